Context: an optimization exercise on an open-source flow, tuned for small area and a short achievable clock period. The choices shown serve that exercise and are no tape-out recipe.
Function was checked by simulation only, so behaviour that the tests miss may differ from the original.
Runs are listed by start time; runs that overlapped did not see each other's results, and the first one shown may already differ from the original design.
Not every run is shown, and edits may drop behaviour that the tests do not exercise.
Power and IR drop assume default switching activity.

**design/flow/config.mk**
```make
export PLATFORM = sky130hd
export DESIGN_NAME = cpu_bus_responder
export DESIGN_NICKNAME = cpu_bus_responder
export VERILOG_FILES = /design/flow/design.v
export SDC_FILE = /design/flow/constraint.sdc
export NUM_CORES = 4
export LEC_CHECK = 0
export CAP_MARGIN = 20
export CORE_MARGIN = 2
export CORE_UTILIZATION = 30
export SLEW_MARGIN = 20
```
**design/flow/run.sh**
```bash
#!/bin/bash
# synth_recipe.tcl (not shown) runs the flow's synth.tcl, then flattens the netlist and writes it again
# the make line also repeats each setting of config.mk as NAME=value (left out here)
make -C /OpenROAD-flow-scripts/flow DESIGN_CONFIG=/design/flow/config.mk WORK_HOME=/design/flow/orfs CLKGATE_MAP_FILE= SYNTH_SCRIPT=/design/flow/synth_recipe.tcl finish
```
**design/flow/design.v**
```verilog
module cpu_bus_responder #(
  parameter int RAM_DEPTH   = 224,
  parameter int SYNC_STAGES = 2
) (
  input  logic       clock,
  input  logic       reset,
  input  logic [7:0] address,
  input  logic       write_enable,
  input  logic [7:0] write_data,
  output logic [7:0] read_data,
  output logic [7:0] gpio_out,
  input  logic [7:0] gpio_in,
  output logic       timer_irq
);
  localparam logic [8:0] RAM_END      = 9'(RAM_DEPTH);
  localparam logic [7:0] A_GPIO_OUT   = 8'hF0;
  localparam logic [7:0] A_GPIO_IN    = 8'hF1;
  localparam logic [7:0] A_CTRL       = 8'hF2;
  localparam logic [7:0] A_STATUS     = 8'hF3;
  localparam logic [7:0] A_COUNT_LO   = 8'hF4;
  localparam logic [7:0] A_COUNT_HI   = 8'hF5;
  localparam logic [7:0] A_CAPTURE    = 8'hF6;
  localparam logic [7:0] A_COMPARE_LO = 8'hF7;
  localparam logic [7:0] A_COMPARE_HI = 8'hF8;
  logic [7:0]  ram [RAM_DEPTH];
  logic [7:0]  gpio_out_r;
  logic [7:0]  sync_q [SYNC_STAGES];
  logic        ctrl_en, ctrl_com, ctrl_ie;
  logic [3:0]  ctrl_p;
  logic        st_match, st_ovf;
  logic [15:0] count, snap, compare, prescaler;
  logic        ram_hit;
  logic        tick, set_match, set_ovf;
  logic        wr_status;
  logic [15:0] pre_mask, count_ticked, count_next;
  assign ram_hit   = ({1'b0, address} < RAM_END);
  assign wr_status = write_enable && (address == A_STATUS);
  always_comb begin
    pre_mask     = ~(16'hFFFF << ctrl_p);
    tick         = ctrl_en && ((prescaler & pre_mask) == pre_mask);
    set_match    = tick && (count == compare);
    set_ovf      = tick && !set_match && (count == 16'hFFFF);
    count_ticked = count + 16'd1;
    if (set_match && ctrl_com) count_ticked = 16'h0000;
    count_next = tick ? count_ticked : count;
    if (write_enable && address == A_COUNT_LO)      count_next = {count[15:8], write_data};
    else if (write_enable && address == A_COUNT_HI) count_next = {write_data, count[7:0]};
  end
  always_ff @(posedge clock) begin
    if (write_enable && ram_hit) ram[address] <= write_data;
  end
  always_ff @(posedge clock or posedge reset) begin
    if (reset) begin
      for (int i = 0; i < SYNC_STAGES; i++) sync_q[i] <= 8'h00;
    end else begin
      sync_q[0] <= gpio_in;
      for (int i = 1; i < SYNC_STAGES; i++) sync_q[i] <= sync_q[i-1];
    end
  end
  always_ff @(posedge clock or posedge reset) begin
    if (reset) begin
      gpio_out_r <= 8'h00;
      ctrl_en    <= 1'b0;
      ctrl_com   <= 1'b0;
      ctrl_ie    <= 1'b0;
      ctrl_p     <= 4'h0;
      st_match   <= 1'b0;
      st_ovf     <= 1'b0;
      count      <= 16'h0000;
      snap       <= 16'h0000;
      compare    <= 16'h0000;
      prescaler  <= 16'h0000;
    end else begin
      prescaler <= ctrl_en ? prescaler + 16'd1 : 16'h0000;
      count     <= count_next;
      st_match  <= set_match | (st_match & ~(wr_status & write_data[0]));
      st_ovf    <= set_ovf   | (st_ovf   & ~(wr_status & write_data[1]));
      if (write_enable) begin
        case (address)
          A_GPIO_OUT:   gpio_out_r <= write_data;
          A_CTRL: begin
            ctrl_en  <= write_data[0];
            ctrl_com <= write_data[1];
            ctrl_ie  <= write_data[2];
            ctrl_p   <= write_data[7:4];
          end
          A_CAPTURE:    snap <= count;
          A_COMPARE_LO: compare[7:0]  <= write_data;
          A_COMPARE_HI: compare[15:8] <= write_data;
          default: ;
        endcase
      end
    end
  end
  always_comb begin
    read_data = 8'h00;
    if (ram_hit) begin
      read_data = ram[address];
    end else begin
      case (address)
        A_GPIO_OUT:   read_data = gpio_out_r;
        A_GPIO_IN:    read_data = sync_q[SYNC_STAGES-1];
        A_CTRL:       read_data = {ctrl_p, 1'b0, ctrl_ie, ctrl_com, ctrl_en};
        A_STATUS:     read_data = {6'd0, st_ovf, st_match};
        A_COUNT_LO:   read_data = snap[7:0];
        A_COUNT_HI:   read_data = snap[15:8];
        A_COMPARE_LO: read_data = compare[7:0];
        A_COMPARE_HI: read_data = compare[15:8];
        default:      read_data = 8'h00;
      endcase
    end
  end
  assign gpio_out  = gpio_out_r;
  assign timer_irq = ctrl_ie & (st_match | st_ovf);
endmodule
```
**design/flow/constraint.sdc**
```tcl
create_clock -name core_clock -period 10.0 [get_ports {clock}]
set_input_delay 2.0000 -clock core_clock [delete_from_list [all_inputs] [get_ports {clock}]]
set_output_delay 2.0000 -clock core_clock [all_outputs]
set_load 0.01 [all_outputs]
```
==> results.tsv, run 1 <==
metric	value	unit
DRC viols	0	
Top Ports	44	
final setup vio count	0	
r2r setup slk	6.63	ns
CP arrival	6.30	ns
LEAKAGE	26.28	nW
Seq/Total Area, Yosys	75.14	%
Initial DRC Count	4736	
CP Capture Type	output pin	
Worst Slack Setup Final	1.701	ns
FF+latch count, synth	1888	
yosys warns	2	
Nets	3885	
non-filler instance count after layout	7334	
r2r endpoint	count[11]$_DFFE_PP0P_	
die area	253400	um^2
Sink Count	1888	
die width	503.4	um
Via-to-Cell Ratio	5.230	
GPL Wtd Cong	0.8944	
Detail Route Antenna Nets	0	
setup_tns	0	ns
Core Area	248200	um^2
PD cells	191.9	nW/um^2
GRT overflow	0	
HPWL after DPL	123.6	mm
number of global-route vias before repair	37803	
input/output buffers	43	
worst slack, placed	1.694	ns
worst skew pair latency	0.82	ns
status	timing/DRC/antenna clean	
initial antenna violation count	9	
Starting Density	30.14	%
Post-CTS Setup Inserts	0	
VDD IR max	0.1596	mV
Max Slew Vio Count	0	
Die Ht	503.4	um
worst-case clock buffer depth	3	
worst setup path class	in2out	
total CTS buffers	181	
PostCTS Resize Cnt	0	
Critical Path RT	8.00	ns
DRT Pass-1 Iters	8	
final hold vios	0	
CTS tree	built	
clock transition at the registers of the reported paths	0.06	ns
Worst Path Max Fanout	17	
fillcell total	23286	
pin count of the biggest net entering global routing	124	
share of cells above drive strength 1	20.82	%
Avg Inst Size Synth	19.82	um^2
Setup crit end	read_data[5]	
FMAX	0.1205	GHz
commonest cells after routing, fill and taps aside	edfxtp_1 (1,792), mux4_2 (414), nor2_1 (285), mux2i_1 (191), clkbuf_16 (183)	
Max H-tree Level	4	
RSZ-0062 raised after global routing	false	
Routed WL	201.1	mm
Crit. Startpoint	address[7]	
first-pass GRT wire length	285.7	mm
Fin Clk Skew	0.02616	ns
# rows	183	
R2R cell count	7	
GRT Util Overall	15.61	%
Cell variety after synth	71	
vias after detailed routing	38358	
Max-Cap Viols	0	
share of flip-flops with an asynchronous set or reset	5.085	%
cts hold-fix bufs	0	
Critical R2R Launch	prescaler[0]$_DFF_PP0_	
period utilization	82.99	%
post-DR wirelength/cell	27.42	um
Startpoint Class	primary input	
utilization after layout	34.12	%
dpl cells	7001	
Hold Path Class	reg2reg	
area grow syn2layout	13.19	%
most common cell after layout, fill and taps aside	edfxtp_1	
Worst-Margin Slew	1.152	ns
Final Critical Period	8.299	ns
Cells after Synth	3775	
EDFF count, synth	1792	
Clock Tree Root	clkbuf_16	
synthesized area	74810	um^2
commonest register cell after synthesis	edfxtp_1	
Slew HR	23.13	%
hold path depth	0	
==> how the worst min path moves through the flow <==
stage / end / start
after floorplan: sync_q[1][0]$_DFF_PP0_ / sync_q[0][0]$_DFF_PP0_
after global placement: sync_q[1][1]$_DFF_PP0_ / sync_q[0][1]$_DFF_PP0_
after detailed placement: sync_q[1][6]$_DFF_PP0_ / sync_q[0][6]$_DFF_PP0_
after CTS: sync_q[1][0]$_DFF_PP0_ / sync_q[0][0]$_DFF_PP0_
after global routing: sync_q[1][2]$_DFF_PP0_ / sync_q[0][2]$_DFF_PP0_
final: sync_q[1][1]$_DFF_PP0_ / sync_q[0][1]$_DFF_PP0_
==> metal layers <==
metal	GRT usage, %	share of wire [%]	vias up
li1	-	-	15664
met1	21.75	42	20486
met2	24.15	46	1859
met3	3.527	8.8	349
met4	5.130	3.3	0
met5	0	0	-
==> synthesized netlist by cell type, drive strengths merged (21+ instances only) <==
cell / n / share of area, %
xnor2: 25 / 0.29
buf: 119 / 1.2
dfrtp: 96 / 3.2
nor2: 288 / 1.4
edfxtp: 1792 / 72
nand2: 139 / 0.70
a22oi: 68 / 0.68
a21oi: 58 / 0.39
nand3: 53 / 0.35
clkbuf: 107 / 0.54
mux2i: 191 / 2.6
nand4: 21 / 0.18
mux4: 414 / 12
o21ai: 53 / 0.35
mux2: 52 / 0.78
==> where the power goes <==
group / internal, mW / switching (mW)
clock: 3.70 / 2.99
sequential: 8.68 / 0.0211
combinational: 0.290 / 0.572
==> final cells by class <==
type                       instances  area (um^2)  area share [%]
antenna                            3        7.507        0.008866
clock buffer                     220         4718           5.572
clock inverter                   108        975.9           1.153
inverter                          13        53.80         0.06354
multi-input combinational       1648        17310           20.44
sequential                      1888        56210           66.38
tap                             3330         4167           4.920
timing repair buffer             124         1231           1.454
==> state kept, by name, summed over array words and instances (netlist names) <==
register and flops:
compare 16, count 16, ctrl_com 1, ctrl_en 1, ctrl_ie 1, ctrl_p 4, gpio_out_r 8, prescaler 15
ram 1792, snap 16, st_match 1, st_ovf 1, sync_q 16
==> logic make-up (layout without fill, tap and decap cells) <==
| logic type | count (synthesis) | after routing | synth area share, % |
|---|---|---|---|
| xor gates and xnor gates | 27 | 27 | 0.3161 |
| DFF | 1888 | 1888 | 75.14 |
| AOI/OAI and AO/OA | 361 | 361 | 3.382 |
| adders and majority gates | 3 | 3 | 0.04683 |
| muxes | 657 | 657 | 15.80 |
| and+or+nand+nor | 600 | 600 | 3.529 |
| buffers and inverters | 239 | 465 | 1.780 |
| other | 0 | 3 | 0 |
==> worst max-delay path, cell delays in order <==
cell and delay [ns]:
clkdlybuf4s50_1 0.52, buf_4 0.28, nor2_1 0.54, nand2_1 0.67, a211oi_1 0.95, a211oi_1 0.11, a31oi_1 0.31, a311o_1 0.31
clkdlybuf4s50_1 0.59
==> metrics by stage <==
stage	cell area (um^2)	power, mW	hold slack, ns
2_1_floorplan	74810	9.316	0.3312
3_3_place_gp	78910	9.720	0.3397
3_5_place_dp	78920	9.728	0.3357
4_1_cts	84610	16.34	0.3559
5_1_grt	84670	16.68	0.3706
6_report	84680	16.25	0.3523
==> run 2: changes to the inputs <==
--- a/design/flow/design.v
+++ b/design/flow/design.v
@@ -12,7 +12,6 @@
   input  logic [7:0] gpio_in,
   output logic       timer_irq
 );
-  localparam logic [8:0] RAM_END      = 9'(RAM_DEPTH);
   localparam logic [7:0] A_GPIO_OUT   = 8'hF0;
   localparam logic [7:0] A_GPIO_IN    = 8'hF1;
   localparam logic [7:0] A_CTRL       = 8'hF2;
@@ -29,11 +28,18 @@
   logic [3:0]  ctrl_p;
   logic        st_match, st_ovf;
   logic [15:0] count, snap, compare, prescaler;
-  logic        ram_hit;
   logic        tick, set_match, set_ovf;
   logic        wr_status;
   logic [15:0] pre_mask, count_ticked, count_next;
-  assign ram_hit   = ({1'b0, address} < RAM_END);
+  logic [15:0] hi_sel, lo_sel;
+  logic [RAM_DEPTH-1:0] byte_sel;
+  always_comb begin
+    for (int i = 0; i < 16; i++) begin
+      hi_sel[i] = (address[7:4] == 4'(i));
+      lo_sel[i] = (address[3:0] == 4'(i));
+    end
+    for (int i = 0; i < RAM_DEPTH; i++) byte_sel[i] = hi_sel[i / 16] & lo_sel[i % 16];
+  end
   assign wr_status = write_enable && (address == A_STATUS);
   always_comb begin
     pre_mask     = ~(16'hFFFF << ctrl_p);
@@ -46,8 +52,10 @@
     if (write_enable && address == A_COUNT_LO)      count_next = {count[15:8], write_data};
     else if (write_enable && address == A_COUNT_HI) count_next = {write_data, count[7:0]};
   end
-  always_ff @(posedge clock) begin
-    if (write_enable && ram_hit) ram[address] <= write_data;
+  for (genvar i = 0; i < RAM_DEPTH; i++) begin : g_ram
+    always_ff @(posedge clock) begin
+      if (write_enable && byte_sel[i]) ram[i] <= write_data;
+    end
   end
   always_ff @(posedge clock or posedge reset) begin
     if (reset) begin
@@ -92,24 +100,65 @@
       end
     end
   end
+  localparam int NG = (RAM_DEPTH + 8 + 2) / 3;   
+  logic [3*NG-1:0] rd_sel;
+  logic [7:0]      rd_src [3*NG];
   always_comb begin
-    read_data = 8'h00;
-    if (ram_hit) begin
-      read_data = ram[address];
-    end else begin
-      case (address)
-        A_GPIO_OUT:   read_data = gpio_out_r;
-        A_GPIO_IN:    read_data = sync_q[SYNC_STAGES-1];
-        A_CTRL:       read_data = {ctrl_p, 1'b0, ctrl_ie, ctrl_com, ctrl_en};
-        A_STATUS:     read_data = {6'd0, st_ovf, st_match};
-        A_COUNT_LO:   read_data = snap[7:0];
-        A_COUNT_HI:   read_data = snap[15:8];
-        A_COMPARE_LO: read_data = compare[7:0];
-        A_COMPARE_HI: read_data = compare[15:8];
-        default:      read_data = 8'h00;
-      endcase
+    for (int i = 0; i < 3*NG; i++) begin
+      rd_sel[i] = 1'b0;
+      rd_src[i] = 8'h00;
     end
+    for (int i = 0; i < RAM_DEPTH; i++) begin
+      rd_sel[i] = byte_sel[i];
+      rd_src[i] = ram[i];
+    end
+    rd_sel[RAM_DEPTH+0] = hi_sel[15] & lo_sel[0]; rd_src[RAM_DEPTH+0] = gpio_out_r;
+    rd_sel[RAM_DEPTH+1] = hi_sel[15] & lo_sel[1]; rd_src[RAM_DEPTH+1] = sync_q[SYNC_STAGES-1];
+    rd_sel[RAM_DEPTH+2] = hi_sel[15] & lo_sel[2]; rd_src[RAM_DEPTH+2] = {ctrl_p, 1'b0, ctrl_ie, ctrl_com, ctrl_en};
+    rd_sel[RAM_DEPTH+3] = hi_sel[15] & lo_sel[3]; rd_src[RAM_DEPTH+3] = {6'd0, st_ovf, st_match};
+    rd_sel[RAM_DEPTH+4] = hi_sel[15] & lo_sel[4]; rd_src[RAM_DEPTH+4] = snap[7:0];
+    rd_sel[RAM_DEPTH+5] = hi_sel[15] & lo_sel[5]; rd_src[RAM_DEPTH+5] = snap[15:8];
+    rd_sel[RAM_DEPTH+6] = hi_sel[15] & lo_sel[7]; rd_src[RAM_DEPTH+6] = compare[7:0];
+    rd_sel[RAM_DEPTH+7] = hi_sel[15] & lo_sel[8]; rd_src[RAM_DEPTH+7] = compare[15:8];
+  end
+  for (genvar b = 0; b < 8; b++) begin : g_rd
+    logic [NG-1:0] l0;                    
+    logic [(NG+3)/4-1:0] l1;              
+    logic [((NG+3)/4+3)/4-1:0] l2;        
+    for (genvar g = 0; g < NG; g++) begin : g_l0
+      bus_aoi222 u (.a0(rd_sel[3*g]), .b0(rd_src[3*g][b]), .a1(rd_sel[3*g+1]), .b1(rd_src[3*g+1][b]),
+                    .a2(rd_sel[3*g+2]), .b2(rd_src[3*g+2][b]), .y(l0[g]));
+    end
+    for (genvar g = 0; g < (NG+3)/4; g++) begin : g_l1
+      logic [3:0] x;
+      for (genvar k = 0; k < 4; k++) assign x[k] = (4*g+k < NG) ? l0[4*g+k] : 1'b1;
+      bus_nand4 u (.a(x[0]), .b(x[1]), .c(x[2]), .d(x[3]), .y(l1[g]));
+    end
+    for (genvar g = 0; g < ((NG+3)/4+3)/4; g++) begin : g_l2
+      logic [3:0] x;
+      for (genvar k = 0; k < 4; k++) assign x[k] = (4*g+k < (NG+3)/4) ? l1[4*g+k] : 1'b0;
+      bus_nor4 u (.a(x[0]), .b(x[1]), .c(x[2]), .d(x[3]), .y(l2[g]));
+    end
+    assign read_data[b] = ~&l2;
   end
   assign gpio_out  = gpio_out_r;
   assign timer_irq = ctrl_ie & (st_match | st_ovf);
 endmodule
+module bus_aoi222 (
+  input  logic a0, b0, a1, b1, a2, b2,
+  output logic y
+);
+  assign y = ~((a0 & b0) | (a1 & b1) | (a2 & b2));
+endmodule
+module bus_nand4 (
+  input  logic a, b, c, d,
+  output logic y
+);
+  assign y = ~(a & b & c & d);
+endmodule
+module bus_nor4 (
+  input  logic a, b, c, d,
+  output logic y
+);
+  assign y = ~(a | b | c | d);
+endmodule
--- a/design/flow/config.mk
+++ b/design/flow/config.mk
@@ -9,3 +9,4 @@
 export CORE_MARGIN = 2
 export CORE_UTILIZATION = 30
 export SLEW_MARGIN = 20
+export SYNTH_HIERARCHICAL = 1
==> run 2 against run 1 <==
Sequential power rose by 0.5%. Die area fell by 8.4%. Count of clock-buffer cells in the layout fell by 3. Sequential share of layout area rose by 4.6 points. Synthesized cell count fell by 3.6%. Worst setup slack got worse by 0.77 ns. Clock power rose by 3%. Maximum frequency fell by 8.5%. First-iteration DRC count rose by 50%. Combinational power fell by 49%. Final cell count fell by 3.8%. Critical path type unchanged. Critical endpoint is now read_data[6].
==> results.tsv, run 2 <==
metric	value	unit	change
Largest register FFs	1792		unchanged
die area	232100	um^2	-8.4%
FF+latch count, synth	1888		unchanged
Max-Cap Viols	0		unchanged
worst hold slack	0.3426	ns	-0.009691 ns
P_sw	3.354	mW	-6.4%
worst-case clock buffer depth	3		unchanged
CP arrival	7.07	ns	+0.77 ns
CTS tree	built		
fillcell total	21192		-9.0%
Final Critical Period	9.066	ns	+0.7663 ns
PD cells	202.5	nW/um^2	+5.5%
DRC viols	0		unchanged
Max H-tree Level	4		unchanged
Avg Inst Size Synth	18.81	um^2	-5.1%
number of global-route vias before repair	37714		-0.24%
GRT overflow	0		unchanged
Sink Count	1888		unchanged
PostCTS Resize Cnt	0		unchanged
final setup vio count	0		unchanged
Cell variety after synth	55		-23%
worst skew pair latency	0.83	ns	about the same
Critical Path RT	8.00	ns	about the same
Seq/Total Area, Yosys	82.08	%	+6.9 points
Logic pwr share	2.7	%	-2.6 points
r2r setup slk	7.18	ns	+0.55 ns
share of flip-flops with an asynchronous set or reset	5.085	%	unchanged
non-filler instance count after layout	7054		-3.8%
Worst-Margin Slew	1.223	ns	+0.07120 ns
Biggest register	ram		
vias after detailed routing	39375		+2.7%
GRT Util Overall	15.53	%	-0.078 points
# rows	175		-4.4%
Routed WL	186.8	mm	-7.1%
mux contribution to synthesized area	0.5737	%	-15 points
area grow syn2layout	15.69	%	
commonest register cell after synthesis	edfxtp_1		
post-synth top area share	78.57	%	+6.6 points
synthesized area	68490	um^2	-8.5%
internal power	12.69	mW	+0.16%
Cells after Synth	3640		-3.6%
Net Sw Frac	20.90	%	-1.1 points
pin count of the biggest net entering global routing	137		+10%
final hold vios	0		unchanged
most frequent cells after synthesis	edfxtp_1 (1,792), a222oi_1 (624), nor2_1 (471)		
share of cells above drive strength 1	10.81	%	-10 points
Startpoint Class	primary input		
status	timing/DRC/antenna clean		
worst setup path class	in2out		
FMAX	0.1103	GHz	-8.5%
RSZ-0062 raised after global routing	false		
hold path depth	0		unchanged
commonest cells after routing, fill and taps aside	edfxtp_1 (1,792), a222oi_1 (624), nor2_1 (470), clkbuf_16 (184), nand4_1 (173)		
Clock Tree Root	clkbuf_16		
die width	481.8	um	-4.3%
Core Area	227300	um^2	-8.4%
top cell type by total area after synthesis	edfxtp_1		
period utilization	90.66	%	+7.7 points
most common cell after layout, fill and taps aside	edfxtp_1		
GPL Wtd Cong	0.8792		-1.7%
first-pass GRT wire length	267.1	mm	-6.5%
Top Ports	44		unchanged
cts hold-fix bufs	0		unchanged
XOR/XNOR Fraction of Synth Area	0.3197	%	+0.0036 points
Max Slew Vio Count	0		unchanged
Worst Slack Setup Final	0.9342	ns	-0.7663 ns
R2R cell count	6		-1
Via-to-Cell Ratio	5.582		+6.7%
input/output buffers	43		unchanged
FF/Latch Area	56210	um^2	unchanged
VDD IR max	0.1499	mV	-6.1%
HPWL after DPL	116.5	mm	-5.8%
LEAKAGE	23.88	nW	-9.1%
Post-CTS Setup Inserts	0		unchanged
post-DR wirelength/cell	26.48	um	-3.4%
Fin Clk Skew	0.03557	ns	+0.009405 ns
main combinational cell family by area after synthesis	compound AO/OA/AOI/OAI gates		
area of the multi-input gates	12050	um^2	-30%
setup_tns	0	ns	unchanged
Tot Pwr	16.04	mW	-1.3%
Clk pwr share	42.8	%	+1.6 points
top-count cell post-synth	edfxtp_1		
dpl cells	6713		-4.1%
CP cell instances	clkdlybuf4s50_1 -> nor2_1 -> buf_4 -> nand3_1 -> nor2_1 -> a222oi_1 -> nand4_1 -> nor4_2 -> nand3_1 -> clkdlybuf4s50_1		
Starting Density	30.13	%	about the same
Initial DRC Count	7123		+50%
Die Ht	481.8	um	-4.3%
Nets	3919		+0.88%
Worst Path Max Fanout	16		-1
Slew HR	18.47	%	-4.7 points
worst slack, placed	0.7777	ns	-0.9167 ns
compound-cell area share of the yosys netlist	10.00	%	+6.6 points
DRT Pass-1 Iters	9		+1
critical path's slowest cell	clkdlybuf4s50_1		
initial antenna violation count	8		-1
EDFF count, synth	1792		unchanged
simple-gate share of the synthesized area	6.270	%	+2.7 points
CP Capture Type	output pin		
total CTS buffers	183		+1.1%
register share of total power	54.5	%	+1.0 points
Max stage delay on crit path	0.91	ns	-0.04 ns
Detail Route Antenna Nets	0		unchanged
yosys warns	13		+11
Hold Path Class	reg2reg		
clock transition at the registers of the reported paths	0.06	ns	about the same
ranking of synthesized cells by area	edfxtp_1 (79%), a222oi_1 (9.1%), dfrtp_1 (3.5%)		
adder-cell share of the synthesized area	0.03654	%	-0.010 points
[run 2: Yosys stat by module (local to each module, per instance)]
module / flops+latches / copies in the design / cells inside / area [um^2]
bus_nor4: 0 / 40 / 1 / 12.51
cpu_bus_responder: 1888 / 1 / 2816 / 60740
bus_nand4: 0 / 160 / 1 / 6.256
bus_aoi222: 0 / 624 / 1 / 10.01
[run 2: layout make-up]
type,count,area share (%)
repair buffers,111,1.416
clock inverters,122,1.608
well taps,3009,4.752
inverters,21,0.1026
flip-flops and latches,1888,70.95
diodes,1,0.003158
clock buffers,217,5.968
multi-input cells,1685,15.20
[run 2: power groups by stage]
stage	clock network, mW	registers (mW)	logic, mW
after floorplan	0	8.89	0.161
after global placement	0	8.90	0.432
after detailed placement	0	8.90	0.440
after CTS	6.97	8.74	0.441
after global routing	7.27	8.74	0.468
final	6.87	8.74	0.438
[run 2: stage by stage]
step	utilization, %	instance area [um^2]
final	34.86	79230
after global routing	34.86	79230
after detailed placement	32.21	73210
after floorplan	-	68680
after CTS	34.85	79210
after global placement	32.21	73210
[run 2: path summary, 6_finish.rpt]
check | startpoint | end
max in group asynchronous | reset | count[10]$_DFFE_PP0P_
min in group asynchronous | reset | sync_q[0][4]$_DFF_PP0_
worst min-delay path | sync_q[0][1]$_DFF_PP0_ | sync_q[1][1]$_DFF_PP0_
worst min register to register | sync_q[0][1]$_DFF_PP0_ | sync_q[1][1]$_DFF_PP0_
worst max-delay path | address[5] | read_data[6]
worst max register to register | count[0]$_DFFE_PP0P_ | count[1]$_DFFE_PP0P_
[run 2: logic make-up (layout without fill, tap and decap cells)]
family | count (synthesis) | count (layout)
other | 2 | 56
multiplexers | 35 | 35
adder cells (fa/ha/maj) | 2 | 2
buffers and inverters | 120 | 471
flip-flops | 1888 | 1888
AND/OR/NAND/NOR | 864 | 864
AO/OA/AOI/OAI | 704 | 704
XOR/XNOR | 25 | 25
[run 2: critical path: cells and delay by family]
kind | cells | cell delay [ns]
and+or+nand+nor | 6 | 2.60
buffers and inverters | 3 | 1.68
AOI/OAI and AO/OA | 1 | 0.77
[run 2: per-layer routing]
layer  share of wire (%)  global-route usage [%]  vias up
met3                 9.5                   3.083      256
met2                  48                   25.55     2175
met1                  40                   21.12    20339
li1                    -                       -    16599
met4                 2.1                   3.704        6
met5               0.023                       0        -
==> run 3: changes to the inputs <==
--- a/design/flow/config.mk
+++ b/design/flow/config.mk
@@ -7,6 +7,7 @@
 export LEC_CHECK = 0
 export CAP_MARGIN = 20
 export CORE_MARGIN = 2
-export CORE_UTILIZATION = 30
+export CORE_UTILIZATION = 60
+export SETUP_SLACK_MARGIN = 2.5
 export SLEW_MARGIN = 20
 export SYNTH_HIERARCHICAL = 1
==> run 3 against run 2 <==
Count of clock-buffer cells in the layout grew 6. Core utilization grew 34 points. Critical endpoint unchanged. Highest routed layer unchanged. Combinational power grew 8.9%.
==> results.tsv, run 3 <==
metric	value	unit	change
top cell type by total area after synthesis	edfxtp_1		
Die Ht	341.9	um	-29%
most common cell after layout, fill and taps aside	edfxtp_1		
CTS tree	built		
VDD IR max	0.1727	mV	+15%
final setup vio count	0		unchanged
CP Capture Type	output pin		
Hold Path Class	reg2reg		
Worst-Margin Slew	1.195	ns	-0.02813 ns
Startpoint Class	primary input		
min-delay src	sync_q[0][1]$_DFF_PP0_		
ranking of synthesized cells by area	edfxtp_1 (79%), a222oi_1 (9.1%), dfrtp_1 (3.5%)		
commonest register cell after synthesis	edfxtp_1		
setup_tns	0	ns	unchanged
worst slack, placed	1.087	ns	+0.3096 ns
FMAX	0.1313	GHz	+19%
Via-to-Cell Ratio	7.235		+30%
Detail Route Antenna Nets	0		unchanged
synthesized area	68490	um^2	unchanged
period utilization	76.18	%	-14 points
initial antenna violation count	7		-1
share of cells above drive strength 1	13.18	%	+2.4 points
Max H-tree Level	4		unchanged
area grow syn2layout	14.08	%	
Avg Inst Size Synth	18.81	um^2	unchanged
Seq/Total Area, Yosys	82.08	%	unchanged
FF/Latch Area	56210	um^2	unchanged
GRT Util Overall	32.06	%	+17 points
final hold vios	0		unchanged
Clock Tree Root	clkbuf_16		
worst skew pair latency	0.78	ns	-0.05 ns
pin count of the biggest net entering global routing	113		-18%
hold path depth	0		unchanged
# rows	123		-30%
Critical Path RT	8.00	ns	about the same
number of global-route vias before repair	38761		+2.8%
Starting Density	60.71	%	+31 points
Top Ports	44		unchanged
CP arrival	5.62	ns	-1.45 ns
post-synth top area share	78.57	%	unchanged
Tot Pwr	16.02	mW	-0.12%
area of the multi-input gates	12580	um^2	+4.4%
die width	341.9	um	-29%
Sink Count	1888		unchanged
R2R cell count	6		unchanged
EDFF count, synth	1792		unchanged
first-pass GRT wire length	269.3	mm	+0.80%
Max-Cap Viols	0		unchanged
share of flip-flops with an asynchronous set or reset	5.085	%	unchanged
worst-case clock buffer depth	3		unchanged
DRT Pass-1 Iters	12		+3
Max Slew Vio Count	0		unchanged
fillcell total	7211		-66%
GPL Wtd Cong	0.9624		+9.5%
Nets	3963		+1.1%
cts hold-fix bufs	0		unchanged
PD cells	205.1	nW/um^2	+1.3%
status	timing/DRC/antenna clean		
Cell variety after synth	55		unchanged
clock transition at the registers of the reported paths	0.06	ns	about the same
r2r endpoint	count[1]$_DFFE_PP0P_		
Worst Path Max Fanout	9		-7
top-count cell post-synth	edfxtp_1		
Slew HR	20.12	%	+1.7 points
Worst Slack Setup Final	2.382	ns	+1.448 ns
FF+latch count, synth	1888		unchanged
LEAKAGE	24.34	nW	+1.9%
Critical R2R Launch	ctrl_p[1]$_DFFE_PP0P_		
Cells after Synth	3640		unchanged
r2r setup slk	7.21	ns	+0.03 ns
DRC viols	0		unchanged
Initial DRC Count	8305		+17%
vias after detailed routing	40405		+2.6%
die area	116900	um^2	-50%
total CTS buffers	181		-1.1%
HPWL after DPL	116.5	mm	about the same
yosys warns	13		unchanged
Fin Clk Skew	0.009797	ns	-0.02577 ns
Final Critical Period	7.618	ns	-1.448 ns
GRT overflow	0		unchanged
most frequent cells after synthesis	edfxtp_1 (1,792), a222oi_1 (624), nor2_1 (471)		
Endpoint, Worst Hold	sync_q[1][1]$_DFF_PP0_		
post-DR wirelength/cell	33.55	um	+27%
Core Area	112800	um^2	-50%
Biggest register	ram		
Routed WL	187.4	mm	+0.30%
input/output buffers	43		unchanged
RSZ-0062 raised after global routing	true		
commonest cells after routing, fill and taps aside	edfxtp_1 (1,792), a222oi_1 (624), nor2_1 (450), clkbuf_16 (186), nand4_1 (173)		
Largest register FFs	1792		unchanged
worst setup path class	in2out		
==> run 3: modules after synthesis, one instance, submodules excluded <==
module	cells inside	flip-flops and latches	times used	area, um^2
cpu_bus_responder	2816	1888	1	60740
bus_nand4	1	0	160	6.256
bus_aoi222	1	0	624	10.01
bus_nor4	1	0	40	12.51
==> run 3: critical path: stages <==
cell,delay (ns)
buf_2,0.20
nand4_1,0.13
buf_4,0.21
buf_4,0.31
nor2_1,0.21
a222oi_1,0.52
nand4_1,0.47
nor4_4,0.43
and3_2,0.37
nand3_1,0.19
clkdlybuf4s50_1,0.56
==> run 3: timing repair <==
item,CTS,global route
pin swaps,58,29
endpoints found under the setup margin,8,8
setup buffers,48,0
resized for setup,142,27
==> run 3: cell families (layout without fill, tap and decap cells) <==
family	Yosys count	count (layout)	share of synthesized area, %
DFF	1888	1888	82.08
other	2	57	0.01097
xor gates and xnor gates	25	25	0.3197
adders and majority gates	2	2	0.03653
AOI/OAI and AO/OA	704	704	10.00
muxes	35	35	0.5737
buffers and inverters	120	510	0.7070
and+or+nand+nor	864	864	6.270
==> run 3: stage by stage <==
step / utilization, % / cells / cell area [um^2] / hold slack (ns)
floorplan: - / 3693 / 68680 / 0.3312
global placement: 63.10 / 5201 / 71180 / 0.3323
detailed placement: 63.11 / 5202 / 71190 / 0.3362
CTS: 69.18 / 5582 / 78040 / 0.3516
global route: 69.26 / 5585 / 78130 / 0.3583
finish: 69.26 / 5585 / 78130 / 0.3493
==> run 3: final cells by class <==
cell class	count	share of cell area, %
Antenna cell	2	0.006406
Clock buffer	223	6.161
Clock inverter	109	1.404
Inverter	21	0.1025
Multi-Input combinational cell	1685	16.10
Sequential cell	1888	71.95
Tap cell	1500	2.402
Timing Repair Buffer	157	1.874
==> run 3: power breakdown <==
| part | switching, mW | internal (mW) |
|---|---|---|
| logic | 0.358 | 0.118 |
| clock network | 2.85 | 3.95 |
| registers | 0.0467 | 8.69 |
| total | 3.26 | 12.8 |
==> run 3: metal layers <==
layer  GRT usage (%)  up-vias  part of all wire (%)
met5               0        -                0.0069
li1                -    16664                     -
met4           11.98        2                   4.0
met3           6.441      399                    11
met1           45.66    20576                    38
met2           49.86     2764                    47
==> run 3: how the worst max path moves through the flow <==
stage / from / end / cells past startpoint
2_1_floorplan: address[2] / read_data[0] / 12
3_3_place_gp: address[1] / read_data[1] / 11
3_5_place_dp: address[1] / read_data[7] / 10
4_1_cts: address[4] / read_data[1] / 10
5_1_grt: address[6] / read_data[6] / 11
6_report: address[3] / read_data[6] / 11
==> run 4: changes to the inputs <==
--- a/design/flow/config.mk
+++ b/design/flow/config.mk
@@ -8,6 +8,6 @@
 export CAP_MARGIN = 20
 export CORE_MARGIN = 2
 export CORE_UTILIZATION = 60
-export SETUP_SLACK_MARGIN = 2.5
+export SETUP_SLACK_MARGIN = 4
 export SLEW_MARGIN = 20
 export SYNTH_HIERARCHICAL = 1
==> run 4 against run 3 <==
Still clean on timing, DRC and antenna. Count of clock-buffer cells in the layout down 3. Clock skew increased by 0.012 ns. Sequential power about the same. Worst setup slack gained 0.75 ns. Worst hold slack worse by 0.0064 ns. Die area is the same. Register-to-register slack got worse by 0.09 ns. First-iteration DRC count increased by 1.3%. Via count up 1.2%. Core utilization grew 1.3 points. Sequential share of layout area is 1.3 points lower. Largest cell class unchanged. Highest routed layer is now met4.
==> results.tsv, run 4 <==
metric	value	unit	change
status	timing/DRC/antenna clean		
compound-cell area share of the yosys netlist	10.00	%	unchanged
post-synth top area share	78.57	%	unchanged
Slew HR	23.16	%	+3.0 points
share of flip-flops with an asynchronous set or reset	5.085	%	unchanged
Detail Route Antenna Nets	0		unchanged
Crit. Startpoint	address[0]		
Largest register FFs	1792		unchanged
post-DR wirelength/cell	33.93	um	+1.1%
Sink Count	1888		unchanged
Final Critical Period	6.871	ns	-0.7463 ns
clock transition at the registers of the reported paths	0.06	ns	about the same
DRC viols	0		unchanged
adder-cell share of the synthesized area	0.03654	%	unchanged
synthesized area	68490	um^2	unchanged
Biggest register	ram		
die width	341.9	um	unchanged
first-pass GRT wire length	273.7	mm	+1.6%
GRT Util Overall	32.62	%	+0.55 points
Seq/Total Area, Yosys	82.08	%	unchanged
final setup vio count	0		unchanged
Worst Path Max Fanout	7		-2
Hold Path Class	reg2reg		
Max stage delay on crit path	0.57	ns	about the same
area grow syn2layout	16.25	%	
Design Area, Final	79610	um^2	+1.9%
Die Ht	341.9	um	unchanged
ranking of synthesized cells by area	edfxtp_1 (79%), a222oi_1 (9.1%), dfrtp_1 (3.5%)		
# rows	123		unchanged
fillcell total	6954		-3.6%
GRT overflow	0		unchanged
initial antenna violation count	3		-4
most frequent cells after synthesis	edfxtp_1 (1,792), a222oi_1 (624), nor2_1 (471)		
most common cell after layout, fill and taps aside	edfxtp_1		
worst skew pair latency	0.78	ns	about the same
PD cells	202.1	nW/um^2	-1.5%
Cells after Synth	3640		unchanged
top cell type by total area after synthesis	edfxtp_1		
Clock Tree Root	clkbuf_16		
mux contribution to synthesized area	0.5737	%	unchanged
Core Area	112800	um^2	unchanged
Worst-Margin Slew	1.149	ns	-0.04540 ns
CP cell instances	buf_12 -> nor2b_4 -> nand3_4 -> buf_12 -> nor2_4 -> a222oi_1 -> nand4_1 -> nor4_4 -> and3_4 -> nand3_4 -> buf_6		
LEAKAGE	24.93	nW	+2.4%
Max H-tree Level	4		unchanged
XOR/XNOR Fraction of Synth Area	0.3197	%	unchanged
main combinational cell family by area after synthesis	compound AO/OA/AOI/OAI gates		
worst-case clock buffer depth	3		unchanged
Worst Slack Setup Final	3.129	ns	+0.7463 ns
final hold vios	0		unchanged
HPWL after DPL	117.0	mm	+0.41%
CP arrival	4.87	ns	-0.75 ns
Avg Inst Size Synth	18.81	um^2	unchanged
Critical R2R Launch	count[0]$_DFFE_PP0P_		
Top Ports	44		unchanged
input/output buffers	43		unchanged
critical path's slowest cell	nor4_4		
Nets	4022		+1.5%
period utilization	68.71	%	-7.5 points
commonest register cell after synthesis	edfxtp_1		
number of global-route vias before repair	39181		+1.1%
CP Capture Type	output pin		
Fin Clk Skew	0.02133	ns	+0.01154 ns
worst slack, placed	1.207	ns	+0.1194 ns
GPL Wtd Cong	0.9330		-3.1%
pin count of the biggest net entering global routing	119		+5.3%
R2R cell count	6		unchanged
worst setup path class	in2out		
FMAX	0.1455	GHz	+11%
Max Slew Vio Count	0		unchanged
CTS tree	built		
highest routed metal layer	met4		
DRT met1 WL	71.48	mm	+0.88%
FF+latch count, synth	1888		unchanged
yosys warns	13		unchanged
Max-Cap Viols	0		unchanged
top-count cell post-synth	edfxtp_1		
metal3 WL	20.07	mm	-2.5%
Starting Density	60.71	%	unchanged
Critical Path RT	8.00	ns	about the same
VDD IR max	0.1661	mV	-3.8%
vias after detailed routing	40878		+1.2%
Setup crit end	read_data[4]		
Initial DRC Count	8415		+1.3%
r2r setup slk	7.12	ns	-0.09 ns
r2r endpoint	count[1]$_DFFE_PP0P_		
simple-gate share of the synthesized area	6.270	%	unchanged
EDFF count, synth	1792		unchanged
Routed WL	191.6	mm	+2.3%
DRT Pass-1 Iters	8		-4
die area	116900	um^2	unchanged
share of cells above drive strength 1	17.22	%	+4.0 points
commonest cells after routing, fill and taps aside	edfxtp_1 (1,792), a222oi_1 (624), nor2_1 (368), clkbuf_16 (188), nand4_1 (173)		
RSZ-0062 raised after global routing	true		
Via-to-Cell Ratio	7.238		about the same
Startpoint Class	primary input		
total CTS buffers	181		unchanged
placed cell area	71240	um^2	about the same
met2 routed WL	93.64	mm	+5.9%
Cell variety after synth	55		unchanged
setup_tns	0	ns	unchanged
-- run 4: worst min path at each step --
stage / depth (start not counted) / slack [ns] / endpoint / from
floorplan: 0 / 0.33 / sync_q[1][0]$_DFF_PP0_ / sync_q[0][0]$_DFF_PP0_
global placement: 0 / 0.34 / sync_q[1][1]$_DFF_PP0_ / sync_q[0][1]$_DFF_PP0_
detailed placement: 0 / 0.34 / sync_q[1][2]$_DFF_PP0_ / sync_q[0][2]$_DFF_PP0_
CTS: 0 / 0.35 / sync_q[1][1]$_DFF_PP0_ / sync_q[0][1]$_DFF_PP0_
global route: 0 / 0.35 / sync_q[1][1]$_DFF_PP0_ / sync_q[0][1]$_DFF_PP0_
finish: 0 / 0.34 / sync_q[1][1]$_DFF_PP0_ / sync_q[0][1]$_DFF_PP0_
-- run 4: where the power goes --
part / total [mW] / internal [mW] / switching [mW]
clock: 6.82 / 3.95 / 2.87
sequential: 8.74 / 8.69 / 0.0480
combinational: 0.525 / 0.146 / 0.379
total: 16.1 / 12.8 / 3.30
-- run 4: cells by family (layout without fill, tap and decap cells) --
family / after synthesis / count (layout)
other cells: 2 / 56
compound gates: 704 / 704
buf+inv: 120 / 573
mux: 35 / 35
fa+ha+maj: 2 / 2
xor+xnor: 25 / 25
flops: 1888 / 1888
simple gates: 864 / 865
-- run 4: stage by stage --
stage / power (mW) / util [%] / hold WS [ns] / instances
global placement: 9.331 / 63.14 / 0.3384 / 5204
finish: 16.09 / 70.58 / 0.3429 / 5648
detailed placement: 9.346 / 63.16 / 0.3364 / 5205
floorplan: 9.048 / - / 0.3312 / 3693
global route: 16.50 / 70.57 / 0.3505 / 5647
CTS: 16.13 / 70.05 / 0.3475 / 5616
-- run 4: layout make-up --
| class | count | area, um^2 | share of cell area, % |
|---|---|---|---|
| flip-flops and latches | 1888 | 56210 | 70.61 |
| clock buffers | 220 | 4807 | 6.038 |
| clock inverters | 117 | 1145 | 1.438 |
| repair buffers | 215 | 2416 | 3.035 |
| diodes | 1 | 2.502 | 0.003143 |
| multi-input cells | 1686 | 13070 | 16.42 |
| inverters | 21 | 80.08 | 0.1006 |
| well taps | 1500 | 1877 | 2.357 |
-- run 4: timing repair --
item                                    CTS  global route
endpoints found under the setup margin    8             8
pin swaps                               128           103
setup buffers                            72            27
gates cloned                              2             2
hold buffers                              0             0
resized for setup                       310            80
-- run 4: Yosys stat by module (local to each module, per instance) --
| module | times used | cells |
|---|---|---|
| bus_nand4 | 160 | 1 |
| cpu_bus_responder | 1 | 2816 |
| bus_aoi222 | 624 | 1 |
| bus_nor4 | 40 | 1 |
-- run 4: metal layers --
metal	track usage (%)	vias up
met5	0	-
met4	10.78	0
met3	5.448	340
met2	52.74	2786
met1	45.92	20936
li1	-	16816
-- run 4: worst max-delay path: cells and delay by family --
family | cells | cell delay [ns]
AO/OA/AOI/OAI | 1 | 0.48
buffers and inverters | 3 | 0.41
AND/OR/NAND/NOR | 7 | 1.94
==> run 5: changes to the inputs <==
--- a/design/flow/config.mk
+++ b/design/flow/config.mk
@@ -8,6 +8,8 @@
 export CAP_MARGIN = 20
 export CORE_MARGIN = 2
 export CORE_UTILIZATION = 60
-export SETUP_SLACK_MARGIN = 4
+export CTS_BUF_LIST = sky130_fd_sc_hd__clkbuf_4 sky130_fd_sc_hd__clkbuf_8
+export CTS_CLUSTER_SIZE = 30
+export SETUP_SLACK_MARGIN = 5
 export SLEW_MARGIN = 20
 export SYNTH_HIERARCHICAL = 1
==> run 5 against run 4 <==
Still clean. Routed wire length up 0.71%. Clock power fell by 6.5%. Count of clock-buffer cells in the layout is 192 higher. Critical path type unchanged. Largest power group unchanged.
==> results.tsv, run 5 <==
metric	value	unit	change
status	timing/DRC/antenna clean		
Worst Path Max Fanout	8		+1
commonest register cell after synthesis	edfxtp_1		
die area	116900	um^2	unchanged
compound-cell area share of the yosys netlist	10.00	%	unchanged
commonest cells after routing, fill and taps aside	edfxtp_1 (1,792), a222oi_1 (624), nor2_1 (393), clkbuf_8 (323), nand4_1 (173)		
die width	341.9	um	unchanged
pin count of the biggest net entering global routing	105		-12%
CP arrival	4.94	ns	+0.07 ns
Starting Density	60.71	%	unchanged
Fin Clk Skew	0.03203	ns	+0.01069 ns
Max stage delay on crit path	0.54	ns	-0.03 ns
Initial DRC Count	8275		-1.7%
Stages on worst setup path	11		unchanged
post-DR wirelength/cell	32.87	um	-3.1%
LEAKAGE	25.15	nW	+0.88%
period utilization	69.41	%	+0.70 points
R2R cell count	6		unchanged
Startpoint Class	primary input		
Routed WL	193.0	mm	+0.71%
VDD IR max	0.1553	mV	-6.5%
RSZ-0062 raised after global routing	true		
XOR/XNOR Fraction of Synth Area	0.3197	%	unchanged
Critical Path RT	8.00	ns	about the same
Seq/Total Area, Yosys	82.08	%	unchanged
initial antenna violation count	2		-1
DRC viols	0		unchanged
share of flip-flops with an asynchronous set or reset	5.085	%	unchanged
top-count cell post-synth	edfxtp_1		
dpl cells	5203		-0.038%
CP Capture Type	output pin		
fillcell total	7046		+1.3%
Top Ports	44		unchanged
FMAX	0.1441	GHz	-1.0%
CP most frequent cell	nand3_4		
Crit. Startpoint	address[1]		
Die Ht	341.9	um	unchanged
Setup crit end	read_data[4]		
DRT Pass-1 Iters	10		+2
PD cells	196.4	nW/um^2	-2.8%
non-filler instance count after layout	5871		+3.9%
mux contribution to synthesized area	0.5737	%	unchanged
critical path's slowest cell	a222oi_1		
ranking of synthesized cells by area	edfxtp_1 (79%), a222oi_1 (9.1%), dfrtp_1 (3.5%)		
Max-Cap Viols	0		unchanged
total CTS buffers	310		+71%
adder-cell share of the synthesized area	0.03654	%	unchanged
Sink Count	1888		unchanged
Cell variety after synth	55		unchanged
Hold Path Class	reg2reg		
post-synth top area share	78.57	%	unchanged
Avg Inst Size Synth	18.81	um^2	unchanged
GRT overflow	0		unchanged
Max Slew Vio Count	0		unchanged
# rows	123		unchanged
input/output buffers	43		unchanged
family with the most delay on the worst path	simple AND/OR/NAND/NOR gates		
Cells after Synth	3640		unchanged
CTS tree	built		
CP cell instances	buf_8 -> nor2b_4 -> nand3_4 -> buf_12 -> nor2_2 -> a222oi_1 -> nand4_1 -> nor4_4 -> and3_4 -> nand3_4 -> buf_6		
Worst-Margin Slew	1.109	ns	-0.04085 ns
Largest register FFs	1792		unchanged
worst skew pair latency	0.95	ns	+0.17 ns
r2r endpoint	count[1]$_DFFE_PP0P_		
Detail Route Antenna Nets	0		unchanged
worst setup path class	in2out		
first-pass GRT wire length	278.6	mm	+1.8%
Nets	4171		+3.7%
worst-case clock buffer depth	4		+1
Slew HR	26.10	%	+2.9 points
yosys warns	13		unchanged
most frequent cells after synthesis	edfxtp_1 (1,792), a222oi_1 (624), nor2_1 (471)		
synthesized area	68490	um^2	unchanged
r2r setup slk	7.29	ns	+0.17 ns
vias after detailed routing	41562		+1.7%
final setup vio count	0		unchanged
most common cell after layout, fill and taps aside	edfxtp_1		
share of cells above drive strength 1	20.62	%	+3.4 points
main combinational cell family by area after synthesis	compound AO/OA/AOI/OAI gates		
top cell type by total area after synthesis	edfxtp_1		
Via-to-Cell Ratio	7.079		-2.2%
number of buffers and inverters on the critical path	3		unchanged
GPL Wtd Cong	0.9449		+1.3%
simple-gate share of the synthesized area	6.270	%	unchanged
setup_tns	0	ns	unchanged
clock transition at the registers of the reported paths	0.06	ns	about the same
Biggest register	ram		
area grow syn2layout	16.38	%	
HPWL after DPL	115.2	mm	-1.6%
Final Critical Period	6.941	ns	+0.06997 ns
number of global-route vias before repair	40734		+4.0%
Core Area	112800	um^2	unchanged
Clock Tree Root	clkbuf_8		
Critical R2R Launch	count[0]$_DFFE_PP0P_		
Max H-tree Level	5		+1
GRT Util Overall	33.12	%	+0.51 points
FF+latch count, synth	1888		unchanged
EDFF count, synth	1792		unchanged
final hold vios	0		unchanged
-- run 5: cell types whose count changed in the layout (fill, tap and decap cells not counted), sizes merged --
| cell | previous run | this run |
|---|---|---|
| buf | 185 | 205 |
| bufbuf | 2 | 1 |
| bufinv | 20 | 6 |
| clkbuf | 229 | 420 |
| clkinv | 76 | 107 |
| clkinvlp | 8 | 7 |
| diode | 1 | 2 |
| inv | 34 | 28 |
| nand3 | 50 | 52 |
-- run 5: power breakdown --
group	internal [mW]	leakage [nW]	switching, mW
registers	8.70	17.3	0.0431
clock network	3.45	3.07	2.93
logic	0.152	4.75	0.389
total	12.3	25.1	3.36
-- run 5: worst min-delay path by stage --
stage,cells after the start,slack (ns),start,to
finish,0,0.34,sync_q[0][6]$_DFF_PP0_,sync_q[1][6]$_DFF_PP0_
global route,0,0.35,sync_q[0][6]$_DFF_PP0_,sync_q[1][6]$_DFF_PP0_
CTS,0,0.35,sync_q[0][1]$_DFF_PP0_,sync_q[1][1]$_DFF_PP0_
detailed placement,0,0.33,sync_q[0][1]$_DFF_PP0_,sync_q[1][1]$_DFF_PP0_
global placement,0,0.34,sync_q[0][2]$_DFF_PP0_,sync_q[1][2]$_DFF_PP0_
floorplan,0,0.33,sync_q[0][0]$_DFF_PP0_,sync_q[1][0]$_DFF_PP0_
-- run 5: timing repair --
action	4_1_cts	5_1_grt
pin swaps	122	60
resized for setup	335	25
gates cloned	6	0
setup buffers	110	10
hold buffers	0	0
setup endpoints to repair	8	8
-- run 5: per-module statistics from Yosys, one instance, submodules excluded --
module	copies in the design	flops+latches
bus_nand4	160	0
bus_nor4	40	0
bus_aoi222	624	0
cpu_bus_responder	1	1888
-- run 5: per-stage QoR --
| stage | power [mW] | worst slack (ns) | hold slack [ns] | utilization [%] | instance area, um^2 |
|---|---|---|---|---|---|
| 2_1_floorplan | 9.057 | 4.151 | 0.3312 | - | 69060 |
| 3_3_place_gp | 9.328 | 1.104 | 0.3350 | 63.20 | 71300 |
| 3_5_place_dp | 9.346 | 1.022 | 0.3347 | 63.22 | 71320 |
| 4_1_cts | 15.71 | 3.190 | 0.3485 | 70.46 | 79490 |
| 5_1_grt | 16.10 | 3.102 | 0.3540 | 70.66 | 79700 |
| 6_report | 15.66 | 3.059 | 0.3392 | 70.66 | 79710 |
-- run 5: logic make-up after synthesis --
logic type / after synthesis
AOI/OAI and AO/OA: 704
buffers and inverters: 120
muxes: 35
DFF: 1888
other: 2
adders and majority gates: 2
xor gates and xnor gates: 25
and+or+nand+nor: 864
-- run 5: layout make-up --
cell class	count	area, um^2	area share [%]
Sequential cell	1888	56210	70.53
Clock inverter	127	740.7	0.9293
Inverter	21	80.08	0.1005
Tap cell	1500	1877	2.355
Timing Repair Buffer	233	2520	3.162
Antenna cell	2	5.005	0.006279
Multi-Input combinational cell	1688	13210	16.57
Clock buffer	412	5064	6.353
-- run 5: metal layers --
metal  vias up  global-route usage, %  part of all wire, %  wire length [um]
met5         -                      0               0.0062                12
met4         2                  13.32                  4.0              7790
met3       429                  6.120                   10             19750
met2      2750                  52.06                   48             92240
met1     21236                  46.61                   38             73190
li1      17145                      -                    -                 -
==> run 6: changes to the inputs <==
--- a/design/flow/design.v
+++ b/design/flow/design.v
@@ -100,14 +100,10 @@
       end
     end
   end
-  localparam int NG = (RAM_DEPTH + 8 + 2) / 3;   
-  logic [3*NG-1:0] rd_sel;
-  logic [7:0]      rd_src [3*NG];
+  localparam int NS  = RAM_DEPTH + 8;    
+    logic [NS-1:0] rd_sel;
+  logic [7:0]    rd_src [NS];
   always_comb begin
-    for (int i = 0; i < 3*NG; i++) begin
-      rd_sel[i] = 1'b0;
-      rd_src[i] = 8'h00;
-    end
     for (int i = 0; i < RAM_DEPTH; i++) begin
       rd_sel[i] = byte_sel[i];
       rd_src[i] = ram[i];
@@ -122,43 +118,146 @@
     rd_sel[RAM_DEPTH+7] = hi_sel[15] & lo_sel[8]; rd_src[RAM_DEPTH+7] = compare[15:8];
   end
   for (genvar b = 0; b < 8; b++) begin : g_rd
-    logic [NG-1:0] l0;                    
-    logic [(NG+3)/4-1:0] l1;              
-    logic [((NG+3)/4+3)/4-1:0] l2;        
-    for (genvar g = 0; g < NG; g++) begin : g_l0
-      bus_aoi222 u (.a0(rd_sel[3*g]), .b0(rd_src[3*g][b]), .a1(rd_sel[3*g+1]), .b1(rd_src[3*g+1][b]),
-                    .a2(rd_sel[3*g+2]), .b2(rd_src[3*g+2][b]), .y(l0[g]));
-    end
-    for (genvar g = 0; g < (NG+3)/4; g++) begin : g_l1
-      logic [3:0] x;
-      for (genvar k = 0; k < 4; k++) assign x[k] = (4*g+k < NG) ? l0[4*g+k] : 1'b1;
-      bus_nand4 u (.a(x[0]), .b(x[1]), .c(x[2]), .d(x[3]), .y(l1[g]));
-    end
-    for (genvar g = 0; g < ((NG+3)/4+3)/4; g++) begin : g_l2
-      logic [3:0] x;
-      for (genvar k = 0; k < 4; k++) assign x[k] = (4*g+k < (NG+3)/4) ? l1[4*g+k] : 1'b0;
-      bus_nor4 u (.a(x[0]), .b(x[1]), .c(x[2]), .d(x[3]), .y(l2[g]));
-    end
-    assign read_data[b] = ~&l2;
+    logic [77:0] l0;
+    bus_ao3 u0_0 (.a0(rd_sel[0]), .b0(rd_src[0][b]), .a1(rd_sel[1]), .b1(rd_src[1][b]), .a2(rd_sel[2]), .b2(rd_src[2][b]), .y(l0[0]));
+    bus_ao3 u0_1 (.a0(rd_sel[3]), .b0(rd_src[3][b]), .a1(rd_sel[4]), .b1(rd_src[4][b]), .a2(rd_sel[5]), .b2(rd_src[5][b]), .y(l0[1]));
+    bus_ao3 u0_2 (.a0(rd_sel[6]), .b0(rd_src[6][b]), .a1(rd_sel[7]), .b1(rd_src[7][b]), .a2(rd_sel[8]), .b2(rd_src[8][b]), .y(l0[2]));
+    bus_ao3 u0_3 (.a0(rd_sel[9]), .b0(rd_src[9][b]), .a1(rd_sel[10]), .b1(rd_src[10][b]), .a2(rd_sel[11]), .b2(rd_src[11][b]), .y(l0[3]));
+    bus_ao3 u0_4 (.a0(rd_sel[12]), .b0(rd_src[12][b]), .a1(rd_sel[13]), .b1(rd_src[13][b]), .a2(rd_sel[14]), .b2(rd_src[14][b]), .y(l0[4]));
+    bus_ao3 u0_5 (.a0(rd_sel[15]), .b0(rd_src[15][b]), .a1(rd_sel[16]), .b1(rd_src[16][b]), .a2(rd_sel[17]), .b2(rd_src[17][b]), .y(l0[5]));
+    bus_ao3 u0_6 (.a0(rd_sel[18]), .b0(rd_src[18][b]), .a1(rd_sel[19]), .b1(rd_src[19][b]), .a2(rd_sel[20]), .b2(rd_src[20][b]), .y(l0[6]));
+    bus_ao3 u0_7 (.a0(rd_sel[21]), .b0(rd_src[21][b]), .a1(rd_sel[22]), .b1(rd_src[22][b]), .a2(rd_sel[23]), .b2(rd_src[23][b]), .y(l0[7]));
+    bus_ao3 u0_8 (.a0(rd_sel[24]), .b0(rd_src[24][b]), .a1(rd_sel[25]), .b1(rd_src[25][b]), .a2(rd_sel[26]), .b2(rd_src[26][b]), .y(l0[8]));
+    bus_ao3 u0_9 (.a0(rd_sel[27]), .b0(rd_src[27][b]), .a1(rd_sel[28]), .b1(rd_src[28][b]), .a2(rd_sel[29]), .b2(rd_src[29][b]), .y(l0[9]));
+    bus_ao3 u0_10 (.a0(rd_sel[30]), .b0(rd_src[30][b]), .a1(rd_sel[31]), .b1(rd_src[31][b]), .a2(rd_sel[32]), .b2(rd_src[32][b]), .y(l0[10]));
+    bus_ao3 u0_11 (.a0(rd_sel[33]), .b0(rd_src[33][b]), .a1(rd_sel[34]), .b1(rd_src[34][b]), .a2(rd_sel[35]), .b2(rd_src[35][b]), .y(l0[11]));
+    bus_ao3 u0_12 (.a0(rd_sel[36]), .b0(rd_src[36][b]), .a1(rd_sel[37]), .b1(rd_src[37][b]), .a2(rd_sel[38]), .b2(rd_src[38][b]), .y(l0[12]));
+    bus_ao3 u0_13 (.a0(rd_sel[39]), .b0(rd_src[39][b]), .a1(rd_sel[40]), .b1(rd_src[40][b]), .a2(rd_sel[41]), .b2(rd_src[41][b]), .y(l0[13]));
+    bus_ao3 u0_14 (.a0(rd_sel[42]), .b0(rd_src[42][b]), .a1(rd_sel[43]), .b1(rd_src[43][b]), .a2(rd_sel[44]), .b2(rd_src[44][b]), .y(l0[14]));
+    bus_ao3 u0_15 (.a0(rd_sel[45]), .b0(rd_src[45][b]), .a1(rd_sel[46]), .b1(rd_src[46][b]), .a2(rd_sel[47]), .b2(rd_src[47][b]), .y(l0[15]));
+    bus_ao3 u0_16 (.a0(rd_sel[48]), .b0(rd_src[48][b]), .a1(rd_sel[49]), .b1(rd_src[49][b]), .a2(rd_sel[50]), .b2(rd_src[50][b]), .y(l0[16]));
+    bus_ao3 u0_17 (.a0(rd_sel[51]), .b0(rd_src[51][b]), .a1(rd_sel[52]), .b1(rd_src[52][b]), .a2(rd_sel[53]), .b2(rd_src[53][b]), .y(l0[17]));
+    bus_ao3 u0_18 (.a0(rd_sel[54]), .b0(rd_src[54][b]), .a1(rd_sel[55]), .b1(rd_src[55][b]), .a2(rd_sel[56]), .b2(rd_src[56][b]), .y(l0[18]));
+    bus_ao3 u0_19 (.a0(rd_sel[57]), .b0(rd_src[57][b]), .a1(rd_sel[58]), .b1(rd_src[58][b]), .a2(rd_sel[59]), .b2(rd_src[59][b]), .y(l0[19]));
+    bus_ao3 u0_20 (.a0(rd_sel[60]), .b0(rd_src[60][b]), .a1(rd_sel[61]), .b1(rd_src[61][b]), .a2(rd_sel[62]), .b2(rd_src[62][b]), .y(l0[20]));
+    bus_ao3 u0_21 (.a0(rd_sel[63]), .b0(rd_src[63][b]), .a1(rd_sel[64]), .b1(rd_src[64][b]), .a2(rd_sel[65]), .b2(rd_src[65][b]), .y(l0[21]));
+    bus_ao3 u0_22 (.a0(rd_sel[66]), .b0(rd_src[66][b]), .a1(rd_sel[67]), .b1(rd_src[67][b]), .a2(rd_sel[68]), .b2(rd_src[68][b]), .y(l0[22]));
+    bus_ao3 u0_23 (.a0(rd_sel[69]), .b0(rd_src[69][b]), .a1(rd_sel[70]), .b1(rd_src[70][b]), .a2(rd_sel[71]), .b2(rd_src[71][b]), .y(l0[23]));
+    bus_ao3 u0_24 (.a0(rd_sel[72]), .b0(rd_src[72][b]), .a1(rd_sel[73]), .b1(rd_src[73][b]), .a2(rd_sel[74]), .b2(rd_src[74][b]), .y(l0[24]));
+    bus_ao3 u0_25 (.a0(rd_sel[75]), .b0(rd_src[75][b]), .a1(rd_sel[76]), .b1(rd_src[76][b]), .a2(rd_sel[77]), .b2(rd_src[77][b]), .y(l0[25]));
+    bus_ao3 u0_26 (.a0(rd_sel[78]), .b0(rd_src[78][b]), .a1(rd_sel[79]), .b1(rd_src[79][b]), .a2(rd_sel[80]), .b2(rd_src[80][b]), .y(l0[26]));
+    bus_ao3 u0_27 (.a0(rd_sel[81]), .b0(rd_src[81][b]), .a1(rd_sel[82]), .b1(rd_src[82][b]), .a2(rd_sel[83]), .b2(rd_src[83][b]), .y(l0[27]));
+    bus_ao3 u0_28 (.a0(rd_sel[84]), .b0(rd_src[84][b]), .a1(rd_sel[85]), .b1(rd_src[85][b]), .a2(rd_sel[86]), .b2(rd_src[86][b]), .y(l0[28]));
+    bus_ao3 u0_29 (.a0(rd_sel[87]), .b0(rd_src[87][b]), .a1(rd_sel[88]), .b1(rd_src[88][b]), .a2(rd_sel[89]), .b2(rd_src[89][b]), .y(l0[29]));
+    bus_ao3 u0_30 (.a0(rd_sel[90]), .b0(rd_src[90][b]), .a1(rd_sel[91]), .b1(rd_src[91][b]), .a2(rd_sel[92]), .b2(rd_src[92][b]), .y(l0[30]));
+    bus_ao3 u0_31 (.a0(rd_sel[93]), .b0(rd_src[93][b]), .a1(rd_sel[94]), .b1(rd_src[94][b]), .a2(rd_sel[95]), .b2(rd_src[95][b]), .y(l0[31]));
+    bus_ao3 u0_32 (.a0(rd_sel[96]), .b0(rd_src[96][b]), .a1(rd_sel[97]), .b1(rd_src[97][b]), .a2(rd_sel[98]), .b2(rd_src[98][b]), .y(l0[32]));
+    bus_ao3 u0_33 (.a0(rd_sel[99]), .b0(rd_src[99][b]), .a1(rd_sel[100]), .b1(rd_src[100][b]), .a2(rd_sel[101]), .b2(rd_src[101][b]), .y(l0[33]));
+    bus_ao3 u0_34 (.a0(rd_sel[102]), .b0(rd_src[102][b]), .a1(rd_sel[103]), .b1(rd_src[103][b]), .a2(rd_sel[104]), .b2(rd_src[104][b]), .y(l0[34]));
+    bus_ao3 u0_35 (.a0(rd_sel[105]), .b0(rd_src[105][b]), .a1(rd_sel[106]), .b1(rd_src[106][b]), .a2(rd_sel[107]), .b2(rd_src[107][b]), .y(l0[35]));
+    bus_ao3 u0_36 (.a0(rd_sel[108]), .b0(rd_src[108][b]), .a1(rd_sel[109]), .b1(rd_src[109][b]), .a2(rd_sel[110]), .b2(rd_src[110][b]), .y(l0[36]));
+    bus_ao3 u0_37 (.a0(rd_sel[111]), .b0(rd_src[111][b]), .a1(rd_sel[112]), .b1(rd_src[112][b]), .a2(rd_sel[113]), .b2(rd_src[113][b]), .y(l0[37]));
+    bus_ao3 u0_38 (.a0(rd_sel[114]), .b0(rd_src[114][b]), .a1(rd_sel[115]), .b1(rd_src[115][b]), .a2(rd_sel[116]), .b2(rd_src[116][b]), .y(l0[38]));
+    bus_ao3 u0_39 (.a0(rd_sel[117]), .b0(rd_src[117][b]), .a1(rd_sel[118]), .b1(rd_src[118][b]), .a2(rd_sel[119]), .b2(rd_src[119][b]), .y(l0[39]));
+    bus_ao3 u0_40 (.a0(rd_sel[120]), .b0(rd_src[120][b]), .a1(rd_sel[121]), .b1(rd_src[121][b]), .a2(rd_sel[122]), .b2(rd_src[122][b]), .y(l0[40]));
+    bus_ao3 u0_41 (.a0(rd_sel[123]), .b0(rd_src[123][b]), .a1(rd_sel[124]), .b1(rd_src[124][b]), .a2(rd_sel[125]), .b2(rd_src[125][b]), .y(l0[41]));
+    bus_ao3 u0_42 (.a0(rd_sel[126]), .b0(rd_src[126][b]), .a1(rd_sel[127]), .b1(rd_src[127][b]), .a2(rd_sel[128]), .b2(rd_src[128][b]), .y(l0[42]));
+    bus_ao3 u0_43 (.a0(rd_sel[129]), .b0(rd_src[129][b]), .a1(rd_sel[130]), .b1(rd_src[130][b]), .a2(rd_sel[131]), .b2(rd_src[131][b]), .y(l0[43]));
+    bus_ao3 u0_44 (.a0(rd_sel[132]), .b0(rd_src[132][b]), .a1(rd_sel[133]), .b1(rd_src[133][b]), .a2(rd_sel[134]), .b2(rd_src[134][b]), .y(l0[44]));
+    bus_ao3 u0_45 (.a0(rd_sel[135]), .b0(rd_src[135][b]), .a1(rd_sel[136]), .b1(rd_src[136][b]), .a2(rd_sel[137]), .b2(rd_src[137][b]), .y(l0[45]));
+    bus_ao3 u0_46 (.a0(rd_sel[138]), .b0(rd_src[138][b]), .a1(rd_sel[139]), .b1(rd_src[139][b]), .a2(rd_sel[140]), .b2(rd_src[140][b]), .y(l0[46]));
+    bus_ao3 u0_47 (.a0(rd_sel[141]), .b0(rd_src[141][b]), .a1(rd_sel[142]), .b1(rd_src[142][b]), .a2(rd_sel[143]), .b2(rd_src[143][b]), .y(l0[47]));
+    bus_ao3 u0_48 (.a0(rd_sel[144]), .b0(rd_src[144][b]), .a1(rd_sel[145]), .b1(rd_src[145][b]), .a2(rd_sel[146]), .b2(rd_src[146][b]), .y(l0[48]));
+    bus_ao3 u0_49 (.a0(rd_sel[147]), .b0(rd_src[147][b]), .a1(rd_sel[148]), .b1(rd_src[148][b]), .a2(rd_sel[149]), .b2(rd_src[149][b]), .y(l0[49]));
+    bus_ao3 u0_50 (.a0(rd_sel[150]), .b0(rd_src[150][b]), .a1(rd_sel[151]), .b1(rd_src[151][b]), .a2(rd_sel[152]), .b2(rd_src[152][b]), .y(l0[50]));
+    bus_ao3 u0_51 (.a0(rd_sel[153]), .b0(rd_src[153][b]), .a1(rd_sel[154]), .b1(rd_src[154][b]), .a2(rd_sel[155]), .b2(rd_src[155][b]), .y(l0[51]));
+    bus_ao3 u0_52 (.a0(rd_sel[156]), .b0(rd_src[156][b]), .a1(rd_sel[157]), .b1(rd_src[157][b]), .a2(rd_sel[158]), .b2(rd_src[158][b]), .y(l0[52]));
+    bus_ao3 u0_53 (.a0(rd_sel[159]), .b0(rd_src[159][b]), .a1(rd_sel[160]), .b1(rd_src[160][b]), .a2(rd_sel[161]), .b2(rd_src[161][b]), .y(l0[53]));
+    bus_ao3 u0_54 (.a0(rd_sel[162]), .b0(rd_src[162][b]), .a1(rd_sel[163]), .b1(rd_src[163][b]), .a2(rd_sel[164]), .b2(rd_src[164][b]), .y(l0[54]));
+    bus_ao3 u0_55 (.a0(rd_sel[165]), .b0(rd_src[165][b]), .a1(rd_sel[166]), .b1(rd_src[166][b]), .a2(rd_sel[167]), .b2(rd_src[167][b]), .y(l0[55]));
+    bus_ao3 u0_56 (.a0(rd_sel[168]), .b0(rd_src[168][b]), .a1(rd_sel[169]), .b1(rd_src[169][b]), .a2(rd_sel[170]), .b2(rd_src[170][b]), .y(l0[56]));
+    bus_ao3 u0_57 (.a0(rd_sel[171]), .b0(rd_src[171][b]), .a1(rd_sel[172]), .b1(rd_src[172][b]), .a2(rd_sel[173]), .b2(rd_src[173][b]), .y(l0[57]));
+    bus_ao3 u0_58 (.a0(rd_sel[174]), .b0(rd_src[174][b]), .a1(rd_sel[175]), .b1(rd_src[175][b]), .a2(rd_sel[176]), .b2(rd_src[176][b]), .y(l0[58]));
+    bus_ao3 u0_59 (.a0(rd_sel[177]), .b0(rd_src[177][b]), .a1(rd_sel[178]), .b1(rd_src[178][b]), .a2(rd_sel[179]), .b2(rd_src[179][b]), .y(l0[59]));
+    bus_ao3 u0_60 (.a0(rd_sel[180]), .b0(rd_src[180][b]), .a1(rd_sel[181]), .b1(rd_src[181][b]), .a2(rd_sel[182]), .b2(rd_src[182][b]), .y(l0[60]));
+    bus_ao3 u0_61 (.a0(rd_sel[183]), .b0(rd_src[183][b]), .a1(rd_sel[184]), .b1(rd_src[184][b]), .a2(rd_sel[185]), .b2(rd_src[185][b]), .y(l0[61]));
+    bus_ao3 u0_62 (.a0(rd_sel[186]), .b0(rd_src[186][b]), .a1(rd_sel[187]), .b1(rd_src[187][b]), .a2(rd_sel[188]), .b2(rd_src[188][b]), .y(l0[62]));
+    bus_ao3 u0_63 (.a0(rd_sel[189]), .b0(rd_src[189][b]), .a1(rd_sel[190]), .b1(rd_src[190][b]), .a2(rd_sel[191]), .b2(rd_src[191][b]), .y(l0[63]));
+    bus_ao3 u0_64 (.a0(rd_sel[192]), .b0(rd_src[192][b]), .a1(rd_sel[193]), .b1(rd_src[193][b]), .a2(rd_sel[194]), .b2(rd_src[194][b]), .y(l0[64]));
+    bus_ao3 u0_65 (.a0(rd_sel[195]), .b0(rd_src[195][b]), .a1(rd_sel[196]), .b1(rd_src[196][b]), .a2(rd_sel[197]), .b2(rd_src[197][b]), .y(l0[65]));
+    bus_ao3 u0_66 (.a0(rd_sel[198]), .b0(rd_src[198][b]), .a1(rd_sel[199]), .b1(rd_src[199][b]), .a2(rd_sel[200]), .b2(rd_src[200][b]), .y(l0[66]));
+    bus_ao3 u0_67 (.a0(rd_sel[201]), .b0(rd_src[201][b]), .a1(rd_sel[202]), .b1(rd_src[202][b]), .a2(rd_sel[203]), .b2(rd_src[203][b]), .y(l0[67]));
+    bus_ao3 u0_68 (.a0(rd_sel[204]), .b0(rd_src[204][b]), .a1(rd_sel[205]), .b1(rd_src[205][b]), .a2(rd_sel[206]), .b2(rd_src[206][b]), .y(l0[68]));
+    bus_ao3 u0_69 (.a0(rd_sel[207]), .b0(rd_src[207][b]), .a1(rd_sel[208]), .b1(rd_src[208][b]), .a2(rd_sel[209]), .b2(rd_src[209][b]), .y(l0[69]));
+    bus_ao3 u0_70 (.a0(rd_sel[210]), .b0(rd_src[210][b]), .a1(rd_sel[211]), .b1(rd_src[211][b]), .a2(rd_sel[212]), .b2(rd_src[212][b]), .y(l0[70]));
+    bus_ao3 u0_71 (.a0(rd_sel[213]), .b0(rd_src[213][b]), .a1(rd_sel[214]), .b1(rd_src[214][b]), .a2(rd_sel[215]), .b2(rd_src[215][b]), .y(l0[71]));
+    bus_ao3 u0_72 (.a0(rd_sel[216]), .b0(rd_src[216][b]), .a1(rd_sel[217]), .b1(rd_src[217][b]), .a2(rd_sel[218]), .b2(rd_src[218][b]), .y(l0[72]));
+    bus_ao3 u0_73 (.a0(rd_sel[219]), .b0(rd_src[219][b]), .a1(rd_sel[220]), .b1(rd_src[220][b]), .a2(rd_sel[221]), .b2(rd_src[221][b]), .y(l0[73]));
+    bus_ao3 u0_74 (.a0(rd_sel[222]), .b0(rd_src[222][b]), .a1(rd_sel[223]), .b1(rd_src[223][b]), .a2(rd_sel[224]), .b2(rd_src[224][b]), .y(l0[74]));
+    bus_ao3 u0_75 (.a0(rd_sel[225]), .b0(rd_src[225][b]), .a1(rd_sel[226]), .b1(rd_src[226][b]), .a2(rd_sel[227]), .b2(rd_src[227][b]), .y(l0[75]));
+    bus_ao2 u0_76 (.a0(rd_sel[228]), .b0(rd_src[228][b]), .a1(rd_sel[229]), .b1(rd_src[229][b]), .y(l0[76]));
+    bus_ao2 u0_77 (.a0(rd_sel[230]), .b0(rd_src[230][b]), .a1(rd_sel[231]), .b1(rd_src[231][b]), .y(l0[77]));
+    logic [19:0] l1;
+    bus_nand #(.N(4)) u1_0 (.a(l0[3:0]), .y(l1[0]));
+    bus_nand #(.N(4)) u1_1 (.a(l0[7:4]), .y(l1[1]));
+    bus_nand #(.N(4)) u1_2 (.a(l0[11:8]), .y(l1[2]));
+    bus_nand #(.N(4)) u1_3 (.a(l0[15:12]), .y(l1[3]));
+    bus_nand #(.N(4)) u1_4 (.a(l0[19:16]), .y(l1[4]));
+    bus_nand #(.N(4)) u1_5 (.a(l0[23:20]), .y(l1[5]));
+    bus_nand #(.N(4)) u1_6 (.a(l0[27:24]), .y(l1[6]));
+    bus_nand #(.N(4)) u1_7 (.a(l0[31:28]), .y(l1[7]));
+    bus_nand #(.N(4)) u1_8 (.a(l0[35:32]), .y(l1[8]));
+    bus_nand #(.N(4)) u1_9 (.a(l0[39:36]), .y(l1[9]));
+    bus_nand #(.N(4)) u1_10 (.a(l0[43:40]), .y(l1[10]));
+    bus_nand #(.N(4)) u1_11 (.a(l0[47:44]), .y(l1[11]));
+    bus_nand #(.N(4)) u1_12 (.a(l0[51:48]), .y(l1[12]));
+    bus_nand #(.N(4)) u1_13 (.a(l0[55:52]), .y(l1[13]));
+    bus_nand #(.N(4)) u1_14 (.a(l0[59:56]), .y(l1[14]));
+    bus_nand #(.N(4)) u1_15 (.a(l0[63:60]), .y(l1[15]));
+    bus_nand #(.N(4)) u1_16 (.a(l0[67:64]), .y(l1[16]));
+    bus_nand #(.N(4)) u1_17 (.a(l0[71:68]), .y(l1[17]));
+    bus_nand #(.N(3)) u1_18 (.a(l0[74:72]), .y(l1[18]));
+    bus_nand #(.N(3)) u1_19 (.a(l0[77:75]), .y(l1[19]));
+    logic [4:0] l2;
+    bus_nor #(.N(4)) u2_0 (.a(l1[3:0]), .y(l2[0]));
+    bus_nor #(.N(4)) u2_1 (.a(l1[7:4]), .y(l2[1]));
+    bus_nor #(.N(4)) u2_2 (.a(l1[11:8]), .y(l2[2]));
+    bus_nor #(.N(4)) u2_3 (.a(l1[15:12]), .y(l2[3]));
+    bus_nor #(.N(4)) u2_4 (.a(l1[19:16]), .y(l2[4]));
+    logic [0:0] l3;
+    bus_nand #(.N(5)) u3_0 (.a(l2[4:0]), .y(l3[0]));
+    assign read_data[b] = l3[0];
   end
   assign gpio_out  = gpio_out_r;
   assign timer_irq = ctrl_ie & (st_match | st_ovf);
 endmodule
-module bus_aoi222 (
+module bus_ao1 (
+  input  logic a0, b0,
+  output logic y
+);
+  assign y = ~(a0 & b0);
+endmodule
+module bus_ao2 (
+  input  logic a0, b0, a1, b1,
+  output logic y
+);
+  assign y = ~((a0 & b0) | (a1 & b1));
+endmodule
+module bus_ao3 (
   input  logic a0, b0, a1, b1, a2, b2,
   output logic y
 );
   assign y = ~((a0 & b0) | (a1 & b1) | (a2 & b2));
 endmodule
-module bus_nand4 (
-  input  logic a, b, c, d,
-  output logic y
-);
-  assign y = ~(a & b & c & d);
-endmodule
-module bus_nor4 (
-  input  logic a, b, c, d,
-  output logic y
-);
-  assign y = ~(a | b | c | d);
-endmodule
+module bus_nand #(parameter int N = 4) (
+  input  logic [N-1:0] a,
+  output logic         y
+);
+  assign y = ~&a;
+endmodule
+module bus_nor #(parameter int N = 4) (
+  input  logic [N-1:0] a,
+  output logic         y
+);
+  assign y = ~|a;
+endmodule
--- a/design/flow/config.mk
+++ b/design/flow/config.mk
@@ -8,8 +8,8 @@
 export CAP_MARGIN = 20
 export CORE_MARGIN = 2
 export CORE_UTILIZATION = 60
-export CTS_BUF_LIST = sky130_fd_sc_hd__clkbuf_4 sky130_fd_sc_hd__clkbuf_8
+export CTS_CLUSTER_DIAMETER = 80
 export CTS_CLUSTER_SIZE = 30
-export SETUP_SLACK_MARGIN = 5
+export SETUP_SLACK_MARGIN = 4
 export SLEW_MARGIN = 20
 export SYNTH_HIERARCHICAL = 1
==> run 6 against run 5 <==
Non-clock buffer count grew 32. Via count is 4.3% lower. Sequential share of layout area rose by 3.2 points. Die area hardly changed. First-iteration DRC count rose by 2.3%. Global-route usage shrank 1.6 points. Still clean on timing, DRC and antenna. Synthesized cell count is 0.55% lower. Worst hold slack improved by 0.019 ns. Combinational power shrank 3%. Power shrank 17%. Area after synthesis is essentially flat.
==> results.tsv, run 6 <==
metric	value	unit	change
top cell type by total area after synthesis	edfxtp_1		
Clock Tree Root	clkbuf_16		
Max-Cap Viols	0		unchanged
Max stage delay on crit path	0.55	ns	about the same
first-pass GRT wire length	266.4	mm	-4.4%
DRC viols	0		unchanged
Initial DRC Count	8467		+2.3%
yosys warns	13		unchanged
Starting Density	60.69	%	about the same
worst hold slack	0.3581	ns	+0.01892 ns
cts hold-fix bufs	0		unchanged
min-delay src	sync_q[0][3]$_DFF_PP0_		
clock transition at the registers of the reported paths	0.11	ns	+0.05 ns
LEAKAGE	23.40	nW	-6.9%
family with the most delay on the worst path	simple AND/OR/NAND/NOR gates		
area grow syn2layout	11.42	%	
Cell variety after synth	54		-1.8%
CP cell instances	buf_12 -> nor2b_4 -> nand2_4 -> buf_12 -> nor2_4 -> a222oi_1 -> nand4_1 -> nor4_4 -> and3_4 -> nand3_4 -> buf_6		
R2R cell count	7		+1
CTS tree	built		
register share of total power	67.2	%	+11 points
P_sw	2.657	mW	-21%
die area	116800	um^2	about the same
Startpoint Class	primary input		
Worst Path Max Fanout	7		-1
FMAX	0.1472	GHz	+2.2%
total CTS buffers	74		-76%
Core Area	112800	um^2	unchanged
CP Capture Type	output pin		
share of cells above drive strength 1	15.37	%	-5.2 points
FF/Latch Area	56210	um^2	unchanged
worst setup path class	in2out		
Biggest register	ram		
worst-case clock buffer depth	3		-1
hold path depth	0		unchanged
Largest register FFs	1792		unchanged
Critical R2R Launch	count[14]$_DFFE_PP0P_		
DRT Pass-1 Iters	13		+3
top-count cell post-synth	edfxtp_1		
most common cell after layout, fill and taps aside	edfxtp_1		
r2r setup slk	7.23	ns	-0.06 ns
ant diodes	0		-2
Avg Inst Size Synth	18.91	um^2	+0.51%
pin count of the biggest net entering global routing	155		+48%
Sink Count	1888		unchanged
VDD IR max	0.1845	mV	+19%
Via-to-Cell Ratio	7.377		+4.2%
CP arrival	4.79	ns	-0.15 ns
commonest cells after routing, fill and taps aside	edfxtp_1 (1,792), a222oi_1 (608), nor2_1 (376), nand4_1 (159), buf_4 (135)		
area of the multi-input gates	13020	um^2	-1.4%
worst skew pair latency	0.69	ns	-0.26 ns
CP most frequent cell	buf_12		
vias after detailed routing	39761		-4.3%
status	timing/DRC/antenna clean		
EDFF count, synth	1792		unchanged
HPWL after DPL	112.6	mm	-2.2%
Fin Clk Skew	0.02060	ns	-0.01143 ns
Clk pwr share	28.7	%	-12 points
post-synth top area share	78.61	%	about the same
Max H-tree Level	3		-2
Top Ports	44		unchanged
FF+latch count, synth	1888		unchanged
r2r endpoint	count[9]$_DFFE_PP0P_		
Worst-Margin Slew	1.101	ns	-0.008039 ns
critical path's slowest cell	nor4_4		
input/output buffers	43		unchanged
number of global-route vias before repair	37858		-7.1%
GRT overflow	0		unchanged
number of buffers and inverters on the critical path	3		unchanged
post-DR wirelength/cell	34.37	um	+4.6%
Max Slew Vio Count	0		unchanged
Detail Route Antenna Nets	0		unchanged
Endpoint, Worst Hold	sync_q[1][3]$_DFF_PP0_		
period utilization	67.92	%	-1.5 points
# rows	123		unchanged
final hold vios	0		unchanged
GRT Util Overall	31.57	%	-1.6 points
most frequent cells after synthesis	edfxtp_1 (1,792), a222oi_1 (608), nor2_1 (472)		
synthesized area	68460	um^2	about the same
ranking of synthesized cells by area	edfxtp_1 (79%), a222oi_1 (8.9%), dfrtp_1 (3.5%)		
commonest register cell after synthesis	edfxtp_1		
Final Critical Period	6.792	ns	-0.1488 ns
internal power	10.30	mW	-16%
Hold Path Class	reg2reg		
fillcell total	7287		+3.4%
share of flip-flops with an asynchronous set or reset	5.085	%	unchanged
Die Ht	341.8	um	about the same
setup_tns	0	ns	unchanged
Routed WL	185.3	mm	-4.0%
Logic pwr share	4.1	%	+0.6 points
Critical Path RT	8.00	ns	about the same
RSZ-0062 raised after global routing	true		
Cells after Synth	3620		-0.55%
Net Sw Frac	20.51	%	-0.96 points
die width	341.8	um	about the same
GPL Wtd Cong	0.9387		-0.66%
PD cells	169.8	nW/um^2	-14%
final setup vio count	0		unchanged
Slew HR	26.63	%	+0.54 points
Nets	3900		-6.5%
initial antenna violation count	1		-1
Seq/Total Area, Yosys	82.11	%	about the same
==> run 6: changes by cell type after synthesis, sizes merged, moves of 7 or more <==
cell / before / now
a22o: 0 / 8
nand3: 50 / 68
o21ai: 20 / 27
a311oi: 9 / 0
a222oi: 624 / 608
nand2: 61 / 52
inv: 21 / 14
mux2: 34 / 41
a22oi: 8 / 17
o22ai: 8 / 0
nand4: 174 / 160
nor4: 48 / 41
==> run 6: worst max-delay path by stage <==
stage,from,to,slack [ns],cells after the start
2_1_floorplan,address[2],read_data[0],4.00,13
3_3_place_gp,address[5],read_data[6],0.79,10
3_5_place_dp,address[5],read_data[6],0.69,10
4_1_cts,address[1],read_data[6],3.25,12
5_1_grt,address[2],read_data[6],3.15,11
6_report,address[2],read_data[7],3.21,11
==> run 6: final cells by class <==
| cell class | instances | share of cell area, % |
|---|---|---|
| well taps | 1500 | 2.460 |
| inverters | 14 | 0.07053 |
| clock buffers | 84 | 2.616 |
| flip-flops and latches | 1888 | 73.69 |
| clock inverters | 11 | 0.1427 |
| multi-input cells | 1628 | 17.07 |
| repair buffers | 265 | 3.950 |
==> run 6: cells by family after synthesis <==
| family | synth area share [%] |
|---|---|
| fa+ha+maj | 0.03655 |
| mux | 0.6744 |
| other cells | 0.005478 |
| xor+xnor | 0.3326 |
| buf+inv | 0.7018 |
| compound gates | 10.00 |
| flops | 82.11 |
| simple gates | 6.130 |
==> run 6: worst reg2reg max path: stages, from the launching register on <==
cell     delay [ns]
dfrtp_1        0.49
xnor2_1        0.21
nand4_1        0.16
nor4_1         0.84
and2_1         0.28
a31o_4         0.29
o21ai_0        0.14
a22o_1         0.25
==> run 6: modules after synthesis, one instance, submodules excluded, excerpt <==
| module | flip-flops and latches | copies in the design | cell area (um^2) | cells inside |
|---|---|---|---|---|
| bus_ao2 | 0 | 16 | 12.51 | 1 |
| bus_ao3 | 0 | 608 | 10.01 | 1 |
| cpu_bus_responder | 1888 | 1 | 60600 | 2780 |
==> run 6: power by group through the flow <==
stage	Sequential [mW]	Combinational, mW	Clock (mW)
after floorplan	8.87	0.150	0
after global placement	8.88	0.408	0
after detailed placement	8.89	0.417	0
after CTS	8.71	0.506	3.75
after global routing	8.71	0.548	4.01
final	8.71	0.525	3.72
==> run 6: metrics by stage <==
stage	total power [mW]	util, %	instances	instance area (um^2)	setup WS [ns]
floorplan	9.025	-	3626	68670	4.002
global placement	9.292	62.82	5120	70860	0.7884
detailed placement	9.303	62.82	5120	70870	0.6893
CTS	12.96	67.00	5343	75580	3.245
global route	13.27	67.62	5390	76280	3.148
finish	12.95	67.62	5390	76280	3.208
==> run 6: routing by layer <==
layer	up-vias	wire, um	global-route usage [%]
met3	309	20170	6.089
met1	20515	71650	45.70
met5	-	0	0
li1	16337	-	-
met2	2600	87810	49.60
met4	0	5621	9.361
==> run 6: repair_timing <==
item                       CTS  global route
pin swaps                  200           102
setup buffers              125            46
resized for setup          390            75
setup endpoints to repair    8             8
cloned                       3             0
==> run 7: changes to the inputs <==
--- a/design/flow/config.mk
+++ b/design/flow/config.mk
@@ -8,8 +8,8 @@
 export CAP_MARGIN = 20
 export CORE_MARGIN = 2
 export CORE_UTILIZATION = 60
-export CTS_CLUSTER_DIAMETER = 80
-export CTS_CLUSTER_SIZE = 30
+export CTS_CLUSTER_DIAMETER = 90
+export CTS_CLUSTER_SIZE = 25
 export SETUP_SLACK_MARGIN = 4
 export SLEW_MARGIN = 20
 export SYNTH_HIERARCHICAL = 1
==> run 7 against run 6 <==
Critical path depth rose by 2. Sequential share of layout area increased by 0.47 points. Critical endpoint is now read_data[6]. Highest routed layer unchanged. Routed wire length fell by 0.94%. Global-route usage is 0.16 points lower. Still clean. Non-clock buffer count decreased by 47.
==> results.tsv, run 7 <==
metric	value	unit	change
Tot Pwr	13.05	mW	+0.77%
CTS tree	built		
die width	341.8	um	unchanged
CP arrival	4.87	ns	+0.08 ns
DRC viols	0		unchanged
utilization after layout	67.19	%	-0.43 points
share of cells above drive strength 1	13.84	%	-1.5 points
number of global-route vias before repair	37730		-0.34%
FF/Latch Area	56210	um^2	unchanged
commonest register cell after synthesis	edfxtp_1		
worst skew pair latency	0.70	ns	about the same
EDFF count, synth	1792		unchanged
synthesized area	68460	um^2	unchanged
cts hold-fix bufs	0		unchanged
worst-case clock buffer depth	3		unchanged
Top Ports	44		unchanged
Worst Slack Setup Final	3.130	ns	-0.07738 ns
Initial DRC Count	8055		-4.9%
yosys warns	13		unchanged
Cells after Synth	3620		unchanged
RSZ-0062 raised after global routing	true		
Worst Path Max Fanout	8		+1
first-pass GRT wire length	265.1	mm	-0.49%
Max H-tree Level	3		unchanged
worst setup path class	in2out		
area grow syn2layout	10.72	%	
Cell variety after synth	54		unchanged
PD cells	172.2	nW/um^2	+1.4%
Max-Cap Viols	0		unchanged
Fin Clk Skew	0.01820	ns	-0.002395 ns
GPL Wtd Cong	0.9387		unchanged
initial antenna violation count	0		-1
Sink Count	1888		unchanged
final setup vio count	0		unchanged
setup_tns	0	ns	unchanged
GRT Util Overall	31.41	%	-0.16 points
fillcell total	7349		+0.85%
pin count of the biggest net entering global routing	155		unchanged
FMAX	0.1456	GHz	-1.1%
worst slack, placed	0.6893	ns	unchanged
vias after detailed routing	39416		-0.87%
total CTS buffers	85		+15%
Final Critical Period	6.870	ns	+0.07738 ns
VDD IR max	0.1553	mV	-16%
commonest cells after routing, fill and taps aside	edfxtp_1 (1,792), a222oi_1 (608), nor2_1 (394), nand4_1 (159), buf_4 (104)		
post-DR wirelength/cell	34.30	um	-0.22%
Routed WL	183.5	mm	-0.94%
clock transition at the registers of the reported paths	0.09	ns	-0.02 ns
non-filler instance count after layout	5351		-0.72%
CP most frequent cell	buf_12		
share of flip-flops with an asynchronous set or reset	5.085	%	unchanged
critical path's slowest cell	nor4_4		
CP cell instances	buf_12 -> nor2b_4 -> nand2_4 -> buf_12 -> buf_12 -> buf_16 -> nor2_2 -> a222oi_1 -> nand4_1 -> nor4_4 -> and3_4 -> nand3_4 -> buf_6		
ranking of synthesized cells by area	edfxtp_1 (79%), a222oi_1 (8.9%), dfrtp_1 (3.5%)		
Slew HR	26.87	%	+0.24 points
most common cell after layout, fill and taps aside	edfxtp_1		
worst hold slack	0.3655	ns	+0.007373 ns
Biggest register	ram		
top cell type by total area after synthesis	edfxtp_1		
CP Capture Type	output pin		
placed cell area	70870	um^2	unchanged
Seq/Total Area, Yosys	82.11	%	unchanged
HPWL after DPL	112.6	mm	unchanged
Via-to-Cell Ratio	7.366		-0.15%
ant diodes	0		unchanged
FF+latch count, synth	1888		unchanged
Die Ht	341.8	um	unchanged
GRT overflow	0		unchanged
post-synth top area share	78.61	%	unchanged
status	timing/DRC/antenna clean		
Max stage delay on crit path	0.52	ns	-0.03 ns
input/output buffers	43		unchanged
LEAKAGE	23.19	nW	-0.89%
Startpoint Class	primary input		
top-count cell post-synth	edfxtp_1		
DRT Pass-1 Iters	11		-2
period utilization	68.70	%	+0.77 points
Detail Route Antenna Nets	0		unchanged
Design Area, Final	75800	um^2	-0.63%
most frequent cells after synthesis	edfxtp_1 (1,792), a222oi_1 (608), nor2_1 (472)		
Core Area	112800	um^2	unchanged
Critical Path RT	8.00	ns	about the same
Avg Inst Size Synth	18.91	um^2	unchanged
Clock Tree Root	clkbuf_16		
Max Slew Vio Count	0		unchanged
dpl cells	5120		unchanged
Worst-Margin Slew	1.097	ns	-0.003593 ns
# rows	123		unchanged
Largest register FFs	1792		unchanged
die area	116800	um^2	unchanged
final hold vios	0		unchanged
Hold Path Class	reg2reg		
Nets	3864		-0.92%
area of the multi-input gates	12860	um^2	-1.2%
Starting Density	60.69	%	unchanged
==> run 7: cell types whose count changed in the layout (fill, tap and decap cells not counted), sizes merged <==
| cell | previous run | this run |
|---|---|---|
| nand2 | 53 | 52 |
| buf | 238 | 191 |
| nand3 | 69 | 70 |
| clkbuf | 92 | 108 |
| inv | 16 | 14 |
| clkinv | 5 | 2 |
| bufinv | 1 | 0 |
| clkinvlp | 3 | 1 |
==> run 7: where the power goes <==
group | leakage [nW] | internal [mW] | total (mW) | switching, mW
clock network | 1.10 | 1.58 | 3.84 | 2.26
logic | 4.73 | 0.145 | 0.506 | 0.361
registers | 17.4 | 8.68 | 8.71 | 0.0305
==> run 7: worst paths after layout <==
check,from,to,slack (ns),depth (start not counted)
worst max-delay path,address[1],read_data[6],3.13,13
worst min-delay path,sync_q[0][1]$_DFF_PP0_,sync_q[1][1]$_DFF_PP0_,0.37,0
worst max register to register,count[13]$_DFFE_PP0P_,count[9]$_DFFE_PP0P_,7.24,7
worst min register to register,sync_q[0][1]$_DFF_PP0_,sync_q[1][1]$_DFF_PP0_,0.37,0
max in group asynchronous,reset,count[15]$_DFFE_PP0P_,7.46,3
min in group asynchronous,reset,prescaler[8]$_DFF_PP0_,1.55,2
==> run 7: area by class of cell <==
type                       count  share of cell area, %
clock buffer                 100                  2.937
tap                         1500                  2.476
clock inverter                 3                0.03301
multi-input combinational   1628                  16.96
timing repair buffer         218                  3.356
sequential                  1888                  74.16
inverter                      14                0.07098
==> run 7: repair_timing <==
action                     CTS  global route
pin swaps                  162            73
setup endpoints to repair    8             8
setup buffers              114            11
gates cloned                 0             2
resized for setup          356            35
==> run 7: Yosys stat by module (local to each module, per instance), excerpt <==
module	times used	flip-flops and latches
bus_ao2	16	0
cpu_bus_responder	1	1888
bus_ao3	608	0
==> run 7: worst max-delay path, delay by kind of cell <==
family,cells,cell delay [ns]
buf+inv,5,0.72
compound gates,1,0.35
simple gates,7,1.76
==> run 7: routing by layer <==
metal,part of all wire [%],track usage [%]
met1,39,46.34
met3,11,5.333
met4,3.2,8.388
met2,47,49.41
met5,0,0
==> run 7: cells by family (layout without fill, tap and decap cells) <==
family / after synthesis / in the layout / synth area share (%)
AO/OA/AOI/OAI: 698 / 698 / 10.00
XOR/XNOR: 26 / 26 / 0.3326
adder cells (fa/ha/maj): 2 / 2 / 0.03655
buffers and inverters: 112 / 335 / 0.7018
flip-flops: 1888 / 1888 / 82.11
multiplexers: 41 / 41 / 0.6744
other: 1 / 7 / 0.005478
AND/OR/NAND/NOR: 852 / 854 / 6.130

==> afterwards: timing with drivers on the ports <==
In the flow no input, the clock included, has a driving cell. The finished layouts below were timed again as built, in two steps.
Step 1 assumes that a clkbuf_16 drives the clock port and a buf_2 every other input.
Step 2 times the ports against the registers' clock, not the clock port: input delays grow and output delays shrink by t, the midpoint of the rising clock arrivals with the driver on.
Slacks: ideal ports / drivers / drivers and shift; pairs: ideal ports / drivers.
| run | shift t [ns] | setup WS [ns] | worst hold slack (ns) | slew at the worst register clock pin (ns) |
|---|---|---|---|---|
| run 1 | 0.907 | 1.701 / 1.637 / 1.637 | 0.352 / 0.352 / 0.352 | 0.07 / 0.07 |
| run 2 | 0.881 | 0.934 / 0.907 / 0.907 | 0.343 / 0.343 / 0.343 | 0.07 / 0.07 |
| run 3 | 0.855 | 2.382 / 2.342 / 2.342 | 0.349 / 0.349 / 0.349 | 0.07 / 0.07 |
| run 4 | 0.843 | 3.129 / 3.077 / 3.077 | 0.343 / 0.343 / 0.343 | 0.07 / 0.07 |
| run 5 | 1.018 | 3.059 / 2.985 / 2.985 | 0.339 / 0.339 / 0.339 | 0.07 / 0.07 |
| run 6 | 0.768 | 3.208 / 3.111 / 3.111 | 0.358 / 0.358 / 0.358 | 0.12 / 0.12 |
| run 7 | 0.772 | 3.130 / 3.016 / 3.016 | 0.365 / 0.365 / 0.365 | 0.11 / 0.11 |
After both steps every run listed still meets setup and hold. For run 7, which loses most, drivers alone change the setup slack by -0.114 ns; drivers and shift together by -0.114 ns.
